From an optimization exercise on the open Yosys and OpenROAD flow, aimed at small area; shortcuts taken in it are not production practice. In this exercise RTL edits were held to simulation tests only and were not proved equivalent to the original. Order is by start time. A run may have started before the one above it ended, and the first run may already hold edits. Some runs may be left out. An edit can pass the tests and still lose a function that they never use. Power is estimated from default activity; no workload was simulated.

<file path="design/flow/design.v">
module regfile_sb_hold (
    input  logic en, enb, d, q,
    output logic nx
);
    assign nx = (en && d) || (enb && q);
endmodule
module regfile_sb_aoi222 (
    input  logic a1, a2, b1, b2, c1, c2,
    output logic y
);
    assign y = !((a1 && a2) || (b1 && b2) || (c1 && c2));
endmodule
module regfile_sb_aoi22 (
    input  logic a1, a2, b1, b2,
    output logic y
);
    assign y = !((a1 && a2) || (b1 && b2));
endmodule
module regfile_sb_rdbit (
    input  logic [31:0] s,
    input  logic [31:0] d,
    output logic        y
);
    logic [10:0] n;
    for (genvar k = 0; k < 10; k++) begin : g_aoi
        regfile_sb_aoi222 u (
            .a1(s[3*k]),   .a2(d[3*k]),
            .b1(s[3*k+1]), .b2(d[3*k+1]),
            .c1(s[3*k+2]), .c2(d[3*k+2]),
            .y(n[k])
        );
    end
    regfile_sb_aoi22 u_last (.a1(s[30]), .a2(d[30]), .b1(s[31]), .b2(d[31]), .y(n[10]));
    assign y = !(&n);
endmodule
module regfile_sb #(
    parameter int XLEN     = 32,
    parameter int NREGS    = 32,
    parameter bit ZERO_REG = 1'b1,
    parameter bit BYPASS   = 1'b1,
    localparam int AW      = $clog2(NREGS)
) (
    input  logic            clk,
    input  logic            rst_n,
    input  logic            we3,
    input  logic [AW-1:0]   wa3,
    input  logic [XLEN-1:0] wd3,
    input  logic [AW-1:0]   ra1,
    input  logic [AW-1:0]   ra2,
    output logic [XLEN-1:0] rd1,
    output logic [XLEN-1:0] rd2,
    input  logic            sb_set,
    input  logic [AW-1:0]   sb_addr,
    output logic            pend1,
    output logic            pend2,
    input  logic            clr_req,
    output logic            clr_busy,
    output logic            clr_done
);
    logic            busy;
    logic [AW-1:0]   cnt;
    logic [XLEN-1:0] regs [1:NREGS-1];
    logic [XLEN-1:0] regs_nx [1:NREGS-1];
    logic [NREGS-1:1] valid, pend;
    logic wr_q, sb_q, clr_start, byp1, byp2;
    logic [NREGS-1:1] wsel, ssel;
    logic [31:0] sel1, sel2;
    logic [31:0] col [XLEN];
    assign clr_start = clr_req && !busy;
    assign wr_q      = we3 && !busy && wa3 != '0;
    assign sb_q      = sb_set && !busy && sb_addr != '0;
    always_ff @(posedge clk or negedge rst_n) begin
        if (!rst_n)
            busy <= 1'b0;
        else if (busy)
            busy <= cnt != AW'(NREGS - 1);
        else
            busy <= clr_req;
    end
    always_ff @(posedge clk) begin
        if (busy)
            cnt <= cnt + 1'b1;
        else
            cnt <= '0;
    end
    assign clr_busy = busy;
    assign clr_done = busy && cnt == AW'(NREGS - 1);
    for (genvar i = 1; i < NREGS; i++) begin : g_ent
        assign wsel[i] = wr_q && wa3 == AW'(i);
        assign ssel[i] = sb_q && sb_addr == AW'(i);
        for (genvar j = 0; j < XLEN; j++) begin : g_hold
            regfile_sb_hold u_hold (
                .en(wsel[i]), .enb(!wsel[i]), .d(wd3[j]), .q(regs[i][j]), .nx(regs_nx[i][j])
            );
        end
        always_ff @(posedge clk) begin
            regs[i] <= regs_nx[i];
        end
        always_ff @(posedge clk or negedge rst_n) begin
            if (!rst_n) begin
                valid[i] <= 1'b0;
                pend[i]  <= 1'b0;
            end else if (clr_start) begin
                valid[i] <= 1'b0;
                pend[i]  <= 1'b0;
            end else begin
                if (wsel[i])
                    valid[i] <= 1'b1;
                if (ssel[i])
                    pend[i] <= 1'b1;
                else if (wsel[i])
                    pend[i] <= 1'b0;
            end
        end
        assign sel1[i-1] = ra1 == AW'(i) && valid[i] && !byp1;
        assign sel2[i-1] = ra2 == AW'(i) && valid[i] && !byp2;
    end
    assign byp1 = wr_q && wa3 == ra1;
    assign byp2 = wr_q && wa3 == ra2;
    assign sel1[31] = byp1;
    assign sel2[31] = byp2;
    for (genvar j = 0; j < XLEN; j++) begin : g_bit
        for (genvar i = 1; i < NREGS; i++) begin : g_col
            assign col[j][i-1] = regs[i][j];
        end
        assign col[j][31] = wd3[j];
        regfile_sb_rdbit u_rd1 (.s(sel1), .d(col[j]), .y(rd1[j]));
        regfile_sb_rdbit u_rd2 (.s(sel2), .d(col[j]), .y(rd2[j]));
    end
    always_comb begin
        pend1 = 1'b0;
        pend2 = 1'b0;
        for (int i = 1; i < NREGS; i++) begin
            pend1 = pend1 | (ra1 == AW'(i) && pend[i]);
            pend2 = pend2 | (ra2 == AW'(i) && pend[i]);
        end
    end
endmodule
</file>
<file path="design/flow/run.sh">
#!/bin/bash
# synth_recipe.tcl (not shown) runs the flow's synth.tcl, then flattens the netlist and writes it again
# the make line also repeats each setting of config.mk as NAME=value (left out here)
make -C /OpenROAD-flow-scripts/flow DESIGN_CONFIG=/design/flow/config.mk WORK_HOME=/design/flow/orfs CLKGATE_MAP_FILE= SYNTH_SCRIPT=/design/flow/synth_recipe.tcl finish
</file>
<file path="design/flow/constraint.sdc">
create_clock -name core_clock -period 8.0 [get_ports {clk}]
set_input_delay 1.6000 -clock core_clock [delete_from_list [all_inputs] [get_ports {clk}]]
set_output_delay 1.6000 -clock core_clock [all_outputs]
set_load 0.01 [all_outputs]
</file>
<file path="design/flow/config.mk">
export PLATFORM = sky130hd
export DESIGN_NAME = regfile_sb
export DESIGN_NICKNAME = regfile_sb
export VERILOG_FILES = /design/flow/design.v
export SDC_FILE = /design/flow/constraint.sdc
export NUM_CORES = 8
export LEC_CHECK = 0
export CAP_MARGIN = 20
export CORE_MARGIN = 2
export CORE_UTILIZATION = 35
export SLEW_MARGIN = 20
export SYNTH_HIERARCHICAL = 1
export SYNTH_MINIMUM_KEEP_SIZE = 0
</file>
==> results of run 1 <==
-- critical path, cell delays in order --
cell	delay, ps
sky130_fd_sc_hd__clkdlybuf4s50_1	500
sky130_fd_sc_hd__buf_4	220
sky130_fd_sc_hd__or2_1	250
sky130_fd_sc_hd__o31ai_1	700
sky130_fd_sc_hd__o31ai_1	270
sky130_fd_sc_hd__nor2_1	360
sky130_fd_sc_hd__and3_2	1140
sky130_fd_sc_hd__a222oi_1	240
sky130_fd_sc_hd__nand4_1	370
sky130_fd_sc_hd__or3_1	240
sky130_fd_sc_hd__clkdlybuf4s50_1	550
-- metrics by stage --
step / util, % / setup slack, ps
global route: 42.25 / -10.68
finish: 42.27 / -71.43
floorplan: - / 987.9
CTS: 42.23 / 140.5
global placement: 38.92 / 202.9
detailed placement: 38.93 / 148.9
-- area by class of cell --
class	instances	area, µm²	area share (%)
flip-flops and latches	1060	21540	43.15
multi-input cells	2324	20060	40.19
clock buffers	148	3097	6.204
repair buffers	258	2330	4.668
well taps	1536	1922	3.850
clock inverters	55	799.5	1.602
inverters	39	146.4	0.2933
diodes	8	20.02	0.04011
-- where the power goes --
group	switching (mW)	leakage [nW]	internal [mW]
combinational	0.389	7.88	0.357
sequential	0.320	8.96	5.67
clock	2.28	1.92	3.27
-- cell families (layout without fill, tap and decap cells) --
family,after synthesis,in the layout,synth area share (%)
compound gates,1808,1808,40.29
flops,1060,1060,51.71
xor+xnor,12,12,0.2524
simple gates,495,495,6.838
other cells,0,8,0
buf+inv,68,500,0.6610
fa+ha+maj,2,2,0.06008
mux,7,7,0.1863
-- layer usage --
metal | vias up | track usage (%) | routed length (µm)
li1 | 16598 | - | -
met1 | 20408 | 42.19 | 76440
met2 | 3988 | 43.65 | 80480
met3 | 827 | 12.30 | 33650
met4 | 6 | 19.14 | 14570
met5 | - | 0 | 40
-- modules after synthesis (local to each module, per instance) --
| module | cell area, µm² | cells | copies in the design | flip-flops and latches |
|---|---|---|---|---|
| regfile_sb_hold | 8.758 | 1 | 992 | 0 |
| regfile_sb_rdbit | 23.77 | 4 | 64 | 0 |
| regfile_sb_aoi22 | 12.51 | 1 | 64 | 0 |
| regfile_sb_aoi222 | 10.01 | 1 | 640 | 0 |
| regfile_sb | 24230 | 1500 | 1 | 1060 |
-- flip-flops by register name, indices dropped and copies added (netlist names) --
| signal | cells |
|---|---|
| busy | 1 |
| cnt | 5 |
| pend | 31 |
| regs | 992 |
| valid | 31 |
-- cells in the final DEF, fill, tap and decap left out, types with 19 or more instances in the layout --
cell type	synthesis	final
sky130_fd_sc_hd__a22o_1	997	997
sky130_fd_sc_hd__dfxtp_1	997	997
sky130_fd_sc_hd__a222oi_1	640	640
sky130_fd_sc_hd__nand4_1	130	130
sky130_fd_sc_hd__buf_4	0	127
sky130_fd_sc_hd__clkdlybuf4s50_1	0	123
sky130_fd_sc_hd__clkbuf_16	0	111
sky130_fd_sc_hd__nand3_1	75	67
sky130_fd_sc_hd__or3_1	65	65
sky130_fd_sc_hd__a22oi_2	64	64
sky130_fd_sc_hd__dfrtp_1	63	63
sky130_fd_sc_hd__nor2_1	51	51
sky130_fd_sc_hd__and3_2	0	51
sky130_fd_sc_hd__o21a_1	31	31
sky130_fd_sc_hd__clkinv_2	0	24
sky130_fd_sc_hd__nand2_2	0	21
sky130_fd_sc_hd__a22oi_1	20	20
sky130_fd_sc_hd__inv_1	39	19
sky130_fd_sc_hd__clkbuf_1	23	19
-- worst max-delay path by stage --
| stage | startpoint | to | slack (ps) | cells past startpoint |
|---|---|---|---|---|
| after CTS | wa3[3] | rd2[5] | 140 | 11 |
| after detailed placement | wa3[3] | rd2[5] | 150 | 11 |
| after global placement | wa3[3] | rd2[29] | 200 | 11 |
| after floorplan | ra2[4] | rd2[0] | 990 | 9 |
| after global routing | wa3[3] | rd2[3] | -10 | 12 |
| final | wa3[3] | rd2[26] | -70 | 11 |
-- repair_timing --
action	in CTS	in global routing
hold endpoints to repair	0	0
resized for setup	0	5
setup buffers	0	0
hold buffers	0	0
setup endpoints to repair	0	19
==> impl_metrics.yaml, run 1 <==
run_status:
  run_status: "complete, but fails checks"
  failed_layout_checks: "setup timing"
yosys:
  number_of_enable_flip_flop_cells_after_synthesis: 0
  synthesis.area_per_instance_um2: 12.06
  post-synth-top-area-fraction_pct: 47.93
  post_synth_most_frequent_cells: "997 x sky130_fd_sc_hd__a22o_1, 997 x sky130_fd_sc_hd__dfxtp_1, 640 x sky130_fd_sc_hd__a222oi_1, 130 x sky130_fd_sc_hd__nand4_1, 75 x sky130_fd_sc_hd__nand3_1"
  syn-instance-count: 3452
  ys_warn_count: 12
  yosysUniqueCellTypes: 57
  ys_seq_area_share_pct: 51.71
  synthTopCellsByArea: "sky130_fd_sc_hd__dfxtp_1 48%, sky130_fd_sc_hd__a22o_1 21%, sky130_fd_sc_hd__a222oi_1 15%"
  synth_largest_area_cell: "sky130_fd_sc_hd__dfxtp_1"
  mappedNetlistArea_um2: 41640
  synthFlopType: "sky130_fd_sc_hd__dfxtp_1"
  postSynthRegisterBits: 1060
  ys_async_sr_fraction_pct: 5.943
global_routing:
  grt_start_max_net_pins: 64
  grt.overflow.total: 0
  vias_in_the_first_global_route: 38978
  number_of_antenna_violations_at_the_first_check_in_global_routing: 8
  grt_pass1_wl_um: 287300
  gr-usage-all-layers_pct: 31.96
placed_design:
  dp.final_hpwl_um: 115400
  place.gp.congestion: 0.9651
  io_buffers: 124
  placed_cells_incl_taps: 5217
  placedInstanceArea_um2: 45970
sta:
  setup_total_negative_slack_ps: -279.5
  worst_pin_slew_ps: 1314
  finalWorstSetupSlack_ps: -71.43
  fmax_mhz: 123.9
  grt_setup_unrepaired: "true"
  report.final.setup_viol: 7
  timing.final.hold_violations: 0
  fin_crit_period_ps: 8071
  max-slew-margin-rel_pct: 12.37
  timing.final.crit_share_pct: 100.9
  maxSlewViolCount: 0
  fin_hold_ws_ps: 437.2
  final.setup_skew_ps: 23.81
finish:
  final_layout_size_suffix_gt1_share_pct: 12.72
  finish.cell_count_without_fillers: 5428
  final_cell_area_um2: 49910
  area_growth_pct: 19.85
  finish.net_count: 3851
  num-fill-cells: 10976
power_and_ir_drop:
  pwr_density_cell_nw_per_um2: 246.3
  ir_worst_vdd_mv: 0.1941
  finalPower_mw: 12.29
  cellLeakagePower_nw: 18.75
clocking:
  clock_tree.root_cell: "sky130_fd_sc_hd__clkbuf_16"
  h_tree_level_count: 3
  clk_latency_ps: 720
  cts_buffers: 109
  clock_sinks: 1060
  path_clk_slew_ps: 60
  cts_tree: "built"
  cts.path.max_buffers: 3
setup_path:
  critical_path_arrival_ps: 6470
  cp-end-kind: "output pin"
  criticalPathCategory: "in -> out"
  critPathRequiredTime_ps: 6400
  rr_worst_depth: 6
  timing.rr.end: "regs[4][17]$_DFF_P_"
  critical_path.max_fanout: 32
  ff2ff_setup_slack_ps: 3930
  r2r_start: "busy$_DFF_PN0_"
  worstSetupStartpointType: "input port"
die:
  design.core.area_um2: 118100
  dieArea_um2: 121800
  floorplan.io_pins: 125
  row_count: 126
  chipWidth_um: 348.9
  dieHeight_um: 348.9
  initial_core_util_pct: 35.27
drt:
  antenna_left: 0
  post_drt_via_cell_ratio: 7.706
  postRouteWirelength_um: 205200
  drt-pass1-iter-count: 14
  route.vias.total: 41827
  wl_per_cell_um: 37.80
  initialDrtViolationCount: 9823
  drc: 0
min_path:
  hold_depth: 1
  worst_hold_startpoint: "cnt[0]$_SDFF_PN0_"
  holdCritPathClass: "reg -> reg"
  hold-path-endpoint: "cnt[0]$_SDFF_PN0_"
flow_run:
  timing.max_cap.violations: 0
==> inputs of run 2 (changes only) <==
==> design/flow/design.v (replaced) <==
module regfile_sb_inv (input logic a, output logic y);
    assign y = !a;
endmodule
module regfile_sb_nand2 (input logic a, b, output logic y);
    assign y = !(a && b);
endmodule
module regfile_sb_o21a (input logic a, b, c, output logic y);
    assign y = (a || b) && c;
endmodule
module regfile_sb_nand3 (input logic a, b, c, output logic y);
    assign y = !(a && b && c);
endmodule
module regfile_sb_nand4 (input logic a, b, c, d, output logic y);
    assign y = !(a && b && c && d);
endmodule
module regfile_sb_and3 (input logic a, b, c, output logic y);
    assign y = a && b && c;
endmodule
module regfile_sb_or3 (input logic a, b, c, output logic y);
    assign y = a || b || c;
endmodule
module regfile_sb_hold (input logic en, enb, d, q, output logic nx);
    assign nx = (en && d) || (enb && q);
endmodule
module regfile_sb_aoi222 (input logic a1, a2, b1, b2, c1, c2, output logic y);
    assign y = !((a1 && a2) || (b1 && b2) || (c1 && c2));
endmodule
module regfile_sb_rdlast (input logic y8, y9, a, b, output logic y);
    assign y = !(y8 && y9 && !(a && b));
endmodule
module regfile_sb_mxlast (input logic y6, y7, a1, a2, b1, b2, output logic y);
    assign y = !(y6 && y7 && !((a1 && a2) || (b1 && b2)));
endmodule
module regfile_sb_rdbit (
    input  logic [30:0] s,
    input  logic [30:0] d,
    output logic        y
);
    logic [9:0] n;
    logic [2:0] g;
    for (genvar k = 0; k < 10; k++) begin : g_aoi
        regfile_sb_aoi222 u (
            .a1(s[3*k]),   .a2(d[3*k]),
            .b1(s[3*k+1]), .b2(d[3*k+1]),
            .c1(s[3*k+2]), .c2(d[3*k+2]),
            .y(n[k])
        );
    end
    regfile_sb_nand4 u_g0 (.a(n[0]), .b(n[1]), .c(n[2]), .d(n[3]), .y(g[0]));
    regfile_sb_nand4 u_g1 (.a(n[4]), .b(n[5]), .c(n[6]), .d(n[7]), .y(g[1]));
    regfile_sb_rdlast u_g2 (.y8(n[8]), .y9(n[9]), .a(s[30]), .b(d[30]), .y(g[2]));
    regfile_sb_or3 u_or (.a(g[0]), .b(g[1]), .c(g[2]), .y(y));
endmodule
module regfile_sb_mux8 (
    input  logic [7:0] s,
    input  logic [7:0] d,
    output logic       y
);
    logic [1:0] n;
    regfile_sb_aoi222 u_a (
        .a1(s[0]), .a2(d[0]), .b1(s[1]), .b2(d[1]), .c1(s[2]), .c2(d[2]), .y(n[0])
    );
    regfile_sb_aoi222 u_b (
        .a1(s[3]), .a2(d[3]), .b1(s[4]), .b2(d[4]), .c1(s[5]), .c2(d[5]), .y(n[1])
    );
    regfile_sb_mxlast u_c (
        .y6(n[0]), .y7(n[1]), .a1(s[6]), .a2(d[6]), .b1(s[7]), .b2(d[7]), .y(y)
    );
endmodule
module regfile_sb_pmux (
    input  logic [3:0]  h,
    input  logic [7:0]  l,
    input  logic [31:0] p,
    output logic        y
);
    logic [3:0] g;
    for (genvar k = 0; k < 4; k++) begin : g_grp
        regfile_sb_mux8 u (.s(l), .d(p[8*k +: 8]), .y(g[k]));
    end
    assign y = (h[0] && g[0]) || (h[1] && g[1]) || (h[2] && g[2]) || (h[3] && g[3]);
endmodule
module regfile_sb #(
    parameter int XLEN     = 32,
    parameter int NREGS    = 32,
    parameter bit ZERO_REG = 1'b1,
    parameter bit BYPASS   = 1'b1,
    localparam int AW      = $clog2(NREGS)
) (
    input  logic            clk,
    input  logic            rst_n,
    input  logic            we3,
    input  logic [AW-1:0]   wa3,
    input  logic [XLEN-1:0] wd3,
    input  logic [AW-1:0]   ra1,
    input  logic [AW-1:0]   ra2,
    output logic [XLEN-1:0] rd1,
    output logic [XLEN-1:0] rd2,
    input  logic            sb_set,
    input  logic [AW-1:0]   sb_addr,
    output logic            pend1,
    output logic            pend2,
    input  logic            clr_req,
    output logic            clr_busy,
    output logic            clr_done
);
    logic            busy;
    logic [AW-1:0]   cnt;
    logic [XLEN-1:0] regs    [1:NREGS-1];
    logic [XLEN-1:0] regs_nx [1:NREGS-1];
    logic [NREGS-1:1] valid, valid_nx, pend, pend_nx;
    logic [NREGS-1:1] en, enb, ssb, pt;
    logic [30:0] sel1, sel2;
    logic [31:0] pend_all;
    logic [30:0] col [XLEN];
    logic nbusy;
    logic [3:0] wa_h, sa_h, rh1, rh2;
    logic [7:0] wa_l, sa_l, rl1, rl2;
    always_ff @(posedge clk or negedge rst_n) begin
        if (!rst_n)
            busy <= 1'b0;
        else if (busy)
            busy <= cnt != AW'(NREGS - 1);
        else
            busy <= clr_req;
    end
    always_ff @(posedge clk) begin
        if (busy)
            cnt <= cnt + 1'b1;
        else
            cnt <= '0;
    end
    assign clr_busy = busy;
    assign clr_done = busy && cnt == AW'(NREGS - 1);
    assign nbusy = !busy;
    for (genvar h = 0; h < 4; h++) begin : g_hi
        assign wa_h[h] = we3 && !busy && wa3[4:3] == 2'(h);
        assign sa_h[h] = sb_set && !busy && !clr_req && sb_addr[4:3] == 2'(h);
        assign rh1[h]  = !busy && ra1[4:3] == 2'(h);
        assign rh2[h]  = !busy && ra2[4:3] == 2'(h);
    end
    for (genvar l = 0; l < 8; l++) begin : g_lo
        assign wa_l[l] = wa3[2:0] == 3'(l);
        assign sa_l[l] = sb_addr[2:0] == 3'(l);
        assign rl1[l]  = ra1[2:0] == 3'(l);
        assign rl2[l]  = ra2[2:0] == 3'(l);
    end
    for (genvar i = 1; i < NREGS; i++) begin : g_ent
        localparam int H = i / 8;
        localparam int L = i % 8;
        regfile_sb_nand2 u_enb (.a(wa_h[H]), .b(wa_l[L]), .y(enb[i]));
        regfile_sb_inv   u_en  (.a(enb[i]), .y(en[i]));
        for (genvar j = 0; j < XLEN; j++) begin : g_hold
            regfile_sb_hold u_hold (
                .en(en[i]), .enb(enb[i]), .d(wd3[j]), .q(regs[i][j]), .nx(regs_nx[i][j])
            );
        end
        regfile_sb_o21a u_vnx (.a(valid[i]), .b(en[i]), .c(nbusy), .y(valid_nx[i]));
        regfile_sb_nand2 u_ssb (.a(sa_h[H]), .b(sa_l[L]), .y(ssb[i]));
        regfile_sb_nand3 u_pt  (.a(pend[i]), .b(enb[i]), .c(nbusy), .y(pt[i]));
        regfile_sb_nand2 u_pnx (.a(ssb[i]), .b(pt[i]), .y(pend_nx[i]));
        always_ff @(posedge clk) begin
            regs[i] <= regs_nx[i];
        end
        always_ff @(posedge clk or negedge rst_n) begin
            if (!rst_n) begin
                valid[i] <= 1'b0;
                pend[i]  <= 1'b0;
            end else begin
                valid[i] <= valid_nx[i];
                pend[i]  <= pend_nx[i];
            end
        end
        regfile_sb_and3 u_s1 (.a(rh1[H]), .b(rl1[L]), .c(valid_nx[i]), .y(sel1[i-1]));
        regfile_sb_and3 u_s2 (.a(rh2[H]), .b(rl2[L]), .c(valid_nx[i]), .y(sel2[i-1]));
        assign pend_all[i] = pend[i];
    end
    assign pend_all[0] = 1'b0;
    for (genvar j = 0; j < XLEN; j++) begin : g_bit
        for (genvar i = 1; i < NREGS; i++) begin : g_col
            assign col[j][i-1] = regs_nx[i][j];
        end
        regfile_sb_rdbit u_rd1 (.s(sel1), .d(col[j]), .y(rd1[j]));
        regfile_sb_rdbit u_rd2 (.s(sel2), .d(col[j]), .y(rd2[j]));
    end
    regfile_sb_pmux u_p1 (.h(rh1), .l(rl1), .p(pend_all), .y(pend1));
    regfile_sb_pmux u_p2 (.h(rh2), .l(rl2), .p(pend_all), .y(pend2));
endmodule
==> design/flow/flow/run.sh (new file) <==
#!/bin/bash
# Layout flow: the standard synthesis, then the standard ORFS steps with
# a few of their settings changed:
# - ports are buffered with buf_2 cells instead of the default delay buffers;
# - clock tree synthesis uses clkbuf_4 cells in clusters of at most 8 sinks
#   and inserts no dummy loads.
# Each step's full output goes to a log file in this folder.
set -e
bash standard.sh synth > synth.log 2>&1
export BUFFER_PORTS_ARGS="-buffer_cell sky130_fd_sc_hd__buf_2"
export CTS_ARGS="-sink_clustering_enable -repair_clock_nets -dont_use_dummy_load -buf_list sky130_fd_sc_hd__clkbuf_4 -sink_clustering_size 8 -sink_clustering_max_diameter 40"
bash standard.sh finish > finish.log 2>&1
==> design/flow/standard.sh (new file) <==
#!/bin/bash
# synth_recipe.tcl (not shown) runs the flow's synth.tcl, then flattens the netlist and writes it again
# the make line also repeats each setting of config.mk as NAME=value (left out here)
make -C /OpenROAD-flow-scripts/flow DESIGN_CONFIG=/design/flow/config.mk WORK_HOME=/design/flow/orfs CLKGATE_MAP_FILE= SYNTH_SCRIPT=/design/flow/synth_recipe.tcl "${@:-finish}"
--- a/design/flow/config.mk
+++ b/design/flow/config.mk
@@ -8,5 +8,8 @@
 export CAP_MARGIN = 20
 export CORE_MARGIN = 2
-export CORE_UTILIZATION = 35
+export CORE_UTILIZATION = 40
+export CTS_BUF_LIST = sky130_fd_sc_hd__clkbuf_4
+export CTS_CLUSTER_DIAMETER = 40
+export CTS_CLUSTER_SIZE = 8
 export SLEW_MARGIN = 20
 export SYNTH_HIERARCHICAL = 1
removed: design/flow/run.sh
==> impl_metrics.yaml, run 2 <==
run_status:
  run_status: "no timing/DRC/antenna violations"
setup_path:
  worstSetupStartpoint: "busy$_DFF_PN0_"
  critPathBufInv: 5
  critical_path_arrival_ps: 6150
  critPathRequiredTime_ps: 6400
  ff2ff_setup_slack_ps: 4230
  timing.critical_path.mode_cell: "sky130_fd_sc_hd__buf_4"
  timing.rr.end: "regs[28][21]$_DFF_P_"
  worstSetupStartpointType: "flop"
  criticalPathCategory: "reg -> out"
  crit_path_max_incr_delay_ps: 880
  cpLargestDelayFamily: "buffers and inverters"
  cp_slowest_cell: "sky130_fd_sc_hd__dfrtp_1"
  critical_path.max_fanout: 34
  cp-end-kind: "output pin"
  r2r_start: "busy$_DFF_PN0_"
  rr_worst_depth: 7
  cp_cell_sequence: "inv_2 -> and4_1 -> nand2_2 -> buf_4 -> clkinv_1 -> o21a_1 -> and3_2 -> buf_4 -> a222oi_1 -> nand3_1 -> or3_1 -> buf_2"
power_and_ir_drop:
  ir_worst_vdd_mv: 0.1275
  pwr_density_cell_nw_per_um2: 211.3
  finalPower_mw: 9.490
  cellLeakagePower_nw: 17.22
clocking:
  cts_buffers: 165
  h_tree_level_count: 4
  ctsHoldBuffers: 0
  clock_tree.root_cell: "sky130_fd_sc_hd__clkbuf_4"
  cts_tree: "built"
  post_cts_resize_count: 0
  cts.path.max_buffers: 3
  path_clk_slew_ps: 70
  post-cts-setup-buffers: 0
  clk_latency_ps: 1120
  clock_sinks: 1060
global_routing:
  grt.overflow.total: 0
  gr-usage-all-layers_pct: 35.60
  grt_pass1_wl_um: 271100
  number_of_antenna_violations_at_the_first_check_in_global_routing: 6
  vias_in_the_first_global_route: 38108
  grt_start_max_net_pins: 64
placed_design:
  placedInstanceArea_um2: 43620
  pre_cts_slack_ps: 869.4
  dp.final_hpwl_um: 105700
  placed_cells_incl_taps: 4938
  io_buffers: 124
  place.gp.congestion: 0.9135
finish:
  num-fill-cells: 9382
  finish.cell_count_without_fillers: 5114
  final_core_utilization_pct: 44.78
  reg_top3: "regs: 992 flops, pend: 31 flops, valid: 31 flops"
  largest_register_ff_count: 992
  area_growth_pct: 10.91
  top_library_cells_by_usage_in_the_layout_fill_and_taps_aside: "997 x sky130_fd_sc_hd__dfxtp_1, 992 x sky130_fd_sc_hd__a22o_1, 656 x sky130_fd_sc_hd__a222oi_1, 165 x sky130_fd_sc_hd__clkbuf_4, 132 x sky130_fd_sc_hd__nand2_1"
  mostFrequentLayoutCell: "sky130_fd_sc_hd__dfxtp_1"
  final_layout_size_suffix_gt1_share_pct: 13.03
  finish.net_count: 3807
  final_cell_area_um2: 44910
  top_register_by_number_of_flip_flops: "regs"
sta:
  finalWorstSetupSlack_ps: 247.4
  grt_setup_unrepaired: "false"
  worst_pin_slew_ps: 1310
  setup_total_negative_slack_ps: 0
  fin_crit_period_ps: 7753
  timing.final.hold_violations: 0
  max-slew-margin-rel_pct: 12.66
  maxSlewViolCount: 0
  fin_hold_ws_ps: 446.0
  fmax_mhz: 129.0
  final.setup_skew_ps: 74.77
  timing.final.crit_share_pct: 96.91
  report.final.setup_viol: 0
drt:
  wl_per_cell_um: 37.78
  antenna_left: 0
  route.vias.total: 40357
  post_drt_via_cell_ratio: 7.891
  initialDrtViolationCount: 8668
  postRouteWirelength_um: 193200
  drt-pass1-iter-count: 14
  drc: 0
yosys:
  ys_async_sr_fraction_pct: 5.943
  number_of_enable_flip_flop_cells_after_synthesis: 0
  synthFlopType: "sky130_fd_sc_hd__dfxtp_1"
  synthTopCellsByArea: "sky130_fd_sc_hd__dfxtp_1 49%, sky130_fd_sc_hd__a22o_1 21%, sky130_fd_sc_hd__a222oi_1 16%"
  postSynthRegisterBits: 1060
  ys_seq_area_share_pct: 53.19
  synth_largest_area_cell: "sky130_fd_sc_hd__dfxtp_1"
  post-synth-top-area-fraction_pct: 49.29
  syn-instance-count: 3372
  ys_warn_count: 12
  post_synth_most_frequent_cells: "997 x sky130_fd_sc_hd__dfxtp_1, 992 x sky130_fd_sc_hd__a22o_1, 656 x sky130_fd_sc_hd__a222oi_1, 163 x sky130_fd_sc_hd__nand2_1, 128 x sky130_fd_sc_hd__nand4_1"
  yosysUniqueCellTypes: 33
  yosysMostFrequentCell: "sky130_fd_sc_hd__dfxtp_1"
  mappedNetlistArea_um2: 40490
  synthesis.area_per_instance_um2: 12.01
die:
  row_count: 116
  chipWidth_um: 322.2
  initial_core_util_pct: 40.37
  floorplan.io_pins: 125
  dieArea_um2: 103800
  dieHeight_um: 322.2
  design.core.area_um2: 100300
min_path:
  holdCritPathClass: "reg -> reg"
  worst_hold_startpoint: "cnt[0]$_SDFF_PN0_"
  hold-path-endpoint: "cnt[0]$_SDFF_PN0_"
  hold_depth: 1
flow_run:
  timing.max_cap.violations: 0
==> run 2: modules after synthesis (local to each module, per instance), excerpt <==
| module | cells | copies in the design | cell area [µm²] | flip-flops and latches |
|---|---|---|---|---|
| regfile_sb_nand2 | 1 | 93 | 3.754 | 0 |
| regfile_sb_pmux | 3 | 2 | 18.77 | 0 |
| regfile_sb_inv | 1 | 31 | 3.754 | 0 |
| regfile_sb_hold | 1 | 992 | 8.758 | 0 |
| regfile_sb_rdlast | 2 | 64 | 8.758 | 0 |
| regfile_sb_nand3 | 1 | 31 | 5.005 | 0 |
| regfile_sb_and3 | 1 | 62 | 6.256 | 0 |
| regfile_sb_nand4 | 1 | 128 | 6.256 | 0 |
| regfile_sb_aoi222 | 1 | 656 | 10.01 | 0 |
| regfile_sb_mxlast | 2 | 8 | 12.51 | 0 |
| regfile_sb | 1134 | 1 | 22100 | 1060 |
| regfile_sb_o21a | 1 | 31 | 7.507 | 0 |
| regfile_sb_or3 | 1 | 64 | 6.256 | 0 |
==> run 2: logic make-up after synthesis <==
| group | after synthesis | share of synthesized area (%) |
|---|---|---|
| XOR/XNOR | 1 | 0.02163 |
| AND/OR/NAND/NOR | 581 | 7.812 |
| other | 1 | 0.009261 |
| buffers and inverters | 35 | 0.3832 |
| adder cells (fa/ha/maj) | 2 | 0.06179 |
| AO/OA/AOI/OAI | 1691 | 38.47 |
| flip-flops | 1060 | 53.19 |
| multiplexers | 1 | 0.05562 |
==> run 2: worst reg2reg max path: stages, from the launching register on <==
cell and delay (ps):
sky130_fd_sc_hd__dfrtp_1 880, sky130_fd_sc_hd__inv_2 460, sky130_fd_sc_hd__and4_1 470, sky130_fd_sc_hd__nand2_2 140, sky130_fd_sc_hd__buf_4 650, sky130_fd_sc_hd__clkinv_1 220, sky130_fd_sc_hd__buf_4 410, sky130_fd_sc_hd__a22o_1 390
==> run 2: layout make-up <==
| type | count | area [µm²] | share of cell area, % |
|---|---|---|---|
| sequential | 1060 | 21540 | 47.95 |
| inverter | 33 | 123.9 | 0.2758 |
| antenna | 11 | 27.53 | 0.06129 |
| tap | 1357 | 1698 | 3.781 |
| timing repair buffer | 210 | 1279 | 2.847 |
| multi-input combinational | 2278 | 19010 | 42.32 |
| clock buffer | 165 | 1239 | 2.758 |
==> run 2: layer usage <==
| metal | track usage [%] | routed length, µm | part of all wire, % |
|---|---|---|---|
| met5 | 0.2778 | 0 | 0 |
| met1 | 47.68 | 74730 | 39 |
| met4 | 21.34 | 12760 | 6.6 |
| met2 | 48.42 | 75540 | 39 |
| met3 | 13.15 | 30160 | 16 |
==> run 2: worst max-delay path by stage <==
stage	end	slack [ps]	cells past startpoint
6_report	rd1[18]	250	12
5_1_grt	rd1[18]	50	12
4_1_cts	rd2[18]	400	12
3_5_place_dp	rd2[13]	870	12
3_3_place_gp	rd1[13]	880	12
2_1_floorplan	rd1[0]	1350	8
==> run 2: power by group <==
group	leakage (nW)	switching, mW	internal [mW]
registers	8.94	0.119	5.69
clock network	0.759	1.88	0.943
logic	7.52	0.518	0.342
==> inputs of run 3 (changes only) <==
--- a/design/flow/design.v
+++ b/design/flow/design.v
@@ -134,5 +134,5 @@
     assign nbusy = !busy;
     for (genvar h = 0; h < 4; h++) begin : g_hi
-        assign wa_h[h] = we3 && !busy && wa3[4:3] == 2'(h);
+        assign wa_h[h] = we3 && wa3[4:3] == 2'(h);
         assign sa_h[h] = sb_set && !busy && !clr_req && sb_addr[4:3] == 2'(h);
         assign rh1[h]  = !busy && ra1[4:3] == 2'(h);
==> impl_metrics.yaml, run 3 <==
clocking:
  cts_tree: "built"
  h_tree_level_count: 4
  ctsHoldBuffers: 0
  clock_sinks: 1060
  cts_buffers: 163
  clk_latency_ps: 1170
  post_cts_resize_count: 0
  path_clk_slew_ps: 70
  cts.path.max_buffers: 3
  clock_tree.root_cell: "sky130_fd_sc_hd__clkbuf_4"
  post-cts-setup-buffers: 0
finish:
  area_growth_pct: 11.40
  mostFrequentLayoutCell: "sky130_fd_sc_hd__dfxtp_1"
  top_register_by_number_of_flip_flops: "regs"
  finish.net_count: 3841
  largest_register_ff_count: 992
  reg_top3: "regs: 992 flops, pend: 31 flops, valid: 31 flops"
  final_cell_area_um2: 45010
  final_core_utilization_pct: 44.95
  top_library_cells_by_usage_in_the_layout_fill_and_taps_aside: "997 x sky130_fd_sc_hd__dfxtp_1, 992 x sky130_fd_sc_hd__a22o_1, 656 x sky130_fd_sc_hd__a222oi_1, 163 x sky130_fd_sc_hd__clkbuf_4, 134 x sky130_fd_sc_hd__nand2_1"
  final_layout_size_suffix_gt1_share_pct: 13.49
power_and_ir_drop:
  ir_worst_vdd_mv: 0.1546
  p_comb_share_pct: 15.7
  total_switching_power_mw: 3.156
  pwr_density_cell_nw_per_um2: 246.2
  internal-power_mw: 7.928
  netSwitchingFraction_pct: 28.47
  clock_power_share_pct: 25.4
  pwr-share-seq_pct: 58.9
  cellLeakagePower_nw: 18.92
min_path:
  holdCritPathClass: "reg -> reg"
  hold_depth: 1
yosys:
  ys_seq_area_share_pct: 53.30
  synthFlopType: "sky130_fd_sc_hd__dfxtp_1"
  postSynthRegisterBits: 1060
  syn-instance-count: 3372
  ys_warn_count: 12
  post_synth_most_frequent_cells: "997 x sky130_fd_sc_hd__dfxtp_1, 992 x sky130_fd_sc_hd__a22o_1, 656 x sky130_fd_sc_hd__a222oi_1, 165 x sky130_fd_sc_hd__nand2_1, 128 x sky130_fd_sc_hd__nand4_1"
  yosysUniqueCellTypes: 25
  number_of_enable_flip_flop_cells_after_synthesis: 0
  ys_async_sr_fraction_pct: 5.943
  synthesis.area_per_instance_um2: 11.98
  synthTopCellsByArea: "sky130_fd_sc_hd__dfxtp_1 49%, sky130_fd_sc_hd__a22o_1 22%, sky130_fd_sc_hd__a222oi_1 16%"
  synth_largest_area_cell: "sky130_fd_sc_hd__dfxtp_1"
  post-synth-top-area-fraction_pct: 49.40
  yosysMostFrequentCell: "sky130_fd_sc_hd__dfxtp_1"
  mappedNetlistArea_um2: 40400
die:
  chipWidth_um: 321.8
  initial_core_util_pct: 40.34
  floorplan.io_pins: 125
  row_count: 116
  dieHeight_um: 321.8
  dieArea_um2: 103600
  design.core.area_um2: 100100
setup_path:
  critical_path_arrival_ps: 5790
  worstSetupStartpointType: "input port"
  critPathRequiredTime_ps: 6400
  critical_path.max_fanout: 22
  rr_worst_depth: 4
  cp-end-kind: "output pin"
  criticalPathCategory: "in -> out"
drt:
  post_drt_via_cell_ratio: 8.059
  initialDrtViolationCount: 9865
  wl_per_cell_um: 39.14
  postRouteWirelength_um: 199300
  drt-pass1-iter-count: 12
  antenna_left: 0
  drc: 0
  route.vias.total: 41037
global_routing:
  vias_in_the_first_global_route: 38106
  number_of_antenna_violations_at_the_first_check_in_global_routing: 15
  grt_start_max_net_pins: 64
  grt.overflow.total: 0
  grt_pass1_wl_um: 278500
  gr-usage-all-layers_pct: 36.76
sta:
  final.setup_skew_ps: 37.14
  timing.final.hold_violations: 0
  setup_total_negative_slack_ps: 0
  fin_crit_period_ps: 7386
  timing.final.crit_share_pct: 92.32
  max-slew-margin-rel_pct: 13.09
  fmax_mhz: 135.4
  grt_setup_unrepaired: "false"
  report.final.setup_viol: 0
  maxSlewViolCount: 0
  worst_pin_slew_ps: 1304
placed_design:
  io_buffers: 124
  dp.final_hpwl_um: 113100
  placedInstanceArea_um2: 43730
  place.gp.congestion: 0.9318
flow_run:
  timing.max_cap.violations: 0
run_status:
  run_status: "no timing/DRC/antenna violations"
-- run 3: final timing paths --
check / from / end / slack, ps
setup / recovery: wa3[2] / rd2[23] / 610
hold / removal: cnt[0]$_SDFF_PN0_ / cnt[0]$_SDFF_PN0_ / 460
setup reg to reg: busy$_DFF_PN0_ / pend[18]$_DFF_PN0_ / 6030
hold reg to reg: cnt[0]$_SDFF_PN0_ / cnt[0]$_SDFF_PN0_ / 460
max in group asynchronous: rst_n / pend[27]$_DFF_PN0_ / 6700
min in group asynchronous: rst_n / valid[19]$_DFF_PN0_ / 670
-- run 3: cell families after synthesis --
kind of cell | synth area share (%)
AO/OA/AOI/OAI | 38.55
XOR/XNOR | 0.02168
adder cells (fa/ha/maj) | 0.06192
buffers and inverters | 0.3252
flip-flops | 53.30
multiplexers | 0.02477
other | 0.009281
AND/OR/NAND/NOR | 7.702
-- run 3: critical path, stage by stage --
cell,delay [ps]
sky130_fd_sc_hd__buf_2,160
sky130_fd_sc_hd__nor3b_1,770
sky130_fd_sc_hd__nand2_2,410
sky130_fd_sc_hd__buf_4,370
sky130_fd_sc_hd__a22o_1,270
sky130_fd_sc_hd__a222oi_1,770
sky130_fd_sc_hd__nand4_1,630
sky130_fd_sc_hd__or3_1,610
sky130_fd_sc_hd__buf_2,170
-- run 3: area by class of cell --
class                      count  area [µm²]
inverter                      33       123.9
fill                        9397       55140
clock buffer                 163        1224
timing repair buffer         245        1554
sequential                  1060       21540
multi-input combinational   2279       18910
tap                         1298        1624
antenna                       14       35.03
-- run 3: stage by stage --
| step | setup slack [ps] | hold WS [ps] | power [mW] | std cells |
|---|---|---|---|---|
| 5_1_grt | 677.2 | 507.3 | 11.48 | 5084 |
| 2_1_floorplan | 1674 | 417.5 | 7.786 | 3373 |
| 3_3_place_gp | 1042 | 434.7 | 8.249 | 4914 |
| 6_report | 614.2 | 457.3 | 11.08 | 5092 |
| 4_1_cts | 1118 | 459.9 | 11.00 | 5077 |
| 3_5_place_dp | 1132 | 445.3 | 8.289 | 4914 |
-- run 3: Yosys stat by module (local to each module, per instance), a selection --
module	cells inside	copies in the design
regfile_sb_hold	1	992
regfile_sb	1134	1
regfile_sb_inv	1	31
regfile_sb_nand3	1	31
regfile_sb_pmux	3	2
regfile_sb_or3	1	64
regfile_sb_rdlast	2	64
regfile_sb_mxlast	2	8
regfile_sb_and3	1	62
regfile_sb_aoi222	1	656
-- run 3: per-layer routing --
metal,GRT usage (%),vias up,part of all wire [%]
met3,13.49,867,16
met1,47.89,19847,37
li1,-,16269,-
met4,22.10,12,7.1
met2,51.47,4042,40
met5,0.7565,-,0.11
-- run 3: power groups by stage --
| stage | logic [mW] | registers, mW | clock network [mW] |
|---|---|---|---|
| after floorplan | 1.22 | 6.57 | 0 |
| after global placement | 1.63 | 6.62 | 0 |
| after detailed placement | 1.66 | 6.63 | 0 |
| after CTS | 1.68 | 6.51 | 2.81 |
| after global routing | 1.85 | 6.61 | 3.02 |
| final | 1.74 | 6.52 | 2.82 |
==> inputs of run 4 (changes only) <==
==> design/flow/flow/run.sh (replaced) <==
#!/bin/bash
# Layout flow: the standard synthesis, then the standard ORFS steps with
# a few changes:
# - ports are buffered with buf_2 cells instead of the default delay buffers;
# - after placement, flow/rebuffer.tcl replaces the buffers that placement's
#   repair put on internal nets by resized drivers (see that file);
# - clock tree synthesis uses clkbuf_4 cells in clusters of at most 8 sinks
#   and inserts no dummy loads.
# Each step's full output goes to a log file in this folder.
set -e
bash standard.sh synth > synth.log 2>&1
export BUFFER_PORTS_ARGS="-buffer_cell sky130_fd_sc_hd__buf_2"
bash standard.sh place > place.log 2>&1
R=orfs/results/sky130hd/regfile_sb/base
PLATFORM_DIR=$FLOW_HOME/platforms/sky130hd IN_ODB=$R/3_place.odb IN_SDC=$R/3_place.sdc \
  OUT_ODB=$R/3_place.odb RB_MARGIN=0.6 openroad -no_init -exit flow/rebuffer.tcl > rebuffer.log 2>&1
export CTS_ARGS="-sink_clustering_enable -repair_clock_nets -dont_use_dummy_load -buf_list sky130_fd_sc_hd__clkbuf_4 -sink_clustering_size 8 -sink_clustering_max_diameter 40"
bash standard.sh finish > finish.log 2>&1
==> design/flow/flow/rebuffer.tcl (new file) <==
# After global and detailed placement: take out the buffers that placement's
# repair put on internal nets, buffer the ports again, and repair slew and
# capacitance by resizing drivers, with only the smallest buffers allowed.
# Then repair setup timing with a margin and legalize.
set pdir $::env(PLATFORM_DIR)
read_liberty $pdir/lib/sky130_fd_sc_hd__tt_025C_1v80.lib
read_db $::env(IN_ODB)
read_sdc $::env(IN_SDC)
source $pdir/setRC.tcl
set_dont_use {sky130_fd_sc_hd__probe_p_8 sky130_fd_sc_hd__probec_p_8 sky130_fd_sc_hd__lpflow_*}
estimate_parasitics -placement
proc core_area {} {
  set a 0.0
  foreach inst [[ord::get_db_block] getInsts] {
    set m [$inst getMaster]
    if {[$m getType] eq "CORE"} { set a [expr {$a + double([$m getWidth]) * [$m getHeight]}] }
  }
  return [expr {$a / 1e6}]
}
proc status {tag} {
  puts "$tag: area [core_area] slewv [sta::max_slew_violation_count] capv [sta::max_capacitance_violation_count] ws [worst_slack -max]"
}
status before
remove_buffers
buffer_ports -buffer_cell sky130_fd_sc_hd__buf_2
estimate_parasitics -placement
status unbuffered
set_dont_use {sky130_fd_sc_hd__buf_4 sky130_fd_sc_hd__buf_6 sky130_fd_sc_hd__buf_8 sky130_fd_sc_hd__buf_12 sky130_fd_sc_hd__buf_16 sky130_fd_sc_hd__clkbuf_* sky130_fd_sc_hd__dlygate* sky130_fd_sc_hd__dlymetal* sky130_fd_sc_hd__clkdlybuf* sky130_fd_sc_hd__bufbuf* sky130_fd_sc_hd__bufinv*}
repair_design -slew_margin 20 -cap_margin 20
estimate_parasitics -placement
status repaired
repair_timing -setup -setup_margin $::env(RB_MARGIN)
estimate_parasitics -placement
status timed
detailed_placement
check_placement
write_db $::env(OUT_ODB)
==> impl_metrics.yaml, run 4 <==
drt:
  wl_per_cell_um: 39.56
  post_drt_via_cell_ratio: 8.140
  drc: 0
  postRouteWirelength_um: 197500
  initialDrtViolationCount: 10161
  route.vias.total: 40644
  antenna_left: 0
  drt-pass1-iter-count: 14
clocking:
  cts_tree: "built"
  post_cts_resize_count: 0
  h_tree_level_count: 4
  post-cts-setup-buffers: 0
  clock_sinks: 1060
  path_clk_slew_ps: 100
  cts_buffers: 163
  ctsHoldBuffers: 0
  cts.path.max_buffers: 3
  clock_tree.root_cell: "sky130_fd_sc_hd__clkbuf_4"
  clk_latency_ps: 1090
finish:
  area_growth_pct: 10.23
  top_register_by_number_of_flip_flops: "regs"
  mostFrequentLayoutCell: "sky130_fd_sc_hd__dfxtp_1"
  final_layout_size_suffix_gt1_share_pct: 12.43
  reg_top3: "regs: 992 flops, pend: 31 flops, valid: 31 flops"
  final_core_utilization_pct: 44.47
  largest_register_ff_count: 992
  top_library_cells_by_usage_in_the_layout_fill_and_taps_aside: "997 x sky130_fd_sc_hd__dfxtp_1, 992 x sky130_fd_sc_hd__a22o_1, 656 x sky130_fd_sc_hd__a222oi_1, 163 x sky130_fd_sc_hd__clkbuf_4, 150 x sky130_fd_sc_hd__buf_2"
  finish.net_count: 3747
yosys:
  ys_warn_count: 12
  postSynthRegisterBits: 1060
  number_of_enable_flip_flop_cells_after_synthesis: 0
  ys_seq_area_share_pct: 53.30
  ys_async_sr_fraction_pct: 5.943
  mappedNetlistArea_um2: 40400
  synthesis.area_per_instance_um2: 11.98
  synthTopCellsByArea: "sky130_fd_sc_hd__dfxtp_1 49%, sky130_fd_sc_hd__a22o_1 22%, sky130_fd_sc_hd__a222oi_1 16%"
  post_synth_most_frequent_cells: "997 x sky130_fd_sc_hd__dfxtp_1, 992 x sky130_fd_sc_hd__a22o_1, 656 x sky130_fd_sc_hd__a222oi_1, 165 x sky130_fd_sc_hd__nand2_1, 128 x sky130_fd_sc_hd__nand4_1"
  yosysUniqueCellTypes: 25
  yosysMostFrequentCell: "sky130_fd_sc_hd__dfxtp_1"
  synthFlopType: "sky130_fd_sc_hd__dfxtp_1"
  synth_largest_area_cell: "sky130_fd_sc_hd__dfxtp_1"
  post-synth-top-area-fraction_pct: 49.40
  syn-instance-count: 3372
die:
  row_count: 116
  design.core.area_um2: 100100
  dieHeight_um: 321.8
  initial_core_util_pct: 40.34
  chipWidth_um: 321.8
  floorplan.io_pins: 125
  dieArea_um2: 103600
setup_path:
  cp-end-kind: "output pin"
  criticalPathCategory: "in -> out"
  critical_path.max_fanout: 32
  critPathRequiredTime_ps: 6400
  worstSetupStartpointType: "input port"
  critical_path_arrival_ps: 6240
  rr_worst_depth: 3
sta:
  maxSlewViolCount: 0
  finalWorstSetupSlack_ps: 158.1
  grt_setup_unrepaired: "false"
  report.final.setup_viol: 0
  worst_pin_slew_ps: 1311
  fin_crit_period_ps: 7842
  timing.final.crit_share_pct: 98.02
  max-slew-margin-rel_pct: 12.62
  timing.final.hold_violations: 0
  final.setup_skew_ps: 77.82
  fmax_mhz: 127.5
  setup_total_negative_slack_ps: 0
power_and_ir_drop:
  ir_worst_vdd_mv: 0.1759
  cellLeakagePower_nw: 18.80
  pwr_density_cell_nw_per_um2: 248.0
global_routing:
  vias_in_the_first_global_route: 37697
  number_of_antenna_violations_at_the_first_check_in_global_routing: 16
  grt.overflow.total: 0
  grt_start_max_net_pins: 67
  grt_pass1_wl_um: 275800
  gr-usage-all-layers_pct: 36.34
placed_design:
  io_buffers: 124
  pre_cts_slack_ps: 1132
  place.gp.congestion: 0.9318
  dp.final_hpwl_um: 113100
flow_run:
  timing.max_cap.violations: 0
run_status:
  run_status: "no timing/DRC/antenna violations"
min_path:
  holdCritPathClass: "in -> async"
## run 4: cell counts after synthesis
Identical to the previous run, type by type.
## run 4: modules after synthesis, one instance, submodules excluded, excerpt
module,cells,copies in the design
regfile_sb_inv,1,31
regfile_sb_o21a,1,31
regfile_sb_nand3,1,31
regfile_sb_or3,1,64
regfile_sb_hold,1,992
regfile_sb_aoi222,1,656
regfile_sb_and3,1,62
regfile_sb_pmux,3,2
regfile_sb_nand4,1,128
## run 4: area by class of cell
type,count,area (µm²)
Fill cell,9417,55610
Sequential cell,1060,21540
Multi-Input combinational cell,2279,19200
Tap cell,1298,1624
Clock buffer,163,1224
Timing Repair Buffer,151,770.7
Inverter,33,162.7
Antenna cell,9,22.52
## run 4: worst max-delay path, stage by stage
cell and delay [ps]:
sky130_fd_sc_hd__buf_2 150, sky130_fd_sc_hd__nor3_1 770, sky130_fd_sc_hd__nand2_2 680, sky130_fd_sc_hd__inv_2 650
sky130_fd_sc_hd__o21a_1 250, sky130_fd_sc_hd__and3_2 960, sky130_fd_sc_hd__a222oi_1 330, sky130_fd_sc_hd__nand4_1 320
sky130_fd_sc_hd__or3_1 280, sky130_fd_sc_hd__buf_2 170
## run 4: power breakdown
| group | internal [mW] | switching, mW | total [mW] |
|---|---|---|---|
| registers | 6.26 | 0.264 | 6.53 |
| logic | 0.724 | 1.01 | 1.74 |
| clock network | 0.932 | 1.85 | 2.78 |
| total | 7.92 | 3.13 | 11.0 |
## run 4: metrics by stage
step | total power [mW] | std cells | instance area, µm² | hold WS (ps)
detailed placement | 8.289 | 4914 | 43730 | 445.3
global placement | 8.249 | 4914 | 43730 | 434.7
global route | 11.46 | 4988 | 44520 | 355.5
finish | 11.04 | 4993 | 44540 | 369.4
floorplan | 7.786 | 3373 | 40410 | 417.5
CTS | 10.98 | 4983 | 44490 | 308.3
## run 4: layer usage
| metal | track usage (%) | vias to the layer above | routed length (µm) |
|---|---|---|---|
| li1 | - | 16086 | - |
| met1 | 47.84 | 19744 | 73830 |
| met2 | 50.17 | 3939 | 78620 |
| met3 | 12.95 | 863 | 30090 |
| met4 | 22.85 | 12 | 14870 |
| met5 | 0.2837 | - | 111 |
## run 4: cell families (layout without fill, tap and decap cells)
group | Yosys count | after routing | share of synthesized area [%]
fa+ha+maj | 2 | 2 | 0.06192
mux | 1 | 1 | 0.02477
compound gates | 1691 | 1691 | 38.55
other cells | 1 | 11 | 0.009281
flops | 1060 | 1060 | 53.30
buf+inv | 34 | 347 | 0.3252
xor+xnor | 1 | 1 | 0.02168
simple gates | 582 | 582 | 7.702
## run 4: path summary, 6_finish.rpt
check	slack (ps)	to	startpoint
max in group asynchronous	5860	pend[27]$_DFF_PN0_	rst_n
min in group core_clock	460	cnt[0]$_SDFF_PN0_	cnt[0]$_SDFF_PN0_
hold / removal	370	valid[8]$_DFF_PN0_	rst_n
setup / recovery	160	rd1[9]	wa3[2]
hold reg to reg	460	cnt[0]$_SDFF_PN0_	cnt[0]$_SDFF_PN0_
setup reg to reg	5470	pend[17]$_DFF_PN0_	busy$_DFF_PN0_
==> inputs of run 5 (changes only) <==
--- a/design/flow/flow/run.sh
+++ b/design/flow/flow/run.sh
@@ -5,5 +5,5 @@
 # - after placement, flow/rebuffer.tcl replaces the buffers that placement's
 #   repair put on internal nets by resized drivers (see that file);
-# - clock tree synthesis uses clkbuf_4 cells in clusters of at most 8 sinks
+# - clock tree synthesis uses clkbuf_8 cells in clusters of at most 16 sinks
 #   and inserts no dummy loads.
 # Each step's full output goes to a log file in this folder.
@@ -15,4 +15,4 @@
 PLATFORM_DIR=$FLOW_HOME/platforms/sky130hd IN_ODB=$R/3_place.odb IN_SDC=$R/3_place.sdc \
   OUT_ODB=$R/3_place.odb RB_MARGIN=0.6 openroad -no_init -exit flow/rebuffer.tcl > rebuffer.log 2>&1
-export CTS_ARGS="-sink_clustering_enable -repair_clock_nets -dont_use_dummy_load -buf_list sky130_fd_sc_hd__clkbuf_4 -sink_clustering_size 8 -sink_clustering_max_diameter 40"
+export CTS_ARGS="-sink_clustering_enable -repair_clock_nets -dont_use_dummy_load -buf_list sky130_fd_sc_hd__clkbuf_8 -sink_clustering_size 16 -sink_clustering_max_diameter 80"
 bash standard.sh finish > finish.log 2>&1
--- a/design/flow/config.mk
+++ b/design/flow/config.mk
@@ -9,7 +9,7 @@
 export CORE_MARGIN = 2
 export CORE_UTILIZATION = 40
-export CTS_BUF_LIST = sky130_fd_sc_hd__clkbuf_4
-export CTS_CLUSTER_DIAMETER = 40
-export CTS_CLUSTER_SIZE = 8
+export CTS_BUF_LIST = sky130_fd_sc_hd__clkbuf_8
+export CTS_CLUSTER_DIAMETER = 80
+export CTS_CLUSTER_SIZE = 16
 export SLEW_MARGIN = 20
 export SYNTH_HIERARCHICAL = 1
==> impl_metrics.yaml, run 5 <==
run_status:
  run_status: "complete, but fails checks"
  failed_layout_checks: "setup timing"
yosys:
  synth_comb_area_leader: "compound AO/OA/AOI/OAI gates"
  yosys-mux-area-fraction_pct: 0.02477
  yosysMostFrequentCell: "sky130_fd_sc_hd__dfxtp_1"
  synthFlopType: "sky130_fd_sc_hd__dfxtp_1"
  synthTopCellsByArea: "sky130_fd_sc_hd__dfxtp_1 49%, sky130_fd_sc_hd__a22o_1 22%, sky130_fd_sc_hd__a222oi_1 16%"
  mappedNetlistArea_um2: 40400
  adder_cell_share_of_the_synthesized_area_pct: 0.06193
  postSynthRegisterBits: 1060
  ys_warn_count: 12
  synth-simple-area-share_pct: 7.702
  ys_seq_area_share_pct: 53.30
  synth-xor-area-share_pct: 0.02168
  number_of_enable_flip_flop_cells_after_synthesis: 0
  synthesis.area_per_instance_um2: 11.98
  ys_async_sr_fraction_pct: 5.943
  post_synth_most_frequent_cells: "997 x sky130_fd_sc_hd__dfxtp_1, 992 x sky130_fd_sc_hd__a22o_1, 656 x sky130_fd_sc_hd__a222oi_1, 165 x sky130_fd_sc_hd__nand2_1, 128 x sky130_fd_sc_hd__nand4_1"
  synth_largest_area_cell: "sky130_fd_sc_hd__dfxtp_1"
  yosysUniqueCellTypes: 25
  synth-compound-area-share_pct: 38.55
  post-synth-top-area-fraction_pct: 49.40
  syn-instance-count: 3372
global_routing:
  number_of_antenna_violations_at_the_first_check_in_global_routing: 12
  grt_start_max_net_pins: 67
  grt.overflow.total: 0
  vias_in_the_first_global_route: 37123
  gr-usage-all-layers_pct: 35.99
  grt_pass1_wl_um: 273700
drt:
  antenna_left: 0
  route.vias.total: 40201
  drt-pass1-iter-count: 13
  postRouteWirelength_um: 196200
  wl_per_cell_um: 40.04
  post_drt_via_cell_ratio: 8.203
  drc: 0
  initialDrtViolationCount: 9862
die:
  dieArea_um2: 103600
  initial_core_util_pct: 40.34
  dieHeight_um: 321.8
  design.core.area_um2: 100100
  chipWidth_um: 321.8
  floorplan.io_pins: 125
  row_count: 116
placed_design:
  io_buffers: 124
  dp.final_hpwl_um: 113100
  placed_cells_incl_taps: 4914
  place.gp.congestion: 0.9318
  pre_cts_slack_ps: 1132
  placedInstanceArea_um2: 43730
finish:
  regArea_um2: 21540
  reg_top3: "regs: 992 flops, pend: 31 flops, valid: 31 flops"
  final_cell_area_um2: 44340
  finish.net_count: 3660
  mostFrequentLayoutCell: "sky130_fd_sc_hd__dfxtp_1"
  multiInputGateArea_um2: 19200
  area_growth_pct: 9.752
  finish.cell_count_without_fillers: 4901
  num-fill-cells: 9358
  top_register_by_number_of_flip_flops: "regs"
  final_core_utilization_pct: 44.28
  top_library_cells_by_usage_in_the_layout_fill_and_taps_aside: "997 x sky130_fd_sc_hd__dfxtp_1, 992 x sky130_fd_sc_hd__a22o_1, 656 x sky130_fd_sc_hd__a222oi_1, 150 x sky130_fd_sc_hd__buf_2, 134 x sky130_fd_sc_hd__nand2_1"
  final_layout_size_suffix_gt1_share_pct: 10.31
  largest_register_ff_count: 992
setup_path:
  criticalPathCategory: "in -> out"
  cp_cell_sequence: "buf_2 -> and3b_1 -> nand2_4 -> clkinv_1 -> o21a_1 -> and3_2 -> a222oi_1 -> nand4_1 -> or3_1 -> buf_2"
  critPathRequiredTime_ps: 6400
  cp_slowest_cell: "sky130_fd_sc_hd__a222oi_1"
  critPathBufInv: 3
  worstSetupStartpointType: "input port"
  timing.critical_path.mode_cell: "sky130_fd_sc_hd__buf_2"
  critical_path_arrival_ps: 6410
  critical_path.max_fanout: 34
  cpLargestDelayFamily: "simple AND/OR/NAND/NOR gates"
  cp-end-kind: "output pin"
  crit_path_max_incr_delay_ps: 1080
sta:
  max-slew-margin-rel_pct: 12.09
  finalWorstSetupSlack_ps: -14.24
  fmax_mhz: 124.8
  worst_pin_slew_ps: 1319
  grt_setup_unrepaired: "false"
  fin_crit_period_ps: 8014
  setup_total_negative_slack_ps: -14.24
  report.final.setup_viol: 1
  maxSlewViolCount: 0
  fin_hold_ws_ps: 462.6
  timing.final.hold_violations: 0
  timing.final.crit_share_pct: 100.2
  final.setup_skew_ps: 12.59
power_and_ir_drop:
  cellLeakagePower_nw: 18.59
  ir_worst_vdd_mv: 0.1780
  finalPower_mw: 10.89
  pwr_density_cell_nw_per_um2: 245.6
clocking:
  h_tree_level_count: 3
  ctsHoldBuffers: 0
  clock_tree.root_cell: "sky130_fd_sc_hd__clkbuf_8"
  cts_buffers: 77
  cts.path.max_buffers: 3
  clock_sinks: 1060
  cts_tree: "built"
  clk_latency_ps: 760
  post-cts-setup-buffers: 0
  post_cts_resize_count: 0
  path_clk_slew_ps: 100
flow_run:
  timing.max_cap.violations: 0
min_path:
  holdCritPathClass: "reg -> reg"
==> run 5: cell counts after synthesis <==
Identical to the previous run, type by type.
==> run 5: Yosys stat by module, one instance, submodules excluded, excerpt <==
| module | cells inside | times used |
|---|---|---|
| regfile_sb_or3 | 1 | 64 |
| regfile_sb_nand2 | 1 | 93 |
| regfile_sb_nand3 | 1 | 31 |
| regfile_sb_aoi222 | 1 | 656 |
| regfile_sb_o21a | 1 | 31 |
| regfile_sb_hold | 1 | 992 |
| regfile_sb_rdlast | 2 | 64 |
| regfile_sb | 1134 | 1 |
| regfile_sb_and3 | 1 | 62 |
==> run 5: cell families after synthesis <==
logic type | after synthesis
xor gates and xnor gates | 1
DFF | 1060
and+or+nand+nor | 582
buffers and inverters | 34
other | 1
adders and majority gates | 2
AOI/OAI and AO/OA | 1691
muxes | 1
==> run 5: layout make-up <==
cell class,instances,share of cell area [%]
antenna,4,0.02257
clock buffer,77,2.390
inverter,33,0.3668
multi-input combinational,2279,43.30
sequential,1060,48.57
tap,1298,3.662
timing repair buffer,150,1.693
==> run 5: where the power goes <==
group / internal (mW) / total (mW) / switching [mW]
clock: 0.867 / 2.63 / 1.77
sequential: 6.26 / 6.53 / 0.265
combinational: 0.724 / 1.73 / 1.01
total: 7.85 / 10.9 / 3.04
==> run 5: layer usage <==
metal / wire length [µm] / vias up / part of all wire (%) / global-route usage [%]
met5: 152 / - / 0.077 / 0.6619
met4: 14780 / 12 / 7.5 / 22.16
met3: 29400 / 818 / 15 / 12.46
met2: 78700 / 3827 / 40 / 50.23
met1: 73220 / 19701 / 37 / 47.29
li1: - / 15843 / - / -
==> run 5: worst paths after layout <==
path | start | end | slack (ps) | depth (start not counted)
worst max register to register | busy$_DFF_PN0_ | pend[18]$_DFF_PN0_ | 5510 | 3
worst min register to register | cnt[0]$_SDFF_PN0_ | cnt[0]$_SDFF_PN0_ | 460 | 1
min in group asynchronous | rst_n | pend[14]$_DFF_PN0_ | 700 | 1
worst min-delay path | cnt[0]$_SDFF_PN0_ | cnt[0]$_SDFF_PN0_ | 460 | 1
worst max-delay path | wa3[0] | rd1[24] | -10 | 10
max in group asynchronous | rst_n | pend[27]$_DFF_PN0_ | 5570 | 3
==> inputs of run 6 (changes only) <==
--- a/design/flow/design.v
+++ b/design/flow/design.v
@@ -1,10 +1,10 @@
-module regfile_sb_inv (input logic a, output logic y);
-    assign y = !a;
-endmodule
 module regfile_sb_nand2 (input logic a, b, output logic y);
     assign y = !(a && b);
 endmodule
-module regfile_sb_o21a (input logic a, b, c, output logic y);
-    assign y = (a || b) && c;
+module regfile_sb_and2 (input logic a, b, output logic y);
+    assign y = a && b;
+endmodule
+module regfile_sb_a32o (input logic a1, a2, a3, b1, b2, output logic y);
+    assign y = (a1 && a2 && a3) || (b1 && b2);
 endmodule
 module regfile_sb_nand3 (input logic a, b, c, output logic y);
@@ -149,5 +149,5 @@
         localparam int L = i % 8;
         regfile_sb_nand2 u_enb (.a(wa_h[H]), .b(wa_l[L]), .y(enb[i]));
-        regfile_sb_inv   u_en  (.a(enb[i]), .y(en[i]));
+        regfile_sb_and2  u_en  (.a(wa_h[H]), .b(wa_l[L]), .y(en[i]));
         for (genvar j = 0; j < XLEN; j++) begin : g_hold
             regfile_sb_hold u_hold (
@@ -155,5 +155,8 @@
             );
         end
-        regfile_sb_o21a u_vnx (.a(valid[i]), .b(en[i]), .c(nbusy), .y(valid_nx[i]));
+        regfile_sb_a32o u_vnx (
+            .a1(wa_h[H]), .a2(wa_l[L]), .a3(nbusy), .b1(valid[i]), .b2(nbusy),
+            .y(valid_nx[i])
+        );
         regfile_sb_nand2 u_ssb (.a(sa_h[H]), .b(sa_l[L]), .y(ssb[i]));
         regfile_sb_nand3 u_pt  (.a(pend[i]), .b(enb[i]), .c(nbusy), .y(pt[i]));
--- a/design/flow/flow/run.sh
+++ b/design/flow/flow/run.sh
@@ -14,5 +14,5 @@
 R=orfs/results/sky130hd/regfile_sb/base
 PLATFORM_DIR=$FLOW_HOME/platforms/sky130hd IN_ODB=$R/3_place.odb IN_SDC=$R/3_place.sdc \
-  OUT_ODB=$R/3_place.odb RB_MARGIN=0.6 openroad -no_init -exit flow/rebuffer.tcl > rebuffer.log 2>&1
+  OUT_ODB=$R/3_place.odb RB_MARGIN=1.0 openroad -no_init -exit flow/rebuffer.tcl > rebuffer.log 2>&1
 export CTS_ARGS="-sink_clustering_enable -repair_clock_nets -dont_use_dummy_load -buf_list sky130_fd_sc_hd__clkbuf_8 -sink_clustering_size 16 -sink_clustering_max_diameter 80"
 bash standard.sh finish > finish.log 2>&1
--- a/design/flow/flow/rebuffer.tcl
+++ b/design/flow/flow/rebuffer.tcl
@@ -8,4 +8,9 @@
 read_sdc $::env(IN_SDC)
 source $pdir/setRC.tcl
+# Routed nets come out with more capacitance than placement estimates; size
+# for a scaled-up wire capacitance.
+if {[info exists ::env(RB_CAP_SCALE)]} {
+  set_wire_rc -signal -resistance 8.929e-04 -capacitance [expr {1.72375e-04 * $::env(RB_CAP_SCALE)}]
+}
 set_dont_use {sky130_fd_sc_hd__probe_p_8 sky130_fd_sc_hd__probec_p_8 sky130_fd_sc_hd__lpflow_*}
 estimate_parasitics -placement
==> impl_metrics.yaml, run 6 <==
run_status:
  run_status: "no timing/DRC/antenna violations"
die:
  dieArea_um2: 104000
  design.core.area_um2: 100300
  initial_core_util_pct: 40.44
  dieHeight_um: 322.4
  chipWidth_um: 322.4
  floorplan.io_pins: 125
  row_count: 116
clocking:
  path_clk_slew_ps: 90
  cts.path.max_buffers: 3
  post-cts-setup-buffers: 0
  post_cts_resize_count: 0
  cts_buffers: 76
  clock_sinks: 1060
  clock_tree.root_cell: "sky130_fd_sc_hd__clkbuf_8"
  h_tree_level_count: 3
  cts_tree: "built"
  ctsHoldBuffers: 0
  clk_latency_ps: 730
yosys:
  post_synth_most_frequent_cells: "997 x sky130_fd_sc_hd__dfxtp_1, 992 x sky130_fd_sc_hd__a22o_1, 656 x sky130_fd_sc_hd__a222oi_1, 165 x sky130_fd_sc_hd__nand2_1, 128 x sky130_fd_sc_hd__nand4_1"
  synth_comb_area_leader: "compound AO/OA/AOI/OAI gates"
  synth-xor-area-share_pct: 0.02159
  post-synth-top-area-fraction_pct: 49.21
  adder_cell_share_of_the_synthesized_area_pct: 0.06170
  synth-compound-area-share_pct: 38.60
  synthFlopType: "sky130_fd_sc_hd__dfxtp_1"
  postSynthRegisterBits: 1060
  synth_largest_area_cell: "sky130_fd_sc_hd__dfxtp_1"
  syn-instance-count: 3372
  ys_async_sr_fraction_pct: 5.943
  yosysUniqueCellTypes: 25
  yosysMostFrequentCell: "sky130_fd_sc_hd__dfxtp_1"
  synth-simple-area-share_pct: 8.150
  number_of_enable_flip_flop_cells_after_synthesis: 0
  ys_seq_area_share_pct: 53.10
  synthTopCellsByArea: "sky130_fd_sc_hd__dfxtp_1 49%, sky130_fd_sc_hd__a22o_1 21%, sky130_fd_sc_hd__a222oi_1 16%"
  mappedNetlistArea_um2: 40560
  yosys-mux-area-fraction_pct: 0.02468
  ys_warn_count: 12
  synthesis.area_per_instance_um2: 12.03
drt:
  post_drt_via_cell_ratio: 8.093
  drc: 0
  wl_per_cell_um: 39.61
  initialDrtViolationCount: 10766
  drt-pass1-iter-count: 14
  antenna_left: 0
  postRouteWirelength_um: 195700
  route.vias.total: 39987
sta:
  report.final.setup_viol: 0
  max-slew-margin-rel_pct: 9.759
  fin_hold_ws_ps: 470.2
  final.setup_skew_ps: 15.10
  maxSlewViolCount: 0
  timing.final.hold_violations: 0
  fin_crit_period_ps: 7236
  timing.final.crit_share_pct: 90.46
  fmax_mhz: 138.2
  grt_setup_unrepaired: "false"
  setup_total_negative_slack_ps: 0
  worst_pin_slew_ps: 1354
global_routing:
  grt.overflow.total: 0
  grt_start_max_net_pins: 56
  grt_pass1_wl_um: 272000
  gr-usage-all-layers_pct: 35.74
  number_of_antenna_violations_at_the_first_check_in_global_routing: 9
  vias_in_the_first_global_route: 37343
finish:
  num-fill-cells: 9290
  final_layout_size_suffix_gt1_share_pct: 9.726
  finish.cell_count_without_fillers: 4941
  reg_top3: "regs: 992 flops, pend: 31 flops, valid: 31 flops"
  finish.net_count: 3639
  mostFrequentLayoutCell: "sky130_fd_sc_hd__dfxtp_1"
  top_library_cells_by_usage_in_the_layout_fill_and_taps_aside: "997 x sky130_fd_sc_hd__dfxtp_1, 992 x sky130_fd_sc_hd__a22o_1, 656 x sky130_fd_sc_hd__a222oi_1, 134 x sky130_fd_sc_hd__nand2_1"
  top_register_by_number_of_flip_flops: "regs"
  largest_register_ff_count: 992
  area_growth_pct: 9.600
power_and_ir_drop:
  cellLeakagePower_nw: 18.39
  ir_worst_vdd_mv: 0.1330
  internal-power_mw: 7.843
  pwr-share-seq_pct: 60.1
  p_comb_share_pct: 15.8
  netSwitchingFraction_pct: 27.78
  pwr_density_cell_nw_per_um2: 244.3
  clock_power_share_pct: 24.1
  total_switching_power_mw: 3.016
flow_run:
  timing.max_cap.violations: 0
setup_path:
  criticalPathCategory: "in -> out"
  critical_path_arrival_ps: 5640
  critPathRequiredTime_ps: 6400
  critical_path.max_fanout: 33
  cp-end-kind: "output pin"
  worstSetupStartpointType: "input port"
placed_design:
  io_buffers: 124
  dp.final_hpwl_um: 113000
  placed_cells_incl_taps: 4962
  place.gp.congestion: 0.9013
min_path:
  holdCritPathClass: "reg -> reg"
-- run 6: final timing paths --
kind	startpoint	to	cells after the start	slack (ps)
worst max-delay path	wa3[3]	rd2[30]	8	760
worst min-delay path	cnt[0]$_SDFF_PN0_	cnt[0]$_SDFF_PN0_	1	470
worst max register to register	busy$_DFF_PN0_	valid[16]$_DFF_PN0_	3	5630
worst min register to register	cnt[0]$_SDFF_PN0_	cnt[0]$_SDFF_PN0_	1	470
max in group asynchronous	rst_n	valid[20]$_DFF_PN0_	3	5680
min in group asynchronous	rst_n	pend[12]$_DFF_PN0_	1	790
-- run 6: kinds of logic (layout without fill, tap and decap cells) --
kind of cell | Yosys count | after routing
muxes | 1 | 1
buffers and inverters | 3 | 207
other | 1 | 8
and+or+nand+nor | 613 | 614
AOI/OAI and AO/OA | 1691 | 1691
DFF | 1060 | 1060
adders and majority gates | 2 | 2
xor gates and xnor gates | 1 | 1
-- run 6: critical path: stages --
cell                       delay, ps
sky130_fd_sc_hd__buf_2           180
sky130_fd_sc_hd__nor3b_4         900
sky130_fd_sc_hd__nand2_4         590
sky130_fd_sc_hd__a22o_1          420
sky130_fd_sc_hd__a222oi_1        800
sky130_fd_sc_hd__nand4_1         390
sky130_fd_sc_hd__or3_1           540
sky130_fd_sc_hd__buf_2           180
-- run 6: per-layer routing --
layer  vias up  part of all wire, %  track usage (%)
li1      15882                    -                -
met1     19553                   39            48.95
met2      3820                   39            48.09
met3       730                   16            12.34
met4         2                  6.7            21.05
met5         -               0.0066          0.09259
-- run 6: per-stage QoR --
step | cell area [µm²] | setup WS, ps | total power, mW | utilization (%)
6_report | 44450 | 763.6 | 10.86 | 44.32
5_1_grt | 44440 | 836.5 | 11.24 | 44.31
4_1_cts | 44350 | 1016 | 10.78 | 44.22
3_5_place_dp | 44010 | 1305 | 8.266 | 43.88
3_3_place_gp | 44010 | 1275 | 8.219 | 43.88
2_1_floorplan | 40560 | 1739 | 7.794 | -
-- run 6: final cells by class --
cell class | count | area [µm²] | share of cell area [%]
Sequential cell | 1060 | 21540 | 48.45
Multi-Input combinational cell | 2311 | 19490 | 43.84
Tap cell | 1357 | 1698 | 3.820
Clock buffer | 76 | 1046 | 2.353
Timing Repair Buffer | 129 | 660.6 | 1.486
Antenna cell | 6 | 15.01 | 0.03378
Inverter | 2 | 10.01 | 0.02252
-- run 6: power groups by stage --
stage / clock network, mW / logic (mW) / registers (mW)
floorplan: 0 / 1.23 / 6.57
global placement: 0 / 1.60 / 6.62
detailed placement: 0 / 1.64 / 6.63
CTS: 2.61 / 1.65 / 6.51
global route: 2.79 / 1.83 / 6.61
finish: 2.62 / 1.72 / 6.53
-- run 6: modules after synthesis, one instance, submodules excluded, excerpt --
module,cells inside,times used,flip-flops and latches,cell area (µm²)
regfile_sb_nand4,1,128,0,6.256
regfile_sb_and3,1,62,0,6.256
regfile_sb_hold,1,992,0,8.758
regfile_sb_aoi222,1,656,0,10.01
regfile_sb_or3,1,64,0,6.256
regfile_sb_nand3,1,31,0,5.005
==> inputs of run 7 (changes only) <==
--- a/design/flow/design.v
+++ b/design/flow/design.v
@@ -7,7 +7,4 @@
 module regfile_sb_a32o (input logic a1, a2, a3, b1, b2, output logic y);
     assign y = (a1 && a2 && a3) || (b1 && b2);
-endmodule
-module regfile_sb_nand3 (input logic a, b, c, output logic y);
-    assign y = !(a && b && c);
 endmodule
 module regfile_sb_nand4 (input logic a, b, c, d, output logic y);
@@ -109,5 +106,5 @@
     logic [XLEN-1:0] regs_nx [1:NREGS-1];
     logic [NREGS-1:1] valid, valid_nx, pend, pend_nx;
-    logic [NREGS-1:1] en, enb, ssb, pt;
+    logic [NREGS-1:1] en, enb;
     logic [30:0] sel1, sel2;
     logic [31:0] pend_all;
@@ -159,7 +156,8 @@
             .y(valid_nx[i])
         );
-        regfile_sb_nand2 u_ssb (.a(sa_h[H]), .b(sa_l[L]), .y(ssb[i]));
-        regfile_sb_nand3 u_pt  (.a(pend[i]), .b(enb[i]), .c(nbusy), .y(pt[i]));
-        regfile_sb_nand2 u_pnx (.a(ssb[i]), .b(pt[i]), .y(pend_nx[i]));
+        regfile_sb_a32o u_pnx (
+            .a1(pend[i]), .a2(enb[i]), .a3(nbusy), .b1(sa_h[H]), .b2(sa_l[L]),
+            .y(pend_nx[i])
+        );
         always_ff @(posedge clk) begin
             regs[i] <= regs_nx[i];
--- a/design/flow/flow/run.sh
+++ b/design/flow/flow/run.sh
@@ -4,5 +4,6 @@
 # - ports are buffered with buf_2 cells instead of the default delay buffers;
 # - after placement, flow/rebuffer.tcl replaces the buffers that placement's
-#   repair put on internal nets by resized drivers (see that file);
+#   repair put on internal nets by resized drivers, buffers the outputs with
+#   buf_1 cells, and repairs setup timing with a margin (see that file);
 # - clock tree synthesis uses clkbuf_8 cells in clusters of at most 16 sinks
 #   and inserts no dummy loads.
@@ -14,5 +15,6 @@
 R=orfs/results/sky130hd/regfile_sb/base
 PLATFORM_DIR=$FLOW_HOME/platforms/sky130hd IN_ODB=$R/3_place.odb IN_SDC=$R/3_place.sdc \
-  OUT_ODB=$R/3_place.odb RB_MARGIN=1.0 openroad -no_init -exit flow/rebuffer.tcl > rebuffer.log 2>&1
+  OUT_ODB=$R/3_place.odb RB_MARGIN=0.9 RB_OUT_BUF=sky130_fd_sc_hd__buf_1 \
+  openroad -no_init -exit flow/rebuffer.tcl > rebuffer.log 2>&1
 export CTS_ARGS="-sink_clustering_enable -repair_clock_nets -dont_use_dummy_load -buf_list sky130_fd_sc_hd__clkbuf_8 -sink_clustering_size 16 -sink_clustering_max_diameter 80"
 bash standard.sh finish > finish.log 2>&1
--- a/design/flow/flow/rebuffer.tcl
+++ b/design/flow/flow/rebuffer.tcl
@@ -28,5 +28,10 @@
 status before
 remove_buffers
-buffer_ports -buffer_cell sky130_fd_sc_hd__buf_2
+if {[info exists ::env(RB_OUT_BUF)]} {
+  buffer_ports -inputs -buffer_cell sky130_fd_sc_hd__buf_2
+  buffer_ports -outputs -buffer_cell $::env(RB_OUT_BUF)
+} else {
+  buffer_ports -buffer_cell sky130_fd_sc_hd__buf_2
+}
 estimate_parasitics -placement
 status unbuffered
==> impl_metrics.yaml, run 7 <==
yosys:
  synthTopCellsByArea: "sky130_fd_sc_hd__dfxtp_1 49%, sky130_fd_sc_hd__a22o_1 21%, sky130_fd_sc_hd__a222oi_1 16%"
  synthFlopType: "sky130_fd_sc_hd__dfxtp_1"
  syn-instance-count: 3310
  post-synth-top-area-fraction_pct: 49.30
  ys_seq_area_share_pct: 53.20
  synthesis.area_per_instance_um2: 12.23
  yosysMostFrequentCell: "sky130_fd_sc_hd__dfxtp_1"
  postSynthRegisterBits: 1060
  number_of_enable_flip_flop_cells_after_synthesis: 0
  yosysUniqueCellTypes: 25
  post_synth_most_frequent_cells: "997 x sky130_fd_sc_hd__dfxtp_1, 992 x sky130_fd_sc_hd__a22o_1, 656 x sky130_fd_sc_hd__a222oi_1, 128 x sky130_fd_sc_hd__nand4_1, 103 x sky130_fd_sc_hd__nand2_1"
  ys_async_sr_fraction_pct: 5.943
  synth_largest_area_cell: "sky130_fd_sc_hd__dfxtp_1"
  mappedNetlistArea_um2: 40480
  ys_warn_count: 12
setup_path:
  critical_path_arrival_ps: 5540
  cp-end-kind: "output pin"
  critPathRequiredTime_ps: 6400
  worstSetupStartpointType: "input port"
  critical_path.max_fanout: 33
  criticalPathCategory: "in -> out"
clocking:
  path_clk_slew_ps: 80
  cts.path.max_buffers: 3
  cts_tree: "built"
  post-cts-setup-buffers: 0
  ctsHoldBuffers: 0
  h_tree_level_count: 3
  clock_sinks: 1060
  clk_latency_ps: 750
  post_cts_resize_count: 0
  clock_tree.root_cell: "sky130_fd_sc_hd__clkbuf_8"
  cts_buffers: 77
power_and_ir_drop:
  ir_worst_vdd_mv: 0.1309
  pwr_density_cell_nw_per_um2: 245.6
  cellLeakagePower_nw: 17.80
drt:
  drt-pass1-iter-count: 13
  wl_per_cell_um: 39.99
  post_drt_via_cell_ratio: 8.181
  postRouteWirelength_um: 192900
  antenna_left: 0
  initialDrtViolationCount: 9296
  drc: 0
  route.vias.total: 39466
sta:
  final.setup_skew_ps: 55.97
  grt_setup_unrepaired: "false"
  worst_pin_slew_ps: 1369
  fmax_mhz: 140.1
  report.final.setup_viol: 0
  fin_hold_ws_ps: 463.8
  maxSlewViolCount: 0
  timing.final.crit_share_pct: 89.21
  setup_total_negative_slack_ps: 0
  max-slew-margin-rel_pct: 8.569
  fin_crit_period_ps: 7137
  timing.final.hold_violations: 0
  finalWorstSetupSlack_ps: 863.1
finish:
  reg_top3: "regs: 992 flops, pend: 31 flops, valid: 31 flops"
  final_cell_area_um2: 44220
  top_library_cells_by_usage_in_the_layout_fill_and_taps_aside: "997 x sky130_fd_sc_hd__dfxtp_1, 992 x sky130_fd_sc_hd__a22o_1, 656 x sky130_fd_sc_hd__a222oi_1, 128 x sky130_fd_sc_hd__nand4_1, 77 x sky130_fd_sc_hd__clkbuf_8"
  finish.net_count: 3583
  final_layout_size_suffix_gt1_share_pct: 8.291
  largest_register_ff_count: 992
  mostFrequentLayoutCell: "sky130_fd_sc_hd__dfxtp_1"
  top_register_by_number_of_flip_flops: "regs"
  area_growth_pct: 9.232
global_routing:
  vias_in_the_first_global_route: 36826
  gr-usage-all-layers_pct: 35.40
  grt_pass1_wl_um: 269200
  grt_start_max_net_pins: 52
  number_of_antenna_violations_at_the_first_check_in_global_routing: 6
  grt.overflow.total: 0
die:
  design.core.area_um2: 100100
  row_count: 116
  floorplan.io_pins: 125
  dieHeight_um: 322.1
  chipWidth_um: 322.1
  initial_core_util_pct: 40.42
  dieArea_um2: 103800
placed_design:
  placedInstanceArea_um2: 43570
  pre_cts_slack_ps: 1345
  io_buffers: 124
  place.gp.congestion: 0.9001
  dp.final_hpwl_um: 107900
run_status:
  run_status: "no timing/DRC/antenna violations"
flow_run:
  timing.max_cap.violations: 0
min_path:
  holdCritPathClass: "reg -> reg"
run 7: final timing paths:
check	slack, ps	cells past startpoint	start	endpoint
worst max-delay path	860	8	wa3[1]	rd2[25]
worst min-delay path	460	1	cnt[0]$_SDFF_PN0_	cnt[0]$_SDFF_PN0_
worst max register to register	5670	3	busy$_DFF_PN0_	valid[6]$_DFF_PN0_
worst min register to register	460	1	cnt[0]$_SDFF_PN0_	cnt[0]$_SDFF_PN0_
max in group asynchronous	5710	3	rst_n	valid[13]$_DFF_PN0_
min in group asynchronous	680	1	rst_n	pend[9]$_DFF_PN0_
run 7: worst max-delay path, cell delays in order:
cell and delay (ps):
sky130_fd_sc_hd__buf_2 210, sky130_fd_sc_hd__nor3b_4 850, sky130_fd_sc_hd__nand2_2 930, sky130_fd_sc_hd__a22o_1 520
sky130_fd_sc_hd__a222oi_1 420, sky130_fd_sc_hd__nand4_1 300, sky130_fd_sc_hd__or3_1 520, sky130_fd_sc_hd__buf_1 160
run 7: modules after synthesis (local to each module, per instance), excerpt:
module | flip-flops and latches | cells inside | copies in the design
regfile_sb_and3 | 0 | 1 | 62
regfile_sb_pmux | 0 | 3 | 2
regfile_sb_or3 | 0 | 1 | 64
regfile_sb_rdlast | 0 | 2 | 64
regfile_sb_and2 | 0 | 1 | 31
regfile_sb_nand4 | 0 | 1 | 128
regfile_sb | 1060 | 1134 | 1
regfile_sb_hold | 0 | 1 | 992
regfile_sb_mxlast | 0 | 2 | 8
regfile_sb_aoi222 | 0 | 1 | 656
regfile_sb_a32o | 0 | 1 | 62
regfile_sb_nand2 | 0 | 1 | 31
run 7: power breakdown:
| part | leakage [nW] | switching, mW | internal (mW) |
|---|---|---|---|
| registers | 9.17 | 0.265 | 6.26 |
| clock network | 0.554 | 1.76 | 0.868 |
| logic | 8.07 | 0.980 | 0.724 |
run 7: kinds of logic (layout without fill, tap and decap cells):
kind of cell,Yosys count,after routing,synth area share [%]
multiplexers,1,1,0.02473
XOR/XNOR,1,1,0.02164
flip-flops,1060,1060,53.20
AO/OA/AOI/OAI,1722,1722,39.44
AND/OR/NAND/NOR,520,520,7.208
buffers and inverters,3,214,0.03710
other,1,6,0.009264
adder cells (fa/ha/maj),2,2,0.06181
run 7: layer usage:
metal	vias to the layer above	GRT usage, %	part of all wire (%)
li1	15760	-	-
met1	19324	47.62	38
met2	3694	47.21	39
met3	681	14.18	16
met4	7	20.46	6.5
met5	-	1.898	0.15
run 7: cell type report:
type	count	area (µm²)
Multi-Input combinational cell	2248	19350
Sequential cell	1060	21540
Inverter	2	10.01
Clock buffer	77	1060
Timing Repair Buffer	135	625.6
Tap cell	1298	1624
Antenna cell	4	10.01
Fill cell	9340	55930
run 7: per-stage QoR:
stage | utilization, % | total power, mW | cells
final | 44.15 | 10.86 | 4824
after global placement | 43.50 | 8.213 | 4814
after floorplan | - | 7.794 | 3311
after CTS | 44.03 | 10.79 | 4817
after detailed placement | 43.51 | 8.260 | 4814
after global routing | 44.15 | 11.24 | 4823
==> inputs of run 8 (changes only) <==
--- a/design/flow/flow/run.sh
+++ b/design/flow/flow/run.sh
@@ -6,5 +6,5 @@
 #   repair put on internal nets by resized drivers, buffers the outputs with
 #   buf_1 cells, and repairs setup timing with a margin (see that file);
-# - clock tree synthesis uses clkbuf_8 cells in clusters of at most 16 sinks
+# - clock tree synthesis uses clkbuf_8 cells in clusters of at most 17 sinks
 #   and inserts no dummy loads.
 # Each step's full output goes to a log file in this folder.
@@ -17,4 +17,4 @@
   OUT_ODB=$R/3_place.odb RB_MARGIN=0.9 RB_OUT_BUF=sky130_fd_sc_hd__buf_1 \
   openroad -no_init -exit flow/rebuffer.tcl > rebuffer.log 2>&1
-export CTS_ARGS="-sink_clustering_enable -repair_clock_nets -dont_use_dummy_load -buf_list sky130_fd_sc_hd__clkbuf_8 -sink_clustering_size 16 -sink_clustering_max_diameter 80"
+export CTS_ARGS="-sink_clustering_enable -repair_clock_nets -dont_use_dummy_load -buf_list sky130_fd_sc_hd__clkbuf_8 -sink_clustering_size 17 -sink_clustering_max_diameter 80"
 bash standard.sh finish > finish.log 2>&1
--- a/design/flow/config.mk
+++ b/design/flow/config.mk
@@ -11,5 +11,5 @@
 export CTS_BUF_LIST = sky130_fd_sc_hd__clkbuf_8
 export CTS_CLUSTER_DIAMETER = 80
-export CTS_CLUSTER_SIZE = 16
+export CTS_CLUSTER_SIZE = 17
 export SLEW_MARGIN = 20
 export SYNTH_HIERARCHICAL = 1
==> impl_metrics.yaml, run 8 <==
clocking:
  cts.path.max_buffers: 3
  clk_latency_ps: 760
  h_tree_level_count: 3
  ctsHoldBuffers: 0
  clock_tree.root_cell: "sky130_fd_sc_hd__clkbuf_8"
  clock_sinks: 1060
  cts_buffers: 73
  post-cts-setup-buffers: 0
  path_clk_slew_ps: 80
  post_cts_resize_count: 0
  cts_tree: "built"
drt:
  route.layer.met1.wl_um: 74670
  route.vias.total: 39534
  top_signal_layer_used: "met5"
  initialDrtViolationCount: 9677
  postRouteWirelength_um: 193400
  wl_per_cell_um: 40.08
  met2WireLength_um: 74010
  antenna_left: 0
  drt-pass1-iter-count: 12
  drc: 0
  post_drt_via_cell_ratio: 8.194
  route.met3.wl_um: 30910
die:
  floorplan.io_pins: 125
  chipWidth_um: 322.1
  dieHeight_um: 322.1
  design.core.area_um2: 100100
  dieArea_um2: 103800
  row_count: 116
  initial_core_util_pct: 40.42
finish:
  reg_top3: "regs: 992 flops, pend: 31 flops, valid: 31 flops"
  top_register_by_number_of_flip_flops: "regs"
  largest_register_ff_count: 992
  regArea_um2: 21540
  area_growth_pct: 9.180
  finish.net_count: 3580
  final_layout_size_suffix_gt1_share_pct: 8.213
  num-fill-cells: 9322
  multiInputGateArea_um2: 19360
  finish.cell_count_without_fillers: 4825
  mostFrequentLayoutCell: "sky130_fd_sc_hd__dfxtp_1"
  top_library_cells_by_usage_in_the_layout_fill_and_taps_aside: "997 x sky130_fd_sc_hd__dfxtp_1, 992 x sky130_fd_sc_hd__a22o_1, 656 x sky130_fd_sc_hd__a222oi_1, 128 x sky130_fd_sc_hd__nand4_1"
setup_path:
  crit_path_max_incr_delay_ps: 970
  ff2ff_setup_slack_ps: 5680
  timing.rr.end: "valid[6]$_DFF_PN0_"
  critical_path.max_fanout: 33
  r2r_start: "busy$_DFF_PN0_"
  criticalPathCategory: "in -> out"
  critPathBufInv: 2
  worstSetupStartpointType: "input port"
  cp-end-kind: "output pin"
  cpLargestDelayFamily: "simple AND/OR/NAND/NOR gates"
  rr_worst_depth: 3
  cp_cell_sequence: "buf_2 -> nor3b_4 -> nand2_2 -> a22o_1 -> a222oi_1 -> nand4_1 -> or3_1 -> buf_1"
  critPathRequiredTime_ps: 6400
  cp_slowest_cell: "sky130_fd_sc_hd__nand2_2"
  critical_path_arrival_ps: 5690
power_and_ir_drop:
  p_comb_share_pct: 15.8
  ir_worst_vdd_mv: 0.1176
  netSwitchingFraction_pct: 27.79
  pwr-share-seq_pct: 60.3
  finalPower_mw: 10.82
  pwr_density_cell_nw_per_um2: 244.7
  total_switching_power_mw: 3.006
  cellLeakagePower_nw: 17.78
  clock_power_share_pct: 23.9
  internal-power_mw: 7.811
yosys:
  ys_seq_area_share_pct: 53.20
  postSynthRegisterBits: 1060
  post-synth-top-area-fraction_pct: 49.30
  yosysUniqueCellTypes: 25
  yosysMostFrequentCell: "sky130_fd_sc_hd__dfxtp_1"
  ys_warn_count: 12
  synthFlopType: "sky130_fd_sc_hd__dfxtp_1"
  synthTopCellsByArea: "sky130_fd_sc_hd__dfxtp_1 49%, sky130_fd_sc_hd__a22o_1 21%, sky130_fd_sc_hd__a222oi_1 16%"
  post_synth_most_frequent_cells: "997 x sky130_fd_sc_hd__dfxtp_1, 992 x sky130_fd_sc_hd__a22o_1, 656 x sky130_fd_sc_hd__a222oi_1, 128 x sky130_fd_sc_hd__nand4_1, 103 x sky130_fd_sc_hd__nand2_1"
  ys_async_sr_fraction_pct: 5.943
  mappedNetlistArea_um2: 40480
  synthesis.area_per_instance_um2: 12.23
  number_of_enable_flip_flop_cells_after_synthesis: 0
  syn-instance-count: 3310
  synth_largest_area_cell: "sky130_fd_sc_hd__dfxtp_1"
min_path:
  hold-path-endpoint: "cnt[0]$_SDFF_PN0_"
  hold_depth: 1
  holdCritPathClass: "reg -> reg"
  worst_hold_startpoint: "cnt[0]$_SDFF_PN0_"
sta:
  setup_total_negative_slack_ps: 0
  maxSlewViolCount: 0
  final.setup_skew_ps: 57.81
  timing.final.crit_share_pct: 91.17
  worst_pin_slew_ps: 1351
  fin_crit_period_ps: 7294
  fmax_mhz: 137.1
  fin_hold_ws_ps: 460.6
  timing.final.hold_violations: 0
  grt_setup_unrepaired: "false"
  max-slew-margin-rel_pct: 9.953
  report.final.setup_viol: 0
global_routing:
  grt.overflow.total: 0
  gr-usage-all-layers_pct: 35.40
  number_of_antenna_violations_at_the_first_check_in_global_routing: 9
  vias_in_the_first_global_route: 36934
  grt_start_max_net_pins: 52
  grt_pass1_wl_um: 269300
placed_design:
  io_buffers: 124
  dp.final_hpwl_um: 107900
  placed_cells_incl_taps: 4814
  place.gp.congestion: 0.9001
run_status:
  run_status: "no timing/DRC/antenna violations"
flow_run:
  timing.max_cap.violations: 0
## run 8: cell families after synthesis
logic type               after synthesis  synth area share, %
buffers and inverters                  3              0.03710
multiplexers                           1              0.02473
flip-flops                          1060                53.20
XOR/XNOR                               1              0.02164
other                                  1             0.009264
adder cells (fa/ha/maj)                2              0.06181
AO/OA/AOI/OAI                       1722                39.44
AND/OR/NAND/NOR                      520                7.208
## run 8: power groups by stage
| stage | Sequential, mW | Combinational, mW | Clock, mW |
|---|---|---|---|
| after floorplan | 6.57 | 1.23 | 0 |
| after global placement | 6.61 | 1.60 | 0 |
| after detailed placement | 6.63 | 1.63 | 0 |
| after CTS | 6.51 | 1.64 | 2.58 |
| after global routing | 6.61 | 1.83 | 2.76 |
| final | 6.53 | 1.71 | 2.58 |
## run 8: metrics by stage
stage	worst slack [ps]	utilization [%]	cell area [µm²]
floorplan	1739	-	40490
global placement	1457	43.50	43570
detailed placement	1345	43.51	43570
CTS	977.4	43.98	44040
global route	912.2	44.13	44190
finish	706.0	44.13	44200
## run 8: layout make-up
type | instances | share of cell area (%)
tap | 1298 | 3.675
inverter | 2 | 0.02265
sequential | 1060 | 48.73
timing repair buffer | 136 | 1.461
antenna | 8 | 0.04529
clock buffer | 73 | 2.273
multi-input combinational | 2248 | 43.80
## run 8: worst max path at each step
stage / start / endpoint / slack, ps / cells past startpoint
after CTS: wa3[0] / rd1[19] / 980 / 8
after floorplan: wa3[4] / rd1[0] / 1740 / 6
after global placement: wa3[4] / rd1[31] / 1460 / 10
after global routing: wa3[1] / rd2[13] / 910 / 9
final: wa3[1] / rd2[25] / 710 / 8
after detailed placement: wa3[3] / rd1[25] / 1340 / 8
## run 8: Yosys stat by module, one instance, submodules excluded, a selection
| module | copies in the design | flip-flops and latches |
|---|---|---|
| regfile_sb_or3 | 64 | 0 |
| regfile_sb_and3 | 62 | 0 |
| regfile_sb_nand2 | 31 | 0 |
| regfile_sb_and2 | 31 | 0 |
| regfile_sb_hold | 992 | 0 |
| regfile_sb_nand4 | 128 | 0 |
| regfile_sb | 1 | 1060 |
| regfile_sb_rdlast | 64 | 0 |
| regfile_sb_a32o | 62 | 0 |
| regfile_sb_mxlast | 8 | 0 |
| regfile_sb_aoi222 | 656 | 0 |
| regfile_sb_pmux | 2 | 0 |
## run 8: metal layers
metal | up-vias | global-route usage (%)
li1 | 15772 | -
met1 | 19299 | 47.48
met2 | 3740 | 46.75
met3 | 714 | 14.53
met4 | 9 | 21.07
met5 | - | 2.546
==> inputs of run 9 (changes only) <==
==> design/flow/flow/run.sh (replaced) <==
#!/bin/bash
# Layout flow: the standard synthesis, then the standard ORFS steps with
# a few changes:
# - ports are buffered with buf_2 cells instead of the default delay buffers;
# - after placement, flow/rebuffer.tcl replaces the buffers that placement's
#   repair put on internal nets by resized drivers, buffers the outputs with
#   buf_1 cells, and repairs setup timing with a margin (see that file);
# - clock tree synthesis uses clkbuf_8 cells in clusters of at most 16 sinks
#   and inserts no dummy loads.
# Each step's full output goes to a log file in this folder.
set -e
bash standard.sh synth > synth.log 2>&1
export BUFFER_PORTS_ARGS="-buffer_cell sky130_fd_sc_hd__buf_2"
bash standard.sh place > place.log 2>&1
R=orfs/results/sky130hd/regfile_sb/base
PLATFORM_DIR=$FLOW_HOME/platforms/sky130hd IN_ODB=$R/3_place.odb IN_SDC=$R/3_place.sdc \
  OUT_ODB=$R/3_place.odb RB_MARGIN=0.6 RB_OUT_BUF=sky130_fd_sc_hd__buf_1 \
  openroad -no_init -exit flow/rebuffer.tcl > rebuffer.log 2>&1
export CTS_ARGS="-sink_clustering_enable -repair_clock_nets -dont_use_dummy_load -buf_list sky130_fd_sc_hd__clkbuf_8 -sink_clustering_size 16 -sink_clustering_max_diameter 80"
bash standard.sh finish > finish.log 2>&1
--- a/design/flow/flow/rebuffer.tcl
+++ b/design/flow/flow/rebuffer.tcl
@@ -29,5 +29,5 @@
 remove_buffers
 if {[info exists ::env(RB_OUT_BUF)]} {
-  buffer_ports -inputs -buffer_cell sky130_fd_sc_hd__buf_2
+  buffer_ports -inputs -buffer_cell [expr {[info exists ::env(RB_IN_BUF)] ? $::env(RB_IN_BUF) : "sky130_fd_sc_hd__buf_2"}]
   buffer_ports -outputs -buffer_cell $::env(RB_OUT_BUF)
 } else {
--- a/design/flow/config.mk
+++ b/design/flow/config.mk
@@ -11,5 +11,5 @@
 export CTS_BUF_LIST = sky130_fd_sc_hd__clkbuf_8
 export CTS_CLUSTER_DIAMETER = 80
-export CTS_CLUSTER_SIZE = 17
+export CTS_CLUSTER_SIZE = 16
 export SLEW_MARGIN = 20
 export SYNTH_HIERARCHICAL = 1
==> impl_metrics.yaml, run 9 <==
run_status:
  run_status: "no timing/DRC/antenna violations"
clocking:
  clock_tree.root_cell: "sky130_fd_sc_hd__clkbuf_8"
  h_tree_level_count: 3
  cts_tree: "built"
  clk_latency_ps: 770
  cts.path.max_buffers: 3
  post_cts_resize_count: 0
  ctsHoldBuffers: 0
  cts_buffers: 77
  path_clk_slew_ps: 80
  post-cts-setup-buffers: 0
  clock_sinks: 1060
setup_path:
  cpLargestDelayFamily: "simple AND/OR/NAND/NOR gates"
  criticalPathCategory: "in -> out"
  rr_worst_depth: 3
  critical_path.max_fanout: 33
  cp_slowest_cell: "sky130_fd_sc_hd__nand2_2"
  critPathRequiredTime_ps: 6400
  timing.rr.end: "valid[6]$_DFF_PN0_"
  critPathBufInv: 2
  cp-end-kind: "output pin"
  worstSetupStartpoint: "wa3[1]"
  cp_cell_sequence: "buf_2 -> nor3b_4 -> nand2_2 -> a22o_1 -> a222oi_1 -> nand4_1 -> or3_1 -> buf_1"
  ff2ff_setup_slack_ps: 5660
  r2r_start: "busy$_DFF_PN0_"
  worstSetupStartpointType: "input port"
  critical_path_arrival_ps: 5700
  crit_path_max_incr_delay_ps: 1000
drt:
  antenna_left: 0
  drc: 0
  route.vias.total: 39429
  initialDrtViolationCount: 9330
  postRouteWirelength_um: 193000
  wl_per_cell_um: 39.97
  drt-pass1-iter-count: 13
  post_drt_via_cell_ratio: 8.167
power_and_ir_drop:
  netSwitchingFraction_pct: 27.68
  p_comb_share_pct: 15.7
  clock_power_share_pct: 24.2
  ir_worst_vdd_mv: 0.1305
  pwr-share-seq_pct: 60.1
  internal-power_mw: 7.853
  total_switching_power_mw: 3.006
  cellLeakagePower_nw: 17.76
  pwr_density_cell_nw_per_um2: 245.4
finish:
  finish.net_count: 3585
  top_register_by_number_of_flip_flops: "regs"
  top_library_cells_by_usage_in_the_layout_fill_and_taps_aside: "997 x sky130_fd_sc_hd__dfxtp_1, 992 x sky130_fd_sc_hd__a22o_1, 656 x sky130_fd_sc_hd__a222oi_1, 128 x sky130_fd_sc_hd__nand4_1, 77 x sky130_fd_sc_hd__clkbuf_8"
  regArea_um2: 21540
  largest_register_ff_count: 992
  multiInputGateArea_um2: 19330
  reg_top3: "regs: 992 flops, pend: 31 flops, valid: 31 flops"
  final_layout_size_suffix_gt1_share_pct: 8.314
  mostFrequentLayoutCell: "sky130_fd_sc_hd__dfxtp_1"
  finish.cell_count_without_fillers: 4828
  num-fill-cells: 9334
  area_growth_pct: 9.291
yosys:
  synthTopCellsByArea: "sky130_fd_sc_hd__dfxtp_1 49%, sky130_fd_sc_hd__a22o_1 21%, sky130_fd_sc_hd__a222oi_1 16%"
  syn-instance-count: 3310
  post-synth-top-area-fraction_pct: 49.30
  synth_largest_area_cell: "sky130_fd_sc_hd__dfxtp_1"
  synthesis.area_per_instance_um2: 12.23
  yosysMostFrequentCell: "sky130_fd_sc_hd__dfxtp_1"
  mappedNetlistArea_um2: 40480
  synthFlopType: "sky130_fd_sc_hd__dfxtp_1"
  postSynthRegisterBits: 1060
  ys_warn_count: 12
  number_of_enable_flip_flop_cells_after_synthesis: 0
  yosysUniqueCellTypes: 25
  ys_async_sr_fraction_pct: 5.943
  post_synth_most_frequent_cells: "997 x sky130_fd_sc_hd__dfxtp_1, 992 x sky130_fd_sc_hd__a22o_1, 656 x sky130_fd_sc_hd__a222oi_1, 128 x sky130_fd_sc_hd__nand4_1, 103 x sky130_fd_sc_hd__nand2_1"
  ys_seq_area_share_pct: 53.20
sta:
  timing.final.crit_share_pct: 91.24
  fin_crit_period_ps: 7300
  worst_pin_slew_ps: 1320
  report.final.setup_viol: 0
  grt_setup_unrepaired: "false"
  maxSlewViolCount: 0
  max-slew-margin-rel_pct: 11.98
  final.setup_skew_ps: 55.95
  timing.final.hold_violations: 0
  setup_total_negative_slack_ps: 0
  fmax_mhz: 137.0
min_path:
  hold-path-endpoint: "cnt[0]$_SDFF_PN0_"
  hold_depth: 1
  worst_hold_startpoint: "cnt[0]$_SDFF_PN0_"
  holdCritPathClass: "reg -> reg"
global_routing:
  grt.overflow.total: 0
  grt_start_max_net_pins: 52
  vias_in_the_first_global_route: 36806
  gr-usage-all-layers_pct: 35.39
  grt_pass1_wl_um: 269100
  number_of_antenna_violations_at_the_first_check_in_global_routing: 7
die:
  dieArea_um2: 103800
  dieHeight_um: 322.1
  floorplan.io_pins: 125
  row_count: 116
  design.core.area_um2: 100100
  chipWidth_um: 322.1
  initial_core_util_pct: 40.42
placed_design:
  io_buffers: 124
  dp.final_hpwl_um: 107900
  place.gp.congestion: 0.9001
  placed_cells_incl_taps: 4814
flow_run:
  timing.max_cap.violations: 0
run 9: logic make-up after synthesis:
logic type | count (synthesis) | share of synthesized area (%)
compound gates | 1722 | 39.44
flops | 1060 | 53.20
simple gates | 520 | 7.208
buf+inv | 3 | 0.03710
fa+ha+maj | 2 | 0.06181
other cells | 1 | 0.009264
xor+xnor | 1 | 0.02164
mux | 1 | 0.02473
run 9: per-module statistics from Yosys, one instance, submodules excluded, a selection:
| module | copies in the design | flip-flops and latches |
|---|---|---|
| regfile_sb_mxlast | 8 | 0 |
| regfile_sb_nand2 | 31 | 0 |
| regfile_sb_aoi222 | 656 | 0 |
| regfile_sb_and2 | 31 | 0 |
| regfile_sb_and3 | 62 | 0 |
| regfile_sb | 1 | 1060 |
run 9: worst max path at each step:
| stage | end | slack [ps] | cells past startpoint |
|---|---|---|---|
| 6_report | rd2[25] | 700 | 8 |
| 5_1_grt | rd1[27] | 780 | 8 |
| 4_1_cts | rd1[19] | 640 | 8 |
| 3_5_place_dp | rd1[25] | 1340 | 8 |
| 3_3_place_gp | rd1[31] | 1460 | 10 |
| 2_1_floorplan | rd1[0] | 1740 | 6 |
run 9: power by group through the flow:
stage / Combinational, mW / Sequential, mW / Clock, mW
6_report: 1.71 / 6.53 / 2.63
5_1_grt: 1.83 / 6.61 / 2.80
4_1_cts: 1.64 / 6.51 / 2.63
3_5_place_dp: 1.63 / 6.63 / 0
3_3_place_gp: 1.60 / 6.61 / 0
2_1_floorplan: 1.23 / 6.57 / 0
run 9: per-layer routing:
| metal | vias up | track usage [%] | share of wire [%] | wire length (µm) |
|---|---|---|---|---|
| met1 | 19241 | 47.50 | 39 | 74720 |
| met2 | 3718 | 47.39 | 39 | 75110 |
| li1 | 15782 | - | - | - |
| met5 | - | 1.806 | 0.14 | 264 |
| met4 | 7 | 20.33 | 6.3 | 12240 |
| met3 | 681 | 14.19 | 16 | 30630 |
run 9: cell type report:
class	count	share of cell area (%)
tap	1298	3.671
sequential	1060	48.68
clock buffer	77	2.395
multi-input combinational	2248	43.69
inverter	2	0.02262
timing repair buffer	137	1.516
antenna	6	0.03394
run 9: through the flow:
| stage | total power [mW] | utilization (%) | hold slack, ps | setup WS, ps | instance area [µm²] |
|---|---|---|---|---|---|
| floorplan | 7.794 | - | 417.5 | 1739 | 40490 |
| global placement | 8.213 | 43.50 | 434.8 | 1457 | 43570 |
| detailed placement | 8.260 | 43.51 | 447.3 | 1345 | 43570 |
| CTS | 10.78 | 43.98 | 463.2 | 641.1 | 44040 |
| global route | 11.24 | 44.17 | 494.0 | 782.1 | 44240 |
| finish | 10.86 | 44.18 | 460.5 | 700.4 | 44240 |
==> inputs of run 10 (changes only) <==
--- a/design/flow/flow/run.sh
+++ b/design/flow/flow/run.sh
@@ -15,5 +15,5 @@
 R=orfs/results/sky130hd/regfile_sb/base
 PLATFORM_DIR=$FLOW_HOME/platforms/sky130hd IN_ODB=$R/3_place.odb IN_SDC=$R/3_place.sdc \
-  OUT_ODB=$R/3_place.odb RB_MARGIN=0.6 RB_OUT_BUF=sky130_fd_sc_hd__buf_1 \
+  OUT_ODB=$R/3_place.odb RB_MARGIN=0.9 RB_SLEW_MARGIN=5 RB_OUT_BUF=sky130_fd_sc_hd__buf_1 \
   openroad -no_init -exit flow/rebuffer.tcl > rebuffer.log 2>&1
 export CTS_ARGS="-sink_clustering_enable -repair_clock_nets -dont_use_dummy_load -buf_list sky130_fd_sc_hd__clkbuf_8 -sink_clustering_size 16 -sink_clustering_max_diameter 80"
--- a/design/flow/flow/rebuffer.tcl
+++ b/design/flow/flow/rebuffer.tcl
@@ -1,5 +1,6 @@
 # After global and detailed placement: take out the buffers that placement's
 # repair put on internal nets, buffer the ports again, and repair slew and
-# capacitance by resizing drivers, with only the smallest buffers allowed.
+# capacitance by resizing drivers, with only the smallest buffers allowed
+# (with a small margin: the stages after clock tree synthesis repair again).
 # Then repair setup timing with a margin and legalize.
 set pdir $::env(PLATFORM_DIR)
@@ -29,5 +30,5 @@
 remove_buffers
 if {[info exists ::env(RB_OUT_BUF)]} {
-  buffer_ports -inputs -buffer_cell [expr {[info exists ::env(RB_IN_BUF)] ? $::env(RB_IN_BUF) : "sky130_fd_sc_hd__buf_2"}]
+  buffer_ports -inputs -buffer_cell sky130_fd_sc_hd__buf_2
   buffer_ports -outputs -buffer_cell $::env(RB_OUT_BUF)
 } else {
@@ -37,5 +38,6 @@
 status unbuffered
 set_dont_use {sky130_fd_sc_hd__buf_4 sky130_fd_sc_hd__buf_6 sky130_fd_sc_hd__buf_8 sky130_fd_sc_hd__buf_12 sky130_fd_sc_hd__buf_16 sky130_fd_sc_hd__clkbuf_* sky130_fd_sc_hd__dlygate* sky130_fd_sc_hd__dlymetal* sky130_fd_sc_hd__clkdlybuf* sky130_fd_sc_hd__bufbuf* sky130_fd_sc_hd__bufinv*}
-repair_design -slew_margin 20 -cap_margin 20
+set rb_margin [expr {[info exists ::env(RB_SLEW_MARGIN)] ? $::env(RB_SLEW_MARGIN) : 20}]
+repair_design -slew_margin $rb_margin -cap_margin $rb_margin
 estimate_parasitics -placement
 status repaired
==> impl_metrics.yaml, run 10 <==
drt:
  route.vias.total: 39463
  wl_per_cell_um: 40.03
  antenna_left: 0
  drc: 0
  drt-pass1-iter-count: 14
  initialDrtViolationCount: 9676
  postRouteWirelength_um: 193000
  post_drt_via_cell_ratio: 8.186
sta:
  final.setup_skew_ps: 58.23
  timing.final.hold_violations: 0
  worst_pin_slew_ps: 1368
  setup_total_negative_slack_ps: 0
  fin_crit_period_ps: 7320
  maxSlewViolCount: 0
  grt_setup_unrepaired: "false"
  max-slew-margin-rel_pct: 8.583
  timing.final.crit_share_pct: 91.49
  report.final.setup_viol: 0
  fmax_mhz: 136.6
yosys:
  ys_async_sr_fraction_pct: 5.943
  ys_warn_count: 12
  synth_largest_area_cell: "sky130_fd_sc_hd__dfxtp_1"
  adder_cell_share_of_the_synthesized_area_pct: 0.06182
  synthFlopType: "sky130_fd_sc_hd__dfxtp_1"
  post-synth-top-area-fraction_pct: 49.30
  synth-xor-area-share_pct: 0.02164
  postSynthRegisterBits: 1060
  post_synth_most_frequent_cells: "997 x sky130_fd_sc_hd__dfxtp_1, 992 x sky130_fd_sc_hd__a22o_1, 656 x sky130_fd_sc_hd__a222oi_1, 128 x sky130_fd_sc_hd__nand4_1, 103 x sky130_fd_sc_hd__nand2_1"
  synth-compound-area-share_pct: 39.44
  synth_comb_area_leader: "compound AO/OA/AOI/OAI gates"
  synth-simple-area-share_pct: 7.208
  synthTopCellsByArea: "sky130_fd_sc_hd__dfxtp_1 49%, sky130_fd_sc_hd__a22o_1 21%, sky130_fd_sc_hd__a222oi_1 16%"
  syn-instance-count: 3310
  mappedNetlistArea_um2: 40480
  yosysUniqueCellTypes: 25
  yosys-mux-area-fraction_pct: 0.02473
  ys_seq_area_share_pct: 53.20
  yosysMostFrequentCell: "sky130_fd_sc_hd__dfxtp_1"
  synthesis.area_per_instance_um2: 12.23
  number_of_enable_flip_flop_cells_after_synthesis: 0
placed_design:
  io_buffers: 124
  placed_cells_incl_taps: 4814
  dp.final_hpwl_um: 107900
  place.gp.congestion: 0.9001
finish:
  finish.net_count: 3577
  top_register_by_number_of_flip_flops: "regs"
  largest_register_ff_count: 992
  top_library_cells_by_usage_in_the_layout_fill_and_taps_aside: "997 x sky130_fd_sc_hd__dfxtp_1, 992 x sky130_fd_sc_hd__a22o_1, 656 x sky130_fd_sc_hd__a222oi_1, 128 x sky130_fd_sc_hd__nand4_1, 77 x sky130_fd_sc_hd__clkbuf_8"
  finish.cell_count_without_fillers: 4821
  mostFrequentLayoutCell: "sky130_fd_sc_hd__dfxtp_1"
  reg_top3: "regs: 992 flops, pend: 31 flops, valid: 31 flops"
  area_growth_pct: 9.167
  num-fill-cells: 9331
  final_layout_size_suffix_gt1_share_pct: 8.134
die:
  row_count: 116
  floorplan.io_pins: 125
  dieArea_um2: 103800
  design.core.area_um2: 100100
  chipWidth_um: 322.1
  dieHeight_um: 322.1
  initial_core_util_pct: 40.42
flow_run:
  timing.max_cap.violations: 0
clocking:
  clock_sinks: 1060
  path_clk_slew_ps: 90
  ctsHoldBuffers: 0
  cts.path.max_buffers: 3
  post-cts-setup-buffers: 0
  clock_tree.root_cell: "sky130_fd_sc_hd__clkbuf_8"
  clk_latency_ps: 750
  cts_buffers: 77
  post_cts_resize_count: 0
  cts_tree: "built"
  h_tree_level_count: 3
run_status:
  run_status: "no timing/DRC/antenna violations"
global_routing:
  grt_start_max_net_pins: 54
  vias_in_the_first_global_route: 36857
  gr-usage-all-layers_pct: 35.37
  grt.overflow.total: 0
  number_of_antenna_violations_at_the_first_check_in_global_routing: 8
  grt_pass1_wl_um: 269100
power_and_ir_drop:
  pwr_density_cell_nw_per_um2: 245.9
  cellLeakagePower_nw: 17.77
  ir_worst_vdd_mv: 0.1316
setup_path:
  cpLargestDelayFamily: "simple AND/OR/NAND/NOR gates"
  cp_slowest_cell: "sky130_fd_sc_hd__nor3b_4"
  criticalPathCategory: "in -> out"
  critical_path.max_fanout: 33
  critPathBufInv: 2
  crit_path_max_incr_delay_ps: 860
  cp_cell_sequence: "buf_2 -> nor3b_4 -> nand2_2 -> a22o_1 -> a222oi_1 -> nand4_1 -> or3_1 -> buf_1"
  timing.critical_path.depth: 8
  worstSetupStartpointType: "input port"
  critical_path_arrival_ps: 5720
  cp-end-kind: "output pin"
  critPathRequiredTime_ps: 6400
  rr_worst_depth: 3
min_path:
  hold_depth: 1
  holdCritPathClass: "reg -> reg"
## run 10: cell counts after synthesis
No cell type changed its count.
## run 10: worst paths after layout
check	end	from	slack, ps
max reg2reg	valid[6]$_DFF_PN0_	busy$_DFF_PN0_	5380
min reg2reg	cnt[0]$_SDFF_PN0_	cnt[0]$_SDFF_PN0_	460
min in group asynchronous	pend[23]$_DFF_PN0_	rst_n	940
max	rd2[13]	wa3[1]	680
min	cnt[0]$_SDFF_PN0_	cnt[0]$_SDFF_PN0_	460
max in group asynchronous	valid[17]$_DFF_PN0_	rst_n	5800
## run 10: Yosys stat by module, one instance, submodules excluded, excerpt
module | cells | flip-flops and latches | cell area, µm²
regfile_sb | 1134 | 1060 | 22010
regfile_sb_a32o | 1 | 0 | 10.01
regfile_sb_and2 | 1 | 0 | 6.256
regfile_sb_and3 | 1 | 0 | 6.256
regfile_sb_aoi222 | 1 | 0 | 10.01
regfile_sb_hold | 1 | 0 | 8.758
regfile_sb_mxlast | 2 | 0 | 12.51
regfile_sb_nand4 | 1 | 0 | 6.256
regfile_sb_pmux | 3 | 0 | 18.77
## run 10: stage by stage
step                      total power [mW]  hold slack (ps)  area (µm²)  worst slack (ps)  util (%)
after CTS                            10.78            463.2       44030             895.0     43.97
after global placement               8.213            434.8       43570              1457     43.50
after detailed placement             8.260            447.3       43570              1345     43.51
after global routing                 11.24            494.0       44180             557.2     44.12
final                                10.87            460.7       44190             680.4     44.13
after floorplan                      7.794            417.5       40490              1739         -
## run 10: layout make-up
cell class                      count  area (µm²)  share of cell area [%]
Sequential cell                  1060       21540                   48.73
Antenna cell                        7       17.52                 0.03964
Tap cell                         1298        1624                   3.675
Timing Repair Buffer              129       589.3                   1.334
Inverter                            2       8.758                 0.01982
Multi-Input combinational cell   2248       19360                   43.80
Clock buffer                       77        1060                   2.398
## run 10: cell families (layout without fill, tap and decap cells)
family	Yosys count	in the layout
flip-flops	1060	1060
other	1	9
multiplexers	1	1
buffers and inverters	3	208
adder cells (fa/ha/maj)	2	2
XOR/XNOR	1	1
AO/OA/AOI/OAI	1722	1722
AND/OR/NAND/NOR	520	520
## run 10: routing by layer
layer | part of all wire (%) | wire [µm] | vias to the layer above | global-route usage [%]
met5 | 0.083 | 160 | - | 0.9259
met4 | 6.5 | 12460 | 8 | 20.28
met3 | 16 | 30780 | 695 | 13.95
met2 | 39 | 74780 | 3761 | 47.22
met1 | 39 | 74810 | 19249 | 47.80
li1 | - | - | 15750 | -
## run 10: where the power goes
part	internal (mW)	total (mW)	switching, mW
Combinational	0.723	1.71	0.982
Sequential	6.26	6.53	0.265
Clock	0.868	2.64	1.77
Total	7.85	10.9	3.01
==> inputs of run 11 (changes only) <==
--- a/design/flow/design.v
+++ b/design/flow/design.v
@@ -110,7 +110,9 @@
     logic [31:0] pend_all;
     logic [30:0] col [XLEN];
-    logic nbusy;
+    logic nbusy, nclr;
+    logic [AW-1:0] cnt_inc;
     logic [3:0] wa_h, sa_h, rh1, rh2;
     logic [7:0] wa_l, sa_l, rl1, rl2;
+    assign cnt = pend[AW:1];
     always_ff @(posedge clk or negedge rst_n) begin
         if (!rst_n)
@@ -121,13 +123,9 @@
             busy <= clr_req;
     end
-    always_ff @(posedge clk) begin
-        if (busy)
-            cnt <= cnt + 1'b1;
-        else
-            cnt <= '0;
-    end
     assign clr_busy = busy;
     assign clr_done = busy && cnt == AW'(NREGS - 1);
     assign nbusy = !busy;
+    assign nclr = !clr_req;
+    assign cnt_inc = cnt + 1'b1;
     for (genvar h = 0; h < 4; h++) begin : g_hi
         assign wa_h[h] = we3 && wa3[4:3] == 2'(h);
@@ -156,8 +154,17 @@
             .y(valid_nx[i])
         );
-        regfile_sb_a32o u_pnx (
-            .a1(pend[i]), .a2(enb[i]), .a3(nbusy), .b1(sa_h[H]), .b2(sa_l[L]),
-            .y(pend_nx[i])
-        );
+        if (i <= AW) begin : g_cnt
+            logic pend_idle;
+            regfile_sb_a32o u_pnx (
+                .a1(pend[i]), .a2(enb[i]), .a3(nclr), .b1(sa_h[H]), .b2(sa_l[L]),
+                .y(pend_idle)
+            );
+            assign pend_nx[i] = busy ? cnt_inc[i-1] : pend_idle;
+        end else begin : g_pend
+            regfile_sb_a32o u_pnx (
+                .a1(pend[i]), .a2(enb[i]), .a3(nbusy), .b1(sa_h[H]), .b2(sa_l[L]),
+                .y(pend_nx[i])
+            );
+        end
         always_ff @(posedge clk) begin
             regs[i] <= regs_nx[i];
==> impl_metrics.yaml, run 11 <==
run_status:
  run_status: "no timing/DRC/antenna violations"
finish:
  final_cell_area_um2: 44150
  final_core_utilization_pct: 44.09
  largest_register_ff_count: 992
  final_layout_size_suffix_gt1_share_pct: 8.257
  top_register_by_number_of_flip_flops: "regs"
  top_library_cells_by_usage_in_the_layout_fill_and_taps_aside: "992 x sky130_fd_sc_hd__a22o_1, 992 x sky130_fd_sc_hd__dfxtp_1, 656 x sky130_fd_sc_hd__a222oi_1, 128 x sky130_fd_sc_hd__nand4_1, 76 x sky130_fd_sc_hd__clkbuf_8"
  area_growth_pct: 9.237
  reg_top3: "regs: 992 flops, pend: 31 flops, valid: 31 flops"
  finish.net_count: 3573
  finish.cell_count_without_fillers: 4817
drt:
  drt-pass1-iter-count: 13
  drc: 0
  wl_per_cell_um: 40.66
  postRouteWirelength_um: 195800
  initialDrtViolationCount: 10120
  post_drt_via_cell_ratio: 8.257
  antenna_left: 0
  route.vias.total: 39776
yosys:
  yosysUniqueCellTypes: 29
  synthFlopType: "sky130_fd_sc_hd__dfxtp_1"
  ys_seq_area_share_pct: 53.03
  ys_async_sr_fraction_pct: 5.972
  number_of_enable_flip_flop_cells_after_synthesis: 0
  postSynthRegisterBits: 1055
  synthesis.area_per_instance_um2: 12.23
  post_synth_most_frequent_cells: "992 x sky130_fd_sc_hd__a22o_1, 992 x sky130_fd_sc_hd__dfxtp_1, 656 x sky130_fd_sc_hd__a222oi_1, 128 x sky130_fd_sc_hd__nand4_1, 103 x sky130_fd_sc_hd__nand2_1"
  post-synth-top-area-fraction_pct: 49.13
  synthTopCellsByArea: "sky130_fd_sc_hd__dfxtp_1 49%, sky130_fd_sc_hd__a22o_1 21%, sky130_fd_sc_hd__a222oi_1 16%"
  ys_warn_count: 12
  mappedNetlistArea_um2: 40420
  synth_largest_area_cell: "sky130_fd_sc_hd__dfxtp_1"
  syn-instance-count: 3305
clocking:
  post_cts_resize_count: 0
  cts_tree: "built"
  clock_sinks: 1055
  clock_tree.root_cell: "sky130_fd_sc_hd__clkbuf_8"
  cts_buffers: 76
  h_tree_level_count: 3
  cts.path.max_buffers: 3
  path_clk_slew_ps: 80
  post-cts-setup-buffers: 0
  ctsHoldBuffers: 0
  clk_latency_ps: 750
sta:
  setup_total_negative_slack_ps: 0
  grt_setup_unrepaired: "false"
  fin_crit_period_ps: 7368
  finalWorstSetupSlack_ps: 631.6
  max-slew-margin-rel_pct: 11.03
  timing.final.crit_share_pct: 92.11
  maxSlewViolCount: 0
  timing.final.hold_violations: 0
  fin_hold_ws_ps: 501.3
  report.final.setup_viol: 0
  worst_pin_slew_ps: 1335
  final.setup_skew_ps: 44.35
  fmax_mhz: 135.7
setup_path:
  worst_setup_endpoint: "rd1[6]"
  r2r_start: "busy$_DFF_PN0_"
  timing.rr.end: "pend[1]$_DFF_PN0_"
  worstSetupStartpoint: "wa3[1]"
  critical_path_arrival_ps: 5770
  criticalPathCategory: "in -> out"
  critPathRequiredTime_ps: 6400
  worstSetupStartpointType: "input port"
  ff2ff_setup_slack_ps: 5870
  cp-end-kind: "output pin"
  rr_worst_depth: 5
  critical_path.max_fanout: 33
placed_design:
  place.gp.congestion: 0.9115
  io_buffers: 124
  placed_cells_incl_taps: 4822
  pre_cts_slack_ps: 1131
  placedInstanceArea_um2: 43590
  dp.final_hpwl_um: 110700
die:
  design.core.area_um2: 100100
  chipWidth_um: 321.9
  dieHeight_um: 321.9
  floorplan.io_pins: 125
  row_count: 116
  initial_core_util_pct: 40.36
  dieArea_um2: 103600
global_routing:
  number_of_antenna_violations_at_the_first_check_in_global_routing: 8
  vias_in_the_first_global_route: 37119
  grt_start_max_net_pins: 94
  gr-usage-all-layers_pct: 35.89
  grt.overflow.total: 0
  grt_pass1_wl_um: 272400
min_path:
  hold_depth: 1
  holdCritPathClass: "reg -> reg"
power_and_ir_drop:
  cellLeakagePower_nw: 17.77
  finalPower_mw: 10.87
  pwr_density_cell_nw_per_um2: 246.2
  ir_worst_vdd_mv: 0.2171
flow_run:
  timing.max_cap.violations: 0
[run 11: worst max-delay path, cell delays in order]
cell	delay, ps
sky130_fd_sc_hd__buf_2	170
sky130_fd_sc_hd__nor3_2	920
sky130_fd_sc_hd__nand2_2	1000
sky130_fd_sc_hd__a22o_1	540
sky130_fd_sc_hd__a222oi_1	360
sky130_fd_sc_hd__nand4_1	430
sky130_fd_sc_hd__or3_1	540
sky130_fd_sc_hd__buf_1	150
[run 11: area by class of cell]
class                           instances  area, µm²
Antenna cell                            7      17.52
Fill cell                            9246      55990
Tap cell                             1298       1624
Clock buffer                           76       1046
Timing Repair Buffer                  131      644.4
Multi-Input combinational cell       2248      19380
Sequential cell                      1055      21440
Inverter                                2      10.01
[run 11: worst min path at each step]
stage / startpoint / end
4_1_cts: regs[4][0]$_DFF_P_ / regs[4][0]$_DFF_P_
6_report: regs[4][0]$_DFF_P_ / regs[4][0]$_DFF_P_
2_1_floorplan: regs[10][0]$_DFF_P_ / regs[10][0]$_DFF_P_
3_5_place_dp: regs[16][12]$_DFF_P_ / regs[16][12]$_DFF_P_
3_3_place_gp: regs[7][24]$_DFF_P_ / regs[7][24]$_DFF_P_
5_1_grt: regs[17][17]$_DFF_P_ / regs[17][17]$_DFF_P_
[run 11: per-layer routing]
layer,GRT usage [%],vias to the layer above,share of wire (%)
met5,1.702,-,0.20
met4,22.29,8,6.9
li1,-,15770,-
met3,11.29,697,15
met1,48.78,19410,38
met2,48.84,3891,39
[run 11: cell families (layout without fill, tap and decap cells)]
logic type	count (synthesis)	in the layout	share of synthesized area, %
buf+inv	3	209	0.04644
mux	3	3	0.08048
other cells	1	9	0.009278
compound gates	1725	1725	39.54
flops	1055	1055	53.03
fa+ha+maj	2	2	0.06190
xor+xnor	2	2	0.04334
simple gates	514	514	7.191
[run 11: report_power, final]
| group | leakage [nW] | total, mW | internal, mW | switching (mW) |
|---|---|---|---|---|
| Sequential | 9.12 | 6.52 | 6.24 | 0.286 |
| Combinational | 8.10 | 1.75 | 0.739 | 1.01 |
| Clock | 0.546 | 2.60 | 0.857 | 1.74 |
[run 11: Yosys stat by module, one instance, submodules excluded, excerpt]
module	cells	cell area [µm²]
regfile_sb_aoi222	1	10.01
regfile_sb_nand4	1	6.256
regfile_sb_rdlast	2	8.758
regfile_sb_and3	1	6.256
regfile_sb_a32o	1	10.01
regfile_sb_and2	1	6.256
==> inputs of run 12 (changes only) <==
--- a/design/flow/flow/run.sh
+++ b/design/flow/flow/run.sh
@@ -6,5 +6,5 @@
 #   repair put on internal nets by resized drivers, buffers the outputs with
 #   buf_1 cells, and repairs setup timing with a margin (see that file);
-# - clock tree synthesis uses clkbuf_8 cells in clusters of at most 16 sinks
+# - clock tree synthesis uses clkbuf_8 cells in clusters of at most 17 sinks
 #   and inserts no dummy loads.
 # Each step's full output goes to a log file in this folder.
@@ -17,4 +17,4 @@
   OUT_ODB=$R/3_place.odb RB_MARGIN=0.9 RB_SLEW_MARGIN=5 RB_OUT_BUF=sky130_fd_sc_hd__buf_1 \
   openroad -no_init -exit flow/rebuffer.tcl > rebuffer.log 2>&1
-export CTS_ARGS="-sink_clustering_enable -repair_clock_nets -dont_use_dummy_load -buf_list sky130_fd_sc_hd__clkbuf_8 -sink_clustering_size 16 -sink_clustering_max_diameter 80"
+export CTS_ARGS="-sink_clustering_enable -repair_clock_nets -dont_use_dummy_load -buf_list sky130_fd_sc_hd__clkbuf_8 -sink_clustering_size 17 -sink_clustering_max_diameter 80"
 bash standard.sh finish > finish.log 2>&1
--- a/design/flow/config.mk
+++ b/design/flow/config.mk
@@ -11,5 +11,5 @@
 export CTS_BUF_LIST = sky130_fd_sc_hd__clkbuf_8
 export CTS_CLUSTER_DIAMETER = 80
-export CTS_CLUSTER_SIZE = 16
+export CTS_CLUSTER_SIZE = 17
 export SLEW_MARGIN = 20
 export SYNTH_HIERARCHICAL = 1
==> impl_metrics.yaml, run 12 <==
yosys:
  post-synth-top-area-fraction_pct: 49.13
  post_synth_most_frequent_cells: "992 x sky130_fd_sc_hd__a22o_1, 992 x sky130_fd_sc_hd__dfxtp_1, 656 x sky130_fd_sc_hd__a222oi_1, 128 x sky130_fd_sc_hd__nand4_1, 103 x sky130_fd_sc_hd__nand2_1"
  ys_warn_count: 12
  number_of_enable_flip_flop_cells_after_synthesis: 0
  synthTopCellsByArea: "sky130_fd_sc_hd__dfxtp_1 49%, sky130_fd_sc_hd__a22o_1 21%, sky130_fd_sc_hd__a222oi_1 16%"
  syn-instance-count: 3305
  postSynthRegisterBits: 1055
  yosysUniqueCellTypes: 29
  synthesis.area_per_instance_um2: 12.23
  mappedNetlistArea_um2: 40420
  ys_seq_area_share_pct: 53.03
  synthFlopType: "sky130_fd_sc_hd__dfxtp_1"
  ys_async_sr_fraction_pct: 5.972
  synth_largest_area_cell: "sky130_fd_sc_hd__dfxtp_1"
drt:
  postRouteWirelength_um: 196100
  post_drt_via_cell_ratio: 8.297
  drc: 0
  initialDrtViolationCount: 10614
  drt-pass1-iter-count: 13
  wl_per_cell_um: 40.76
  antenna_left: 0
  route.vias.total: 39923
global_routing:
  grt.overflow.total: 0
  number_of_antenna_violations_at_the_first_check_in_global_routing: 9
  gr-usage-all-layers_pct: 35.96
  grt_pass1_wl_um: 272700
  grt_start_max_net_pins: 94
  vias_in_the_first_global_route: 37137
setup_path:
  critical_path_arrival_ps: 5920
  critical_path.max_fanout: 33
  critPathRequiredTime_ps: 6400
  criticalPathCategory: "in -> out"
  worstSetupStartpointType: "input port"
  cp-end-kind: "output pin"
die:
  chipWidth_um: 321.9
  initial_core_util_pct: 40.36
  row_count: 116
  design.core.area_um2: 100100
  dieArea_um2: 103600
  floorplan.io_pins: 125
  dieHeight_um: 321.9
clocking:
  cts_tree: "built"
  post-cts-setup-buffers: 0
  cts_buffers: 72
  path_clk_slew_ps: 50
  clock_sinks: 1055
  h_tree_level_count: 3
  post_cts_resize_count: 0
  ctsHoldBuffers: 0
  clk_latency_ps: 750
  cts.path.max_buffers: 3
  clock_tree.root_cell: "sky130_fd_sc_hd__clkbuf_8"
power_and_ir_drop:
  cellLeakagePower_nw: 17.75
  finalPower_mw: 10.84
  pwr_density_cell_nw_per_um2: 245.7
  ir_worst_vdd_mv: 0.2156
finish:
  final_layout_size_suffix_gt1_share_pct: 8.124
  finish.cell_count_without_fillers: 4812
  area_growth_pct: 9.113
  largest_register_ff_count: 992
  top_register_by_number_of_flip_flops: "regs"
  final_cell_area_um2: 44100
  top_library_cells_by_usage_in_the_layout_fill_and_taps_aside: "992 x sky130_fd_sc_hd__a22o_1, 992 x sky130_fd_sc_hd__dfxtp_1, 656 x sky130_fd_sc_hd__a222oi_1, 128 x sky130_fd_sc_hd__nand4_1, 73 x sky130_fd_sc_hd__nand3_1"
  num-fill-cells: 9269
  final_core_utilization_pct: 44.04
  finish.net_count: 3569
  reg_top3: "regs: 992 flops, pend: 31 flops, valid: 31 flops"
placed_design:
  placed_cells_incl_taps: 4822
  placedInstanceArea_um2: 43590
  place.gp.congestion: 0.9115
  pre_cts_slack_ps: 1131
  io_buffers: 124
  dp.final_hpwl_um: 110700
sta:
  grt_setup_unrepaired: "false"
  final.setup_skew_ps: 44.80
  fin_crit_period_ps: 7520
  maxSlewViolCount: 0
  timing.final.crit_share_pct: 94.00
  fin_hold_ws_ps: 500.3
  fmax_mhz: 133.0
  timing.final.hold_violations: 0
  setup_total_negative_slack_ps: 0
  report.final.setup_viol: 0
  finalWorstSetupSlack_ps: 479.8
  worst_pin_slew_ps: 1335
  max-slew-margin-rel_pct: 10.98
min_path:
  holdCritPathClass: "reg -> reg"
flow_run:
  timing.max_cap.violations: 0
run_status:
  run_status: "no timing/DRC/antenna violations"
## run 12: where the power goes
| group | switching (mW) | internal, mW | total (mW) |
|---|---|---|---|
| Clock | 1.75 | 0.814 | 2.56 |
| Sequential | 0.285 | 6.24 | 6.52 |
| Combinational | 1.01 | 0.739 | 1.75 |
## run 12: final cells by class
class	count	area, µm²	area share (%)
Inverter	2	10.01	0.02270
Tap cell	1298	1624	3.682
Antenna cell	6	15.01	0.03404
Timing Repair Buffer	131	648.1	1.470
Multi-Input combinational cell	2248	19380	43.94
Sequential cell	1055	21440	48.60
Clock buffer	72	991.0	2.247
## run 12: critical path: stages
cell and delay, ps:
sky130_fd_sc_hd__buf_2 170, sky130_fd_sc_hd__nor3_2 990, sky130_fd_sc_hd__nand2_2 1040, sky130_fd_sc_hd__a22o_1 530, sky130_fd_sc_hd__a222oi_1 380, sky130_fd_sc_hd__nand4_1 450, sky130_fd_sc_hd__or3_1 550, sky130_fd_sc_hd__buf_1 150
## run 12: path summary, 6_finish.rpt
kind / slack [ps] / startpoint / endpoint / depth (start not counted)
worst max-delay path: 480 / wa3[1] / rd1[12] / 8
worst min-delay path: 500 / regs[17][17]$_DFF_P_ / regs[17][17]$_DFF_P_ / 1
worst max register to register: 5880 / busy$_DFF_PN0_ / pend[3]$_DFF_PN0_ / 5
worst min register to register: 500 / regs[17][17]$_DFF_P_ / regs[17][17]$_DFF_P_ / 1
max in group asynchronous: 5830 / rst_n / pend[26]$_DFF_PN0_ / 2
min in group asynchronous: 940 / rst_n / valid[25]$_DFF_PN0_ / 1
## run 12: cells by family (layout without fill, tap and decap cells)
logic type	Yosys count	count (layout)	synth area share, %
and+or+nand+nor	514	514	7.191
xor gates and xnor gates	2	2	0.04334
buffers and inverters	3	205	0.04644
other	1	8	0.009278
AOI/OAI and AO/OA	1725	1725	39.54
DFF	1055	1055	53.03
adders and majority gates	2	2	0.06190
muxes	3	3	0.08048
## run 12: routing by layer
metal	share of wire [%]	vias to the layer above	track usage, %
li1	-	15748	-
met1	38	19600	48.70
met2	40	3901	48.96
met5	0.14	-	1.702
met3	15	660	11.86
met4	6.6	14	21.80
## run 12: Yosys stat by module (local to each module, per instance), excerpt
module,area (µm²),times used,cells
regfile_sb_mxlast,12.51,8,2
regfile_sb_and2,6.256,31,1
regfile_sb_or3,6.256,64,1
regfile_sb_hold,8.758,992,1
regfile_sb,21950,1,1129
regfile_sb_and3,6.256,62,1
regfile_sb_nand4,6.256,128,1
regfile_sb_rdlast,8.758,64,2

## separate check: timing with driven ports
The flow's constraints put no driver on any port. The routed layouts listed below were extracted and timed again, unchanged, in two steps.
Step 1, drivers: a clkbuf_16 drives clk and a buf_2 each remaining input, both assumed.
Step 2 also shifts input and output timing later by t, the mid clock arrival at the registers, as if the neighbouring blocks saw the same clock.
Slacks: no drivers / after step 1 / after step 2; pairs: no drivers / after step 1.
run	shift t [ns]	setup WS [ns]	hold slack, ns	slew at the worst register clock pin (ns)	cell pins on the clock port's net
run 1	0.772	-0.071 / -0.093 / -0.093	0.437 / 0.437 / 0.437	0.07 / 0.07	1
run 2	1.141	0.247 / 0.176 / 0.575	0.446 / 0.446 / 0.446	0.11 / 0.11	1
run 3	1.187	0.614 / 0.584 / 0.584	0.457 / 0.457 / 0.457	0.10 / 0.10	1
run 4	1.103	0.158 / 0.135 / 0.135	0.369 / 0.318 / 0.458	0.10 / 0.10	1
run 5	0.797	-0.014 / -0.037 / -0.037	0.463 / 0.463 / 0.463	0.11 / 0.11	1
run 6	0.798	0.764 / 0.744 / 0.744	0.470 / 0.470 / 0.470	0.11 / 0.11	1
run 7	0.797	0.863 / 0.840 / 0.840	0.464 / 0.464 / 0.464	0.11 / 0.11	1
run 8	0.807	0.706 / 0.683 / 0.683	0.461 / 0.461 / 0.461	0.12 / 0.12	1
run 9	0.809	0.700 / 0.677 / 0.677	0.461 / 0.461 / 0.461	0.12 / 0.12	1
run 10	0.794	0.680 / 0.644 / 0.657	0.461 / 0.461 / 0.461	0.12 / 0.12	1
run 11	0.813	0.632 / 0.612 / 0.612	0.501 / 0.501 / 0.501	0.11 / 0.11	1
run 12	0.803	0.480 / 0.460 / 0.460	0.500 / 0.500 / 0.500	0.12 / 0.12	1
The setup slack of run 3, which loses most, moves by -0.030 ns with the drivers and by -0.030 ns with both steps.
